From an optimization exercise on the open Yosys and OpenROAD flow, aimed at a short achievable clock period and few clock cycles; shortcuts taken in it are not production practice. At most, simulation tests tie the RTL to the original design; equivalence was not proved. The runs stand in the order in which they began. Some may have run side by side, so a run need not build on the results above it, and the first need not be the original design. Some runs may be left out. An edit can pass the tests and still lose a function that they never use. Function not checked in runs 2 to 4: the RTL went through the layout flow alone.

===== config.mk =====
export PLATFORM = sky130hd
export DESIGN_NAME = cpu
export DESIGN_NICKNAME = cpu
export VERILOG_FILES = /design/flow/design.v
export SDC_FILE = /design/flow/constraint.sdc
export NUM_CORES = 4
export LEC_CHECK = 0
export CAP_MARGIN = 20
export CORE_MARGIN = 2
export CORE_UTILIZATION = 40
export SLEW_MARGIN = 20

===== constraint.sdc =====
create_clock -name core_clock -period 7.2 [get_ports {clk}]
set_input_delay 1.4400 -clock core_clock [delete_from_list [all_inputs] [get_ports {clk}]]
set_output_delay 1.4400 -clock core_clock [all_outputs]
set_load 0.01 [all_outputs]

===== design.v =====
`default_nettype none
package cpuPkg;
	localparam int dataW = 16;
	localparam int regAddrW = 4;
	localparam int regCount = 1 << regAddrW;
	typedef enum logic [3:0] {
		ADD = 4'h0,
		SUB = 4'h1,
		XOR = 4'h2,
		AND = 4'h3,
		LW  = 4'h8,
		SW  = 4'h9,
		LHB = 4'ha,
		LLB = 4'hb,
		B   = 4'hc,
		HLT = 4'hf
	} opcodeE;
	typedef struct packed {
		opcodeE opcode;
		logic [regAddrW-1:0] rd;
		logic [regAddrW-1:0] rs;
		logic [regAddrW-1:0] rt;
	} rTypeT;
	typedef struct packed {
		opcodeE opcode;
		logic [regAddrW-1:0] rd;
		logic [7:0] imm8;
	} immTypeT;
	typedef struct packed {
		opcodeE opcode;
		logic [2:0] cond;
		logic signed [8:0] offset;
	} brTypeT;
	typedef union packed {
		rTypeT rType;
		immTypeT immType;
		brTypeT brType;
	} instrU;
	typedef struct packed {
		logic n;
		logic v;
		logic z;
	} flagsT;
	typedef struct packed {
		logic valid;
		instrU instr;
		logic [dataW-1:0] pcNext;
		logic [dataW-1:0] srcA;
		logic [dataW-1:0] srcB;
		logic [regAddrW-1:0] rsIdx;
		logic [regAddrW-1:0] rtIdx;
		logic regWrite;
		logic memRead;
		logic memWrite;
		logic isBranch;
		logic isHalt;
	} decExT;
	typedef struct packed {
		logic valid;
		logic [dataW-1:0] aluOut;
		logic [dataW-1:0] storeData;
		logic [regAddrW-1:0] rd;
		logic regWrite;
		logic memRead;
		logic memWrite;
		logic isHalt;
	} exResT;
	typedef struct packed {
		logic [dataW-1:0] addr;
		logic [dataW-1:0] wdata;
		logic write;
	} memCmdT;
	typedef struct packed {
		logic en;
		logic [regAddrW-1:0] rd;
		logic [dataW-1:0] data;
	} wbT;
	localparam logic [2:0] NE = 3'b000;
	localparam logic [2:0] EQ = 3'b001;
	localparam logic [2:0] GT = 3'b010;
	localparam logic [2:0] LT = 3'b011;
	localparam logic [2:0] GE = 3'b100;
	localparam logic [2:0] LE = 3'b101;
	localparam logic [2:0] OV = 3'b110;
	localparam logic [2:0] UN = 3'b111;
endpackage
`default_nettype wire
`timescale 1ns/1ns
`default_nettype none
module registerFile (
	input wire logic clk,
	input wire logic arstN,
	input wire logic [cpuPkg::regAddrW-1:0] rsIdx,
	input wire logic [cpuPkg::regAddrW-1:0] rtIdx,
	input wire cpuPkg::wbT wb,
	output logic [cpuPkg::dataW-1:0] rsData,
	output logic [cpuPkg::dataW-1:0] rtData
);
	logic [cpuPkg::dataW-1:0] regs [1:cpuPkg::regCount-1];
	function automatic logic [cpuPkg::dataW-1:0] readPort(input logic [cpuPkg::regAddrW-1:0] idx);
		if (idx == '0)
			readPort = '0;
		else if (wb.en && wb.rd == idx)
			readPort = wb.data;
		else
			readPort = regs[idx];
	endfunction
	always_ff @(posedge clk or negedge arstN) begin
		if (!arstN) begin
			for (int i = 1; i < cpuPkg::regCount; i++)
				regs[i] <= '0;
		end else if (wb.en && wb.rd != '0) begin
			regs[wb.rd] <= wb.data;
		end
	end
	always_comb begin
		rsData = readPort(rsIdx);
		rtData = readPort(rtIdx);
	end
endmodule
`default_nettype wire
`timescale 1ns/1ns
`default_nettype none
module decodeStage (
	input wire logic clk,
	input wire logic arstN,
	input wire logic stall,
	input wire logic redirect,
	input wire logic [cpuPkg::dataW-1:0] redirectPc,
	input wire logic halted,
	input wire cpuPkg::instrU instr,
	output logic [cpuPkg::dataW-1:0] pc,
	output logic [cpuPkg::regAddrW-1:0] rsIdx,
	output logic [cpuPkg::regAddrW-1:0] rtIdx,
	input wire logic [cpuPkg::dataW-1:0] rsData,
	input wire logic [cpuPkg::dataW-1:0] rtData,
	output cpuPkg::decExT decEx
);
	logic [cpuPkg::dataW-1:0] pcReg;
	logic fetchStop;
	cpuPkg::opcodeE op;
	cpuPkg::decExT nextEntry;
	assign pc = pcReg;
	assign op = instr.rType.opcode;
	always_comb begin
		rsIdx = '0;
		rtIdx = '0;
		case (op)
			cpuPkg::ADD, cpuPkg::SUB, cpuPkg::AND, cpuPkg::XOR: begin
				rsIdx = instr.rType.rs;
				rtIdx = instr.rType.rt;
			end
			cpuPkg::LW:
				rsIdx = instr.rType.rs;
			cpuPkg::SW: begin
				rsIdx = instr.rType.rs;
				rtIdx = instr.rType.rd;
			end
			cpuPkg::LHB:
				rtIdx = instr.immType.rd;
			default: begin
			end
		endcase
	end
	always_comb begin
		nextEntry = '0;
		nextEntry.valid = 1'b1;
		nextEntry.instr = instr;
		nextEntry.pcNext = pcReg + 16'd1;
		nextEntry.srcA = rsData;
		nextEntry.srcB = rtData;
		nextEntry.rsIdx = rsIdx;
		nextEntry.rtIdx = rtIdx;
		nextEntry.regWrite = (op == cpuPkg::ADD) || (op == cpuPkg::SUB) || (op == cpuPkg::AND)
			|| (op == cpuPkg::XOR) || (op == cpuPkg::LW) || (op == cpuPkg::LLB) || (op == cpuPkg::LHB);
		nextEntry.memRead = (op == cpuPkg::LW);
		nextEntry.memWrite = (op == cpuPkg::SW);
		nextEntry.isBranch = (op == cpuPkg::B);
		nextEntry.isHalt = (op == cpuPkg::HLT);
	end
	always_ff @(posedge clk or negedge arstN) begin
		if (!arstN) begin
			pcReg <= '0;
			fetchStop <= 1'b0;
			decEx <= '0;
		end else if (!stall) begin
			if (redirect) begin
				pcReg <= redirectPc;
				decEx.valid <= 1'b0;
			end else if (!halted && !fetchStop) begin
				pcReg <= nextEntry.pcNext;
				decEx <= nextEntry;
				fetchStop <= nextEntry.isHalt;
			end else begin
				decEx.valid <= 1'b0;
			end
		end
	end
endmodule
`default_nettype wire
`timescale 1ns/1ns
`default_nettype none
module executeStage (
	input wire logic clk,
	input wire logic arstN,
	input wire logic stall,
	input wire cpuPkg::decExT decEx,
	input wire cpuPkg::wbT wb,
	output cpuPkg::exResT exRes,
	output logic redirect,
	output logic [cpuPkg::dataW-1:0] redirectPc
);
	cpuPkg::flagsT flags;
	cpuPkg::flagsT aluFlags;
	cpuPkg::opcodeE op;
	logic [cpuPkg::dataW-1:0] opA;
	logic [cpuPkg::dataW-1:0] opB;
	logic [cpuPkg::dataW-1:0] aluOut;
	logic [cpuPkg::dataW:0] wide;
	logic setFlags;
	logic taken;
	logic [cpuPkg::dataW-1:0] brOffset;
	cpuPkg::exResT nextRes;
	assign op = decEx.instr.rType.opcode;
	assign opA = (wb.en && wb.rd != '0 && wb.rd == decEx.rsIdx) ? wb.data : decEx.srcA;
	assign opB = (wb.en && wb.rd != '0 && wb.rd == decEx.rtIdx) ? wb.data : decEx.srcB;
	always_comb begin
		wide = '0;
		aluOut = '0;
		setFlags = 1'b0;
		aluFlags = flags;
		case (op)
			cpuPkg::ADD, cpuPkg::SUB: begin
				if (op == cpuPkg::ADD)
					wide = {opA[cpuPkg::dataW-1], opA} + {opB[cpuPkg::dataW-1], opB};
				else
					wide = {opA[cpuPkg::dataW-1], opA} - {opB[cpuPkg::dataW-1], opB};
				setFlags = 1'b1;
				if (wide[cpuPkg::dataW] != wide[cpuPkg::dataW-1]) begin
					aluOut = wide[cpuPkg::dataW] ? 16'h8000 : 16'h7fff;
					aluFlags.v = 1'b1;
				end else begin
					aluOut = wide[cpuPkg::dataW-1:0];
					aluFlags.v = 1'b0;
				end
			end
			cpuPkg::AND: begin
				aluOut = opA & opB;
				setFlags = 1'b1;
				aluFlags.v = 1'b0;
			end
			cpuPkg::XOR: begin
				aluOut = opA ^ opB;
				setFlags = 1'b1;
				aluFlags.v = 1'b0;
			end
			cpuPkg::LW, cpuPkg::SW:
				aluOut = opA + {12'b0, decEx.instr.rType.rt};
			cpuPkg::LLB:
				aluOut = {8'h00, decEx.instr.immType.imm8};
			cpuPkg::LHB:
				aluOut = {decEx.instr.immType.imm8, opB[7:0]};
			default: begin
			end
		endcase
		aluFlags.n = aluOut[cpuPkg::dataW-1];
		aluFlags.z = (aluOut == '0);
	end
	always_comb begin
		taken = 1'b0;
		case (decEx.instr.brType.cond)
			cpuPkg::NE: taken = !flags.z;
			cpuPkg::EQ: taken = flags.z;
			cpuPkg::GT: taken = !flags.z && !flags.n;
			cpuPkg::LT: taken = flags.n;
			cpuPkg::GE: taken = flags.z || !flags.n;
			cpuPkg::LE: taken = flags.n || flags.z;
			cpuPkg::OV: taken = flags.v;
			cpuPkg::UN: taken = 1'b1;
		endcase
	end
	assign brOffset = {{(cpuPkg::dataW-9){decEx.instr.brType.offset[8]}}, decEx.instr.brType.offset};
	assign redirectPc = decEx.pcNext + brOffset;
	assign redirect = decEx.valid && decEx.isBranch && taken && !stall;
	always_comb begin
		nextRes.valid = decEx.valid;
		nextRes.aluOut = aluOut;
		nextRes.storeData = opB;
		nextRes.rd = decEx.instr.rType.rd;
		nextRes.regWrite = decEx.regWrite;
		nextRes.memRead = decEx.memRead;
		nextRes.memWrite = decEx.memWrite;
		nextRes.isHalt = decEx.isHalt;
	end
	always_ff @(posedge clk or negedge arstN) begin
		if (!arstN) begin
			flags <= '0;
			exRes <= '0;
		end else if (!stall) begin
			if (decEx.valid && setFlags)
				flags <= aluFlags;
			exRes <= nextRes;
		end
	end
endmodule
`default_nettype wire
`timescale 1ns/1ns
`default_nettype none
module resultStage (
	input wire logic clk,
	input wire logic arstN,
	input wire cpuPkg::exResT exRes,
	output logic memReq,
	output cpuPkg::memCmdT memCmd,
	input wire logic memAck,
	input wire logic [cpuPkg::dataW-1:0] memRdata,
	output cpuPkg::wbT wb,
	output logic stall,
	output logic halted,
	output logic hlt
);
	typedef enum logic [1:0] {
		stIdle,
		stReq,
		stRelease
	} stateE;
	stateE state;
	stateE stateNext;
	logic memOp;
	logic retire;
	logic aluWrite;
	logic haltReg;
	assign memOp = exRes.valid && (exRes.memRead || exRes.memWrite);
	assign retire = (state == stReq) && memAck;
	assign memReq = (state == stReq);
	assign stall = memOp && !retire;
	always_comb begin
		memCmd.addr = exRes.aluOut;
		memCmd.wdata = exRes.storeData;
		memCmd.write = exRes.memWrite;
	end
	always_comb begin
		stateNext = state;
		case (state)
			stIdle:
				if (memOp && !memAck && !haltReg)
					stateNext = stReq;
			stReq:
				if (memAck)
					stateNext = stRelease;
			stRelease:
				if (!memAck)
					stateNext = (memOp && !haltReg) ? stReq : stIdle;
			default:
				stateNext = stIdle;
		endcase
	end
	assign aluWrite = exRes.valid && exRes.regWrite && !exRes.memRead;
	always_comb begin
		wb.en = aluWrite || (retire && exRes.memRead);
		wb.rd = exRes.rd;
		wb.data = exRes.memRead ? memRdata : exRes.aluOut;
	end
	always_ff @(posedge clk or negedge arstN) begin
		if (!arstN) begin
			state <= stIdle;
			haltReg <= 1'b0;
		end else begin
			state <= stateNext;
			if (exRes.valid && exRes.isHalt)
				haltReg <= 1'b1;
		end
	end
	assign halted = haltReg;
	assign hlt = haltReg;
endmodule
`default_nettype wire
`timescale 1ns/1ns
`default_nettype none
module cpu (
	input wire logic clk,
	input wire logic arstN,
	output logic [cpuPkg::dataW-1:0] pc,
	input wire cpuPkg::instrU instr,
	output logic memReq,
	output cpuPkg::memCmdT memCmd,
	input wire logic memAck,
	input wire logic [cpuPkg::dataW-1:0] memRdata,
	output logic hlt
);
	cpuPkg::decExT decEx;
	cpuPkg::exResT exRes;
	cpuPkg::wbT wb;
	logic [cpuPkg::regAddrW-1:0] rsIdx;
	logic [cpuPkg::regAddrW-1:0] rtIdx;
	logic [cpuPkg::dataW-1:0] rsData;
	logic [cpuPkg::dataW-1:0] rtData;
	logic redirect;
	logic [cpuPkg::dataW-1:0] redirectPc;
	logic stall;
	logic halted;
	decodeStage decode0 (
		.clk(clk),
		.arstN(arstN),
		.stall(stall),
		.redirect(redirect),
		.redirectPc(redirectPc),
		.halted(halted),
		.instr(instr),
		.pc(pc),
		.rsIdx(rsIdx),
		.rtIdx(rtIdx),
		.rsData(rsData),
		.rtData(rtData),
		.decEx(decEx)
	);
	registerFile regFile0 (
		.clk(clk),
		.arstN(arstN),
		.rsIdx(rsIdx),
		.rtIdx(rtIdx),
		.wb(wb),
		.rsData(rsData),
		.rtData(rtData)
	);
	executeStage execute0 (
		.clk(clk),
		.arstN(arstN),
		.stall(stall),
		.decEx(decEx),
		.wb(wb),
		.exRes(exRes),
		.redirect(redirect),
		.redirectPc(redirectPc)
	);
	resultStage result0 (
		.clk(clk),
		.arstN(arstN),
		.exRes(exRes),
		.memReq(memReq),
		.memCmd(memCmd),
		.memAck(memAck),
		.memRdata(memRdata),
		.wb(wb),
		.stall(stall),
		.halted(halted),
		.hlt(hlt)
	);
endmodule
`default_nettype wire

===== run.sh =====
#!/bin/bash
# synth_recipe.tcl (not shown) runs the flow's synth.tcl, then flattens the netlist and writes it again
# the make line also repeats each setting of config.mk as NAME=value (left out here)
make -C /OpenROAD-flow-scripts/flow DESIGN_CONFIG=/design/flow/config.mk WORK_HOME=/design/flow/orfs CLKGATE_MAP_FILE= SYNTH_SCRIPT=/design/flow/synth_recipe.tcl finish

==> results of run 1 <==
cell type report:
cell class                 instances  area, µm²  area share
sequential                       381       9530       0.380
clock inverter                    14        200     0.00798
timing repair buffer             185       1630      0.0652
multi-input combinational       1829      11400       0.455
clock buffer                      66       1280      0.0512
tap                              696        871      0.0347
inverter                          39        146     0.00584
flip-flops by register name (all words and copies together), names as in the netlist:
register,count
result0.state,2
regFile0.regs,240
execute0.flags,3
decode0.pcReg,16
decode0.decEx,78
result0.haltReg,1
execute0.exRes,41
metrics by stage:
stage                     TNS, ps  setup slack [ps]  hold slack [ps]
after floorplan                 0               828              432
after global placement          0              49.9              450
after detailed placement    -40.1             -40.1              453
after CTS                       0               554              464
after global routing            0               178              485
final                           0               482              460
tightest hold or removal path: stages, from the launching register on:
cell and delay [ps]:
dfrtp_1 330, nand2_1 50, nand2_1 50
path summary, 6_finish.rpt:
path | from | to | slack, ps
min reg2reg | execute0.exRes[3]$_DFFE_PN0N_ | execute0.exRes[3]$_DFFE_PN0N_ | 460
max in group asynchronous | arstN | regFile0.regs[8][14]$_DFFE_PN0P_ | 5010
min | execute0.exRes[3]$_DFFE_PN0N_ | execute0.exRes[3]$_DFFE_PN0N_ | 460
max reg2reg | execute0.exRes[6]$_DFFE_PN0N_ | execute0.flags[0]$_DFFE_PN0P_ | 770
max | memAck | execute0.flags[0]$_DFFE_PN0P_ | 480
min in group asynchronous | arstN | decode0.decEx[56]$_DFFE_PN0P_ | 870
Yosys cell counts, drive strengths merged (5+ instances only):
cell type	number
a221oi	35
a22oi	107
a21o	11
a222oi	35
nor2	297
nor2b	13
inv	38
o31ai	11
dfrtp	381
a31oi	9
o21a	14
a211oi	17
or4	5
nor4	16
a211o	5
xor2	29
or3	9
nor3	45
and4	5
mux2i	41
a22o	55
buf	48
nand3	56
and3	17
a221o	5
o21ai	194
xnor2	67
ha	53
or2	11
a21oi	263
o41ai	5
o22ai	6
nand4	28
nand2b	20
nand2	245
o221ai	6
mux2	32
clkbuf	166
and2	5
layer usage:
metal	vias to the layer above	share of wire	GRT usage
li1	8981	-	-
met5	-	0.0012	0.0121
met2	1096	0.45	0.446
met3	302	0.093	0.0730
met1	9680	0.40	0.370
met4	2	0.053	0.141
logic make-up (layout without fill, tap and decap cells):
group / Yosys count / after routing
AO/OA/AOI/OAI: 814 / 814
XOR/XNOR: 96 / 96
adder cells (fa/ha/maj): 58 / 58
buffers and inverters: 253 / 304
flip-flops: 381 / 381
multiplexers: 77 / 77
AND/OR/NAND/NOR: 784 / 784
==> qor.csv, run 1 <==
stage,metric,value,unit
outcome,status,no timing/DRC/antenna violations,
synthesis,largest family of logic cells by synthesized area,compound AO/OA/AOI/OAI gates,
synthesis,register area share after synthesis,0.437,
die,die area,0.0565,mm²
synthesis,warnings from Yosys,5,
synthesis,largest area contributor in the netlist,dfrtp_1,
synthesis,Synth Flop Type,dfrtp_1,
clock_network,TritonCTS buffer count,44,
synthesis,Synth Net Count,2554,
setup_path,CP peak stage delay,850,ps
hold_path,Hold Path Class,register to register,
clock_network,Resized Gates After CTS,0,
setup_path,slowest cell on the critical path,a31oi_1,
timing,minimum clock period,6720,ps
setup_path,Worst path top cell family by delay,compound AO/OA/AOI/OAI gates,
timing,Post-Route Skew,44.6,ps
timing,Final Hold Viols,0,
detailed_routing,DRC,0,
clock_network,"Clk Latency, worst-skew pair",610,ps
clock_network,root buffer cell,clkbuf_16,
synthesis,cells after synthesis,2463,
clock_network,postcts setup bufs,0,
synthesis,Avg Inst Size Synth,8.87,µm²
clock_network,clk buf depth,3,
global_route,first-pass GRT wire length,123000,µm
cells_and_area,antenna cells,0,
global_route,vias in the first global route,19419,
synthesis,post-synthesis compound-gate area fraction,0.241,
synthesis,XOR/XNOR Fraction of Synth Area,0.0385,
synthesis,"FF+latch count, synth",381,
setup_path,CP most frequent cell,o21ai_0,
global_route,initial antenna violation count,0,
global_route,largest net degree at the start of global routing,145,
cells_and_area,fraction of layout cells with a size suffix above 1,0.111,
cells_and_area,P&R area growth vs syn,14.8,%
place,Post-Place Cells,3130,
timing,final setup fails,0,
clock_network,Clock transition at path regs,60,ps
synthesis,number of distinct library cells after synthesis,82,
detailed_routing,"wirelength, routed",81700,µm
clock_network,CTS tree,done,
synthesis,Simple-Gate Fraction of Synth Area,0.160,
cells_and_area,"most common cell after layout, fill and taps aside",dfrtp_1,
place,Port Buf Inserts,85,
setup_path,Critical Path AT,7170,ps
job,Max Cap Violations,0,
cells_and_area,Final nets,2571,
setup_path,depth of the most critical reg-to-reg path,25,
timing,RSZ-0062 raised after global routing,false,
die,Core Rows,85,
timing,Slew Limit Fails,0,
cells_and_area,fin area,0.0251,mm²
detailed_routing,initial drt markers,2317,
synthesis,post-synth top area share,0.437,
setup_path,Worst EP required,7650,ps
detailed_routing,Via density,6.25,
global_route,Overflow after GRT,0,
timing,fin crit share,0.933,
setup_path,Startpoint Class,input port,
place,GP Congestion,0.965,
synthesis,"Async S/R FF share, synth",1.00,
place,"Cell Area, Placed",0.0236,mm²
hold_path,hold path cells,2,
synthesis,post-synthesis mux area share,0.0394,
cells_and_area,# fillers,5113,
synthesis,adder-cell share of the synthesized area,0.0340,
timing,Slew HR,0.164,
place,Post-DP HPWL,54200,µm
cells_and_area,Finished Core Util,0.465,
setup_path,WP buf/inv,3,
setup_path,Crit Path Max Fanout,11,
clock_network,Sink Count,381,
detailed_routing,DRT Pass-1 Iters,8,
setup_path,Worst setup EP type,register,
global_route,GRT Resource Usage Total,0.287,
detailed_routing,post-route ant nets,0,
setup_path,Setup Crit Path Kind,input port to register,
die,Core Area,0.0539,mm²
detailed_routing,wire per inst,25.5,µm
die,initial core utilization,0.405,
timing,f_max,149,MHz
setup_path,WP depth,25,
cells_and_area,most frequent cells in the layout,"dfrtp_1, nor2_1, a21oi_1",
cells_and_area,final cell count without fillers,3210,
timing,Worst Max-Slew Pin Slew,1240,ps
die,die span in y,238,µm
die,num ports,86,
synthesis,Post-synth EDFFs,0,
clock_network,H-Tree Depth,2,
synthesis,Netlist Area Pre-Place,0.0218,mm²
detailed_routing,total number of vias,20061,
die,chip width,238,µm
clock_network,"Hold-fix buffers, CTS",0,
synthesis,largest cells by area after synthesis,"dfrtp_1, a21oi_1, nor2_1",
Testbench counts, summed over its fixed seeds: cycles 51,580.
Power of run 1 is not shown: the default activity estimate is doubtful for this run.
==> run 2, diff against run 1 <==
==> design.v (replaced) <==
`default_nettype none
package cpuPkg;
	localparam int dataW = 16;
	localparam int regAddrW = 4;
	localparam int regCount = 1 << regAddrW;
	typedef enum logic [3:0] {
		ADD = 4'h0,
		SUB = 4'h1,
		XOR = 4'h2,
		AND = 4'h3,
		LW  = 4'h8,
		SW  = 4'h9,
		LHB = 4'ha,
		LLB = 4'hb,
		B   = 4'hc,
		HLT = 4'hf
	} opcodeE;
	typedef struct packed {
		opcodeE opcode;
		logic [regAddrW-1:0] rd;
		logic [regAddrW-1:0] rs;
		logic [regAddrW-1:0] rt;
	} rTypeT;
	typedef struct packed {
		opcodeE opcode;
		logic [regAddrW-1:0] rd;
		logic [7:0] imm8;
	} immTypeT;
	typedef struct packed {
		opcodeE opcode;
		logic [2:0] cond;
		logic signed [8:0] offset;
	} brTypeT;
	typedef union packed {
		rTypeT rType;
		immTypeT immType;
		brTypeT brType;
	} instrU;
	typedef struct packed {
		logic n;
		logic v;
		logic z;
	} flagsT;
	typedef struct packed {
		logic valid;
		instrU instr;
		logic [dataW-1:0] pcNext;
		logic [dataW-1:0] srcA;
		logic [dataW-1:0] srcB;
		logic [regAddrW-1:0] rsIdx;
		logic [regAddrW-1:0] rtIdx;
		logic regWrite;
		logic memRead;
		logic memWrite;
		logic isBranch;
		logic isHalt;
	} decExT;
	typedef struct packed {
		logic valid;
		logic [dataW-1:0] aluOut;
		logic [dataW-1:0] storeData;
		logic [regAddrW-1:0] rd;
		logic regWrite;
		logic memRead;
		logic memWrite;
		logic isHalt;
	} exResT;
	typedef struct packed {
		logic [dataW-1:0] addr;
		logic [dataW-1:0] wdata;
		logic write;
	} memCmdT;
	typedef struct packed {
		logic en;
		logic [regAddrW-1:0] rd;
		logic [dataW-1:0] data;
	} wbT;
	localparam logic [2:0] NE = 3'b000;
	localparam logic [2:0] EQ = 3'b001;
	localparam logic [2:0] GT = 3'b010;
	localparam logic [2:0] LT = 3'b011;
	localparam logic [2:0] GE = 3'b100;
	localparam logic [2:0] LE = 3'b101;
	localparam logic [2:0] OV = 3'b110;
	localparam logic [2:0] UN = 3'b111;
endpackage
`default_nettype wire
`timescale 1ns/1ns
`default_nettype none
module cpu (
	input wire logic clk,
	input wire logic arstN,
	output logic [cpuPkg::dataW-1:0] pc,
	input wire cpuPkg::instrU instr,
	output logic memReq,
	output cpuPkg::memCmdT memCmd,
	input wire logic memAck,
	input wire logic [cpuPkg::dataW-1:0] memRdata,
	output logic hlt
);
	logic [15:0] pcReg;
	logic haltF;
	logic [2:0] flags;  
	logic eValid;
	logic eAdd, eSub, eXor, eAnd, ePass, eLw, eSw;
	logic eWr;
	logic [3:0] eRd;
	logic [3:0] eOff;
	logic [15:0] eA, eB;
	localparam int QN = 3;
	logic pRel;
	logic [2:0] qCount;
	logic [15:0] qAddr [QN];
	logic [15:0] qData [QN];
	logic qWrite [QN];
	logic [3:0] qRd [QN];
	logic [15:0] pend;
	logic [15:0] regs [1:15];
	logic [15:0] rfv [16];
	always_comb begin
		rfv[0] = 16'h0;
		for (int i = 1; i < 16; i++)
			rfv[i] = regs[i];
	end
	logic [16:0] wide;
	logic ovf;
	logic [15:0] aluRes;
	logic [2:0] aluFlags;
	logic eSetsFlags;
	logic [15:0] eAddr;
	logic eMem;
	logic eStall;
	always_comb begin
		wide = eSub ? ({eA[15], eA} - {eB[15], eB}) : ({eA[15], eA} + {eB[15], eB});
		ovf = wide[16] != wide[15];
		if (eAdd || eSub)
			aluRes = ovf ? (wide[16] ? 16'h8000 : 16'h7fff) : wide[15:0];
		else if (eXor)
			aluRes = eA ^ eB;
		else if (eAnd)
			aluRes = eA & eB;
		else
			aluRes = eB;
		aluFlags = {aluRes[15], (eAdd || eSub) && ovf, aluRes == 16'h0};
	end
	assign eSetsFlags = eValid && (eAdd || eSub || eXor || eAnd);
	assign eAddr = eA + {12'h000, eOff};
	assign eMem = eValid && (eLw || eSw);
	logic qEmpty;
	logic hWrite;
	logic [3:0] hRd;
	logic done;
	logic push;
	assign qEmpty = qCount == 3'd0;
	assign memReq = !pRel && (!qEmpty || eMem);
	assign hWrite = qEmpty ? eSw : qWrite[0];
	assign hRd = qEmpty ? eRd : qRd[0];
	always_comb begin
		if (qEmpty) begin
			memCmd.addr = eAddr;
			memCmd.wdata = eB;
			memCmd.write = eSw;
		end else begin
			memCmd.addr = qAddr[0];
			memCmd.wdata = qData[0];
			memCmd.write = qWrite[0];
		end
	end
	assign done = memReq && memAck;
	assign push = eMem && !(qEmpty && done);
	assign eStall = eMem && qCount == 3'(QN) && !done;
	logic ldDone;
	logic [3:0] ldRd;
	assign ldDone = done && !hWrite;
	assign ldRd = hRd;
	logic [15:0] iw;
	logic [3:0] dOp, dRd, dRs, dRt, dBIdx;
	logic dAlu, dLw, dSw, dLhb, dLlb, dBr, dHlt;
	logic dUsesA, dUsesB, dWrites;
	logic [15:0] dA, dB;
	logic haz;
	logic dAdvance;
	logic taken;
	logic [2:0] brFlags;
	assign iw = instr;
	assign dOp = iw[15:12];
	assign dRd = iw[11:8];
	assign dRs = iw[7:4];
	assign dRt = iw[3:0];
	assign dAlu = dOp[3:2] == 2'b00;
	assign dLw = dOp == 4'h8;
	assign dSw = dOp == 4'h9;
	assign dLhb = dOp == 4'ha;
	assign dLlb = dOp == 4'hb;
	assign dBr = dOp == 4'hc;
	assign dHlt = dOp == 4'hf;
	assign dUsesA = dAlu || dLw || dSw;
	assign dUsesB = dAlu || dSw || dLhb;
	assign dBIdx = (dSw || dLhb) ? dRd : dRt;
	assign dWrites = dAlu || dLw || dLhb || dLlb;
	function automatic logic [15:0] readReg(input logic [3:0] idx);
		if (idx == 4'h0)
			readReg = 16'h0;
		else if (eValid && eWr && eRd == idx)
			readReg = aluRes;
		else if (ldDone && ldRd == idx)
			readReg = memRdata;
		else
			readReg = rfv[idx];
	endfunction
	assign dA = readReg(dRs);
	assign dB = readReg(dBIdx);
	function automatic logic busy(input logic [3:0] r);
		busy = pend[r] && !(ldDone && ldRd == r);
	endfunction
	assign haz = (dUsesA && busy(dRs)) || (dUsesB && busy(dBIdx)) || (dWrites && busy(dRd));
	assign brFlags = eSetsFlags ? aluFlags : flags;
	always_comb begin
		case (iw[11:9])
			3'd0: taken = !brFlags[0];
			3'd1: taken = brFlags[0];
			3'd2: taken = !brFlags[0] && !brFlags[2];
			3'd3: taken = brFlags[2];
			3'd4: taken = brFlags[0] || !brFlags[2];
			3'd5: taken = brFlags[2] || brFlags[0];
			3'd6: taken = brFlags[1];
			default: taken = 1'b1;
		endcase
	end
	assign dAdvance = !haltF && !eStall && !haz;
	logic [15:0] pcInc;
	logic [15:0] pcBr;
	assign pcInc = pcReg + 16'd1;
	assign pcBr = pcInc + {{7{iw[8]}}, iw[8:0]};
	assign pc = pcReg;
	assign hlt = haltF && qEmpty;
	always_ff @(posedge clk or negedge arstN) begin
		if (!arstN) begin
			for (int i = 1; i < 16; i++)
				regs[i] <= '0;
		end else begin
			for (int i = 1; i < 16; i++) begin
				if (ldDone && ldRd == 4'(i))
					regs[i] <= memRdata;
				else if (eValid && eWr && eRd == 4'(i))
					regs[i] <= aluRes;
			end
		end
	end
	always_ff @(posedge clk or negedge arstN) begin
		if (!arstN) begin
			pcReg <= '0;
			haltF <= 1'b0;
			flags <= '0;
			eValid <= 1'b0;
			eAdd <= 1'b0;
			eSub <= 1'b0;
			eXor <= 1'b0;
			eAnd <= 1'b0;
			ePass <= 1'b0;
			eLw <= 1'b0;
			eSw <= 1'b0;
			eWr <= 1'b0;
			eRd <= '0;
			eOff <= '0;
			eA <= '0;
			eB <= '0;
			pRel <= 1'b0;
			qCount <= '0;
			for (int i = 0; i < QN; i++) begin
				qAddr[i] <= '0;
				qData[i] <= '0;
				qWrite[i] <= 1'b0;
				qRd[i] <= '0;
			end
			pend <= '0;
		end else begin
			if (eSetsFlags)
				flags <= aluFlags;
			if (done)
				pRel <= 1'b1;
			else if (!memAck)
				pRel <= 1'b0;
			begin : queue
				logic [2:0] n;
				n = qCount;
				if (done && !qEmpty) begin
					for (int i = 0; i < QN - 1; i++) begin
						qAddr[i] <= qAddr[i + 1];
						qData[i] <= qData[i + 1];
						qWrite[i] <= qWrite[i + 1];
						qRd[i] <= qRd[i + 1];
					end
					n = n - 3'd1;
				end
				if (push && !eStall) begin
					qAddr[n] <= eAddr;
					qData[n] <= eB;
					qWrite[n] <= eSw;
					qRd[n] <= eRd;
					n = n + 3'd1;
				end
				qCount <= n;
			end
			begin : scoreboard
				logic [15:0] p;
				p = pend;
				if (ldDone)
					p[ldRd] = 1'b0;
				if (dAdvance && dLw && dRd != 4'h0)
					p[dRd] = 1'b1;
				pend <= p;
			end
			if (!eStall) begin
				eValid <= dAdvance && (dAlu || dLw || dSw || dLhb || dLlb);
				eAdd <= dOp == 4'h0;
				eSub <= dOp == 4'h1;
				eXor <= dOp == 4'h2;
				eAnd <= dOp == 4'h3;
				ePass <= dLhb || dLlb;
				eLw <= dLw;
				eSw <= dSw;
				eWr <= (dAlu || dLw || dLhb || dLlb) && !dLw && dRd != 4'h0;
				eRd <= dRd;
				eOff <= dRt;
				eA <= dA;
				eB <= dLlb ? {8'h00, iw[7:0]} : dLhb ? {iw[7:0], dB[7:0]} : dB;
			end
			if (dAdvance) begin
				if (dBr && taken)
					pcReg <= pcBr;
				else
					pcReg <= pcInc;
				if (dHlt)
					haltF <= 1'b1;
			end
		end
	end
endmodule
`default_nettype wire
--- a/config.mk
+++ b/config.mk
@@ -7,2 +7,3 @@
 export LEC_CHECK = 0
+export ABC_CLOCK_PERIOD_IN_PS = 2500
 export CAP_MARGIN = 20
@@ -10,2 +11,3 @@
 export CORE_UTILIZATION = 40
+export SETUP_SLACK_MARGIN = 4
 export SLEW_MARGIN = 20
==> qor.csv, run 2 <==
stage,metric,value,unit,change
die,die area,0.0720,mm²,+28%
synthesis,Synth Net Count,3490,,+37%
setup_path,Critical Path AT,5200,ps,-1970 ps
cells_and_area,most frequent cells in the layout,"nand2_1, dfrtp_1, o21ai_1",,
place,Post-DP HPWL,67500,µm,+25%
global_route,largest net degree at the start of global routing,169,,+17%
cells_and_area,fraction of layout cells with a size suffix above 1,0.256,,+0.145
outcome,status,no timing/DRC/antenna violations,,
cells_and_area,largest reg by FF count,regs,,
die,num ports,86,,unchanged
global_route,Overflow after GRT,0,,unchanged
detailed_routing,wire per inst,26.4,µm,+3.8%
setup_path,worst reg2reg setup slack,2470,ps,+1700 ps
hold_path,Hold Path Class,register to register,,
die,Core Rows,96,,+13%
die,Core Area,0.0689,mm²,+28%
place,Post-Place Cells,4187,,+34%
setup_path,Worst setup EP type,register,,
clock_network,Sink Count,439,,+15%
synthesis,largest area contributor in the netlist,dfrtp_1,,
die,initial core utilization,0.406,,+0.000603
setup_path,Startpoint Class,register,,
cells_and_area,register area,0.0110,mm²,+15%
cells_and_area,P&R area growth vs syn,31.9,%,
clock_network,"Hold-fix buffers, CTS",0,,unchanged
setup_path,depth of the most critical reg-to-reg path,21,,-16%
place,Port Buf Inserts,85,,unchanged
hold_path,Hold Path End,qAddr[2][8]$_DFFE_PN0P_,,
cells_and_area,number of flip-flops in the largest register,240,,unchanged
detailed_routing,"wirelength, routed",120000,µm,+47%
synthesis,"FF+latch count, synth",439,,+15%
timing,minimum clock period,4730,ps,-1980 ps
synthesis,Synth Flop Type,dfrtp_1,,
synthesis,post-synth top area share,0.393,,-0.0438
synthesis,Avg Inst Size Synth,8.27,µm²,-6.8%
setup_path,Crit Path Max Fanout,7,,-4
detailed_routing,Via density,6.26,,+0.11%
timing,fin crit share,0.658,,-0.276
synthesis,warnings from Yosys,7,,+2
cells_and_area,Final nets,3691,,+44%
global_route,initial antenna violation count,2,,+2
clock_network,clk buf depth,3,,unchanged
detailed_routing,DRC,0,,unchanged
detailed_routing,total number of vias,28466,,+42%
timing,f_max,211,MHz,+42%
global_route,GRT Resource Usage Total,0.326,,+0.0394
setup_path,Setup Crit Path Kind,register to register,,
place,GP Congestion,0.936,,-3.0%
global_route,first-pass GRT wire length,175000,µm,+43%
detailed_routing,DRT Pass-1 Iters,9,,+1
synthesis,number of distinct library cells after synthesis,87,,+6.1%
synthesis,largest cells by area after synthesis,"dfrtp_1, o21ai_0, nand2_1",,
synthesis,Netlist Area Pre-Place,0.0280,mm²,+28%
detailed_routing,post-route ant nets,0,,unchanged
timing,RSZ-0062 raised after global routing,true,,
synthesis,cells after synthesis,3383,,+37%
cells_and_area,final cell count without fillers,4550,,+42%
synthesis,"Async S/R FF share, synth",1.00,,unchanged
timing,Final Hold Viols,0,,unchanged
cells_and_area,Multi-input gate area,0.0182,mm²,+60%
clock_network,TritonCTS buffer count,49,,+11%
cells_and_area,Regs by FF count,"regs x240, qAddr x48, qData x48",,
detailed_routing,initial drt markers,4292,,+85%
job,Max Cap Violations,0,,unchanged
setup_path,Worst EP required,7670,ps,+20 ps
setup_path,Worst path top cell family by delay,simple AND/OR/NAND/NOR gates,,
setup_path,worst reg2reg endpoint,pcReg[5]$_DFFE_PN0P_,,
synthesis,register area share after synthesis,0.393,,-0.0438
clock_network,H-Tree Depth,2,,unchanged
setup_path,worst path cell trace,nor3_4 -> and4_4 -> nor2_2 -> xnor2_1 -> ha_2 -> buf_6 -> nand3_2 -> a2111oi_4 -> buf_4 -> nor4_4 -> buf_4 -> nor2_4 -> a21oi_4 -> o31ai_1 -> nor4b_4 -> nand4_1 -> buf_6 -> nand3_4 -> nand2_8 -> mux2i_1 -> a22oi_1,,
timing,Slew HR,0.137,,-0.0277
hold_path,hold path cells,2,,unchanged
setup_path,CP peak stage delay,470,ps,-380 ps
timing,Post-Route Skew,28.9,ps,-15.6 ps
timing,final setup fails,0,,unchanged
global_route,vias in the first global route,27154,,+40%
setup_path,CP startpoint,eB[2]$_DFFE_PN0N_,,
cells_and_area,# fillers,6077,,+19%
timing,Worst Max-Slew Pin Slew,1290,ps,+47.3 ps
setup_path,WP buf/inv,4,,+1
timing,Slew Limit Fails,0,,unchanged
die,die span in y,268,µm,+13%
clock_network,"Clk Latency, worst-skew pair",620,ps,about the same
synthesis,Post-synth EDFFs,0,,unchanged
setup_path,slowest cell on the critical path,o31ai_1,,
synthesis,most common cell in the netlist,nand2_1,,
setup_path,FF-to-FF Start,eB[2]$_DFFE_PN0N_,,
timing,Total Neg Setup Slack,0,ps,unchanged
clock_network,root buffer cell,clkbuf_16,,
clock_network,Clock transition at path regs,60,ps,about the same
die,chip width,268,µm,+13%
cells_and_area,"most common cell after layout, fill and taps aside",nand2_1,,
synthesis,commonest cells in the netlist,"nand2_1, o21ai_0, dfrtp_1",,
hold_path,Hold Startpoint,qAddr[2][8]$_DFFE_PN0P_,,
clock_network,CTS tree,done,,
run 2: final cells by class:
cell class | count | share of cell area
diodes | 1 | 0.0000678
clock buffers | 75 | 0.0397
clock inverters | 10 | 0.00550
inverters | 44 | 0.00478
multi-input cells | 2623 | 0.495
flip-flops and latches | 439 | 0.298
well taps | 931 | 0.0316
repair buffers | 426 | 0.125
repair inverters | 1 | 0.000204
run 2: kinds of logic (layout without fill, tap and decap cells):
| kind of cell | after synthesis | after routing | share of synthesized area |
|---|---|---|---|
| AOI/OAI and AO/OA | 1116 | 1116 | 0.243 |
| xor gates and xnor gates | 104 | 104 | 0.0332 |
| muxes | 208 | 209 | 0.0817 |
| buffers and inverters | 331 | 556 | 0.0477 |
| and+or+nand+nor | 1113 | 1122 | 0.169 |
| DFF | 439 | 439 | 0.393 |
| adders and majority gates | 72 | 72 | 0.0330 |
| other | 0 | 1 | 0 |
run 2: metal layers:
metal,up-vias,GRT usage,wire (µm)
met2,1874,0.474,50500
met1,13509,0.436,47000
met4,4,0.176,8010
met5,-,0,26
li1,12536,-,-
met3,543,0.0957,14700
run 2: tightest hold or removal path, delay by kind of cell (launching register included):
| family | cells | cell delay (ps) |
|---|---|---|
| DFF | 1 | 350 |
| and+or+nand+nor | 1 | 50 |
| AOI/OAI and AO/OA | 1 | 60 |
run 2: metrics by stage:
step / hold slack (ps) / util / area, µm² / worst slack [ps]
floorplan: 433 / - / 28800 / 2890
global placement: 446 / 0.435 / 30000 / 1160
detailed placement: 455 / 0.435 / 30000 / 1070
CTS: 477 / 0.515 / 35500 / 2600
global route: 503 / 0.535 / 36900 / 2290
finish: 483 / 0.535 / 36900 / 2470
run 2: worst max path at each step:
stage / cells after the start / to / slack [ps]
global route: 21 / pcReg[5]$_DFFE_PN0P_ / 2290
detailed placement: 11 / eB[1]$_DFFE_PN0N_ / 1070
finish: 21 / pcReg[5]$_DFFE_PN0P_ / 2470
global placement: 11 / eB[1]$_DFFE_PN0N_ / 1160
floorplan: 22 / pcReg[11]$_DFFE_PN0P_ / 2890
CTS: 19 / pcReg[5]$_DFFE_PN0P_ / 2600
run 2: timing repair:
| action | in CTS | in global routing |
|---|---|---|
| cloned | 20 | 6 |
| pin swaps | 171 | 151 |
| gates resized for setup | 720 | 206 |
| setup endpoints to repair | 454 | 379 |
| setup buffers | 195 | 55 |
Power of run 2 is not shown: the default activity estimate is doubtful for this run.
==> run 3, diff against run 2 <==
--- a/config.mk
+++ b/config.mk
@@ -11,3 +11,3 @@
 export CORE_UTILIZATION = 40
-export SETUP_SLACK_MARGIN = 4
+export SETUP_SLACK_MARGIN = 3
 export SLEW_MARGIN = 20
==> qor.csv, run 3 <==
stage,metric,value,unit,change
outcome,status,no timing/DRC/antenna violations,,
clock_network,root buffer cell,clkbuf_16,,
synthesis,post-synth top area share,0.393,,unchanged
die,chip width,268,µm,unchanged
cells_and_area,antenna cells,0,,-1
synthesis,Avg Inst Size Synth,8.27,µm²,unchanged
die,Core Area,0.0689,mm²,unchanged
synthesis,register area share after synthesis,0.393,,unchanged
global_route,first-pass GRT wire length,165000,µm,-5.7%
setup_path,worst reg2reg setup slack,2480,ps,about the same
setup_path,FF-to-FF Start,eB[2]$_DFFE_PN0N_,,
die,die area,0.0720,mm²,unchanged
cells_and_area,"most common cell after layout, fill and taps aside",nand2_1,,
clock_network,CTS tree,done,,
synthesis,warnings from Yosys,7,,unchanged
cells_and_area,Regs by FF count,"regs x240, qAddr x48, qData x48",,
hold_path,Hold Path Class,register to register,,
timing,Total Neg Setup Slack,0,ps,unchanged
synthesis,commonest cells in the netlist,"nand2_1, o21ai_0, dfrtp_1",,
global_route,Overflow after GRT,0,,unchanged
die,initial core utilization,0.406,,unchanged
synthesis,largest area contributor in the netlist,dfrtp_1,,
synthesis,Synth Net Count,3490,,unchanged
detailed_routing,Via density,6.13,,-2.0%
cells_and_area,number of flip-flops in the largest register,240,,unchanged
global_route,vias in the first global route,25465,,-6.2%
setup_path,worst reg2reg endpoint,pcReg[4]$_DFFE_PN0P_,,
timing,RSZ-0062 raised after global routing,true,,
synthesis,"FF+latch count, synth",439,,unchanged
global_route,initial antenna violation count,0,,-2
setup_path,Worst EP required,7680,ps,about the same
detailed_routing,DRC,0,,unchanged
synthesis,cells after synthesis,3383,,unchanged
hold_path,Hold Path End,eLw$_DFFE_PN0N_,,
hold_path,hold path cells,2,,unchanged
cells_and_area,most frequent cells in the layout,"nand2_1, dfrtp_1, o21ai_0",,
timing,Post-Route Skew,23.4,ps,-5.54 ps
die,num ports,86,,unchanged
global_route,largest net degree at the start of global routing,151,,-11%
clock_network,Clock transition at path regs,70,ps,about the same
synthesis,number of distinct library cells after synthesis,87,,unchanged
detailed_routing,total number of vias,27198,,-4.5%
cells_and_area,# fillers,6518,,+7.3%
global_route,GRT Resource Usage Total,0.303,,-0.0226
setup_path,Critical Path AT,5210,ps,about the same
timing,Slew HR,0.270,,+0.134
detailed_routing,"wirelength, routed",111000,µm,-7.7%
timing,Slew Limit Fails,0,,unchanged
timing,final setup fails,0,,unchanged
detailed_routing,initial drt markers,4193,,-2.3%
clock_network,H-Tree Depth,2,,unchanged
place,GP Congestion,0.966,,+3.2%
setup_path,Startpoint Class,register,,
setup_path,depth of the most critical reg-to-reg path,21,,unchanged
setup_path,Setup Crit Path Kind,register to register,,
cells_and_area,P&R area growth vs syn,20.8,%,
die,die span in y,268,µm,unchanged
synthesis,Synth Flop Type,dfrtp_1,,
timing,minimum clock period,4720,ps,-9.44 ps
detailed_routing,post-route ant nets,0,,unchanged
place,Post-DP HPWL,70200,µm,+4.0%
place,Port Buf Inserts,85,,unchanged
synthesis,largest cells by area after synthesis,"dfrtp_1, o21ai_0, nand2_1",,
synthesis,most common cell in the netlist,nand2_1,,
synthesis,Post-synth EDFFs,0,,unchanged
synthesis,"Async S/R FF share, synth",1.00,,unchanged
clock_network,clk buf depth,3,,unchanged
setup_path,Worst setup EP type,register,,
timing,fin crit share,0.656,,-0.00131
timing,f_max,212,MHz,+0.20%
clock_network,TritonCTS buffer count,50,,+2.0%
hold_path,Hold Startpoint,eLw$_DFFE_PN0N_,,
die,Core Rows,96,,unchanged
cells_and_area,largest reg by FF count,regs,,
clock_network,"Clk Latency, worst-skew pair",620,ps,about the same
timing,hold_ws,470,ps,-13.8 ps
timing,Final Hold Viols,0,,unchanged
job,Max Cap Violations,0,,unchanged
detailed_routing,DRT Pass-1 Iters,10,,+1
detailed_routing,wire per inst,25.0,µm,-5.3%
clock_network,"Hold-fix buffers, CTS",0,,unchanged
cells_and_area,fraction of layout cells with a size suffix above 1,0.169,,-0.0870
setup_path,Crit Path Max Fanout,7,,unchanged
timing,Worst Max-Slew Pin Slew,1090,ps,-196 ps
clock_network,Sink Count,439,,unchanged
cells_and_area,Final nets,3569,,-3.3%
synthesis,Netlist Area Pre-Place,0.0280,mm²,unchanged
run 3: area by class of cell:
cell class,count,area (µm²),share of cell area
multi-input combinational,2619,16900,0.500
tap,931,1160,0.0345
clock buffer,76,1540,0.0457
timing repair buffer,308,2740,0.0812
inverter,44,169,0.00500
clock inverter,17,269,0.00797
sequential,439,11000,0.326
run 3: what timing repair did:
| item | CTS | global route |
|---|---|---|
| pin swaps | 54 | 72 |
| setup buffers | 72 | 41 |
| setup endpoints to repair | 252 | 288 |
| gates resized for setup | 219 | 143 |
| cloned | 4 | 3 |
run 3: cell families (layout without fill, tap and decap cells):
group                      after synthesis  in the layout  share of synthesized area
AOI/OAI and AO/OA                     1116           1117                      0.243
adders and majority gates               72             72                     0.0330
muxes                                  208            208                     0.0817
DFF                                    439            439                      0.393
and+or+nand+nor                       1113           1118                      0.169
xor gates and xnor gates               104            104                     0.0332
buffers and inverters                  331            445                     0.0477
run 3: worst max path at each step:
stage	startpoint	end	slack (ps)	cells past startpoint
after global placement	instr[14]	eB[0]$_DFFE_PN0N_	1300	15
final	eB[2]$_DFFE_PN0N_	pcReg[4]$_DFFE_PN0P_	2480	21
after CTS	eB[2]$_DFFE_PN0N_	pcReg[8]$_DFFE_PN0P_	2550	20
after floorplan	eB[3]$_DFFE_PN0N_	pcReg[11]$_DFFE_PN0P_	2890	22
after detailed placement	instr[14]	eB[0]$_DFFE_PN0N_	1250	15
after global routing	eB[2]$_DFFE_PN0N_	pcReg[4]$_DFFE_PN0P_	2290	22
run 3: stage by stage:
step,worst slack (ps),instances,area [µm²],utilization
after CTS,2550,4390,32900,0.478
after floorplan,2890,3383,28100,-
after detailed placement,1250,4221,29900,0.433
final,2480,4434,33800,0.490
after global routing,2290,4434,33800,0.490
after global placement,1300,4221,29900,0.433
run 3: worst max-delay path, cell delays in order, from the launching register on:
cell and delay, ps:
dfrtp_1 390, buf_8 140, nor3_4 250, and4_4 340, a31oi_2 110, xnor2_1 150, ha_1 330, buf_4 130
nand2_1 80, o21ai_2 290, a21oi_4 130, buf_12 160, a21o_2 250, a31oi_1 310, o31ai_2 170, nor4b_4 290
nand4_1 140, buf_6 170, a21o_4 270, nand2_8 130, mux2i_2 220, a22oi_1 110
run 3: routing by layer:
| metal | GRT usage | part of all wire | up-vias |
|---|---|---|---|
| met5 | 0.00405 | 0 | - |
| met4 | 0.137 | 0.057 | 0 |
| met3 | 0.0812 | 0.11 | 439 |
| met2 | 0.458 | 0.43 | 1594 |
| met1 | 0.407 | 0.41 | 12934 |
| li1 | - | - | 12231 |
Power of run 3 is not shown: the default activity estimate is doubtful for this run.
==> run 4, diff against run 3 <==
--- a/design.v
+++ b/design.v
@@ -100,7 +100,9 @@
 );
+	localparam int QN = 3;
 	logic [15:0] pcReg;
 	logic haltF;
-	logic [2:0] flags;  
+	logic hltReg;
+	logic fN, fV, fZ;
 	logic eValid;
-	logic eAdd, eSub, eXor, eAnd, ePass, eLw, eSw;
+	logic eAs, eSub, eXor, eAnd, ePass, eLw, eSw;
 	logic eWr;
@@ -109,4 +111,4 @@
 	logic [15:0] eA, eB;
-	localparam int QN = 3;
-	logic pRel;
+	logic reqReg;
+	logic rel;  
 	logic [2:0] qCount;
@@ -124,53 +126,61 @@
 	end
+	logic [15:0] bOp;
 	logic [16:0] wide;
 	logic ovf;
+	logic [15:0] asRes;
 	logic [15:0] aluRes;
-	logic [2:0] aluFlags;
+	logic aN, aV, aZ;
 	logic eSetsFlags;
-	logic [15:0] eAddr;
 	logic eMem;
-	logic eStall;
+	assign bOp = eSub ? ~eB : eB;
+	assign wide = {eA[15], eA} + {bOp[15], bOp} + {16'h0, eSub};
+	assign ovf = wide[16] ^ wide[15];
+	assign asRes = ovf ? {wide[16], {15{!wide[16]}}} : wide[15:0];
 	always_comb begin
-		wide = eSub ? ({eA[15], eA} - {eB[15], eB}) : ({eA[15], eA} + {eB[15], eB});
-		ovf = wide[16] != wide[15];
-		if (eAdd || eSub)
-			aluRes = ovf ? (wide[16] ? 16'h8000 : 16'h7fff) : wide[15:0];
-		else if (eXor)
-			aluRes = eA ^ eB;
-		else if (eAnd)
-			aluRes = eA & eB;
-		else
-			aluRes = eB;
-		aluFlags = {aluRes[15], (eAdd || eSub) && ovf, aluRes == 16'h0};
+		aluRes = 16'h0;
+		if (eAs)
+			aluRes = aluRes | asRes;
+		if (eXor)
+			aluRes = aluRes | (eA ^ eB);
+		if (eAnd)
+			aluRes = aluRes | (eA & eB);
+		if (ePass)
+			aluRes = aluRes | eB;
 	end
-	assign eSetsFlags = eValid && (eAdd || eSub || eXor || eAnd);
-	assign eAddr = eA + {12'h000, eOff};
-	assign eMem = eValid && (eLw || eSw);
-	logic qEmpty;
-	logic hWrite;
-	logic [3:0] hRd;
-	logic done;
-	logic push;
-	assign qEmpty = qCount == 3'd0;
-	assign memReq = !pRel && (!qEmpty || eMem);
-	assign hWrite = qEmpty ? eSw : qWrite[0];
-	assign hRd = qEmpty ? eRd : qRd[0];
+	logic zAdd, zSub;
+	assign zSub = eA == eB;
+	assign zAdd = ((eA ^ eB) == {eA[14:0] | eB[14:0], 1'b0}) && !(eA[15] && eB[15]);
 	always_comb begin
-		if (qEmpty) begin
-			memCmd.addr = eAddr;
-			memCmd.wdata = eB;
-			memCmd.write = eSw;
+		if (eAs) begin
+			aN = wide[16];
+			aV = ovf;
+			aZ = eSub ? zSub : zAdd;
+		end else if (eXor) begin
+			aN = eA[15] ^ eB[15];
+			aV = 1'b0;
+			aZ = zSub;
 		end else begin
-			memCmd.addr = qAddr[0];
-			memCmd.wdata = qData[0];
-			memCmd.write = qWrite[0];
+			aN = eA[15] & eB[15];
+			aV = 1'b0;
+			aZ = (eA & eB) == 16'h0;
 		end
 	end
-	assign done = memReq && memAck;
-	assign push = eMem && !(qEmpty && done);
-	assign eStall = eMem && qCount == 3'(QN) && !done;
+	assign eSetsFlags = eValid && (eAs || eXor || eAnd);
+	assign eMem = eValid && (eLw || eSw);
+	logic [15:0] eAddr;
+	assign eAddr = eA + {12'h000, eOff};
+	logic done;
 	logic ldDone;
 	logic [3:0] ldRd;
-	assign ldDone = done && !hWrite;
-	assign ldRd = hRd;
+	logic eStall;
+	logic push;
+	assign done = reqReg && memAck;
+	assign ldDone = done && !qWrite[0];
+	assign ldRd = qRd[0];
+	assign eStall = eMem && qCount == 3'(QN) && !done;
+	assign push = eMem && !eStall;
+	assign memReq = reqReg;
+	assign memCmd.addr = qAddr[0];
+	assign memCmd.wdata = qData[0];
+	assign memCmd.write = qWrite[0];
 	logic [15:0] iw;
@@ -183,3 +193,3 @@
 	logic taken;
-	logic [2:0] brFlags;
+	logic bN, bV, bZ;
 	assign iw = instr;
@@ -201,7 +211,5 @@
 	function automatic logic [15:0] readReg(input logic [3:0] idx);
-		if (idx == 4'h0)
-			readReg = 16'h0;
-		else if (eValid && eWr && eRd == idx)
+		if (eValid && eWr && eRd == idx)
 			readReg = aluRes;
-		else if (ldDone && ldRd == idx)
+		else if (ldDone && ldRd == idx && idx != 4'h0)
 			readReg = memRdata;
@@ -216,12 +224,14 @@
 	assign haz = (dUsesA && busy(dRs)) || (dUsesB && busy(dBIdx)) || (dWrites && busy(dRd));
-	assign brFlags = eSetsFlags ? aluFlags : flags;
+	assign bN = eSetsFlags ? aN : fN;
+	assign bV = eSetsFlags ? aV : fV;
+	assign bZ = eSetsFlags ? aZ : fZ;
 	always_comb begin
 		case (iw[11:9])
-			3'd0: taken = !brFlags[0];
-			3'd1: taken = brFlags[0];
-			3'd2: taken = !brFlags[0] && !brFlags[2];
-			3'd3: taken = brFlags[2];
-			3'd4: taken = brFlags[0] || !brFlags[2];
-			3'd5: taken = brFlags[2] || brFlags[0];
-			3'd6: taken = brFlags[1];
+			3'd0: taken = !bZ;
+			3'd1: taken = bZ;
+			3'd2: taken = !bZ && !bN;
+			3'd3: taken = bN;
+			3'd4: taken = bZ || !bN;
+			3'd5: taken = bN || bZ;
+			3'd6: taken = bV;
 			default: taken = 1'b1;
@@ -235,16 +245,9 @@
 	assign pc = pcReg;
-	assign hlt = haltF && qEmpty;
-	always_ff @(posedge clk or negedge arstN) begin
-		if (!arstN) begin
-			for (int i = 1; i < 16; i++)
-				regs[i] <= '0;
-		end else begin
-			for (int i = 1; i < 16; i++) begin
-				if (ldDone && ldRd == 4'(i))
-					regs[i] <= memRdata;
-				else if (eValid && eWr && eRd == 4'(i))
-					regs[i] <= aluRes;
-			end
-		end
-	end
+	assign hlt = hltReg;
+	logic [2:0] qCountNext;
+	logic relNext;
+	logic haltNext;
+	assign qCountNext = qCount - {2'b00, done} + {2'b00, push};
+	assign relNext = done || (rel && memAck);
+	assign haltNext = haltF || (dAdvance && dHlt);
 	always_ff @(posedge clk or negedge arstN) begin
@@ -253,5 +256,8 @@
 			haltF <= 1'b0;
-			flags <= '0;
+			hltReg <= 1'b0;
+			fN <= 1'b0;
+			fV <= 1'b0;
+			fZ <= 1'b0;
 			eValid <= 1'b0;
-			eAdd <= 1'b0;
+			eAs <= 1'b0;
 			eSub <= 1'b0;
@@ -267,3 +273,4 @@
 			eB <= '0;
-			pRel <= 1'b0;
+			reqReg <= 1'b0;
+			rel <= 1'b0;
 			qCount <= '0;
@@ -276,29 +283,32 @@
 			pend <= '0;
+			for (int i = 1; i < 16; i++)
+				regs[i] <= '0;
 		end else begin
-			if (eSetsFlags)
-				flags <= aluFlags;
-			if (done)
-				pRel <= 1'b1;
-			else if (!memAck)
-				pRel <= 1'b0;
-			begin : queue
-				logic [2:0] n;
-				n = qCount;
-				if (done && !qEmpty) begin
-					for (int i = 0; i < QN - 1; i++) begin
-						qAddr[i] <= qAddr[i + 1];
-						qData[i] <= qData[i + 1];
-						qWrite[i] <= qWrite[i + 1];
-						qRd[i] <= qRd[i + 1];
-					end
-					n = n - 3'd1;
-				end
-				if (push && !eStall) begin
-					qAddr[n] <= eAddr;
-					qData[n] <= eB;
-					qWrite[n] <= eSw;
-					qRd[n] <= eRd;
-					n = n + 3'd1;
+			if (eSetsFlags) begin
+				fN <= aN;
+				fV <= aV;
+				fZ <= aZ;
+			end
+			for (int i = 1; i < 16; i++) begin
+				if (ldDone && ldRd == 4'(i))
+					regs[i] <= memRdata;
+				else if (eValid && eWr && eRd == 4'(i))
+					regs[i] <= aluRes;
+			end
+			rel <= relNext;
+			reqReg <= !relNext && qCountNext != 3'd0;
+			hltReg <= haltNext && qCountNext == 3'd0;
+			qCount <= qCountNext;
+			for (int i = 0; i < QN; i++) begin
+				if (push && qCount - {2'b00, done} == 3'(i)) begin
+					qAddr[i] <= eAddr;
+					qData[i] <= eB;
+					qWrite[i] <= eSw;
+					qRd[i] <= eRd;
+				end else if (done && i < QN - 1) begin
+					qAddr[i] <= qAddr[(i + 1) % QN];
+					qData[i] <= qData[(i + 1) % QN];
+					qWrite[i] <= qWrite[(i + 1) % QN];
+					qRd[i] <= qRd[(i + 1) % QN];
 				end
-				qCount <= n;
 			end
@@ -315,3 +325,3 @@
 				eValid <= dAdvance && (dAlu || dLw || dSw || dLhb || dLlb);
-				eAdd <= dOp == 4'h0;
+				eAs <= dOp[3:1] == 3'b000;
 				eSub <= dOp == 4'h1;
@@ -322,3 +332,3 @@
 				eSw <= dSw;
-				eWr <= (dAlu || dLw || dLhb || dLlb) && !dLw && dRd != 4'h0;
+				eWr <= (dAlu || dLhb || dLlb) && dRd != 4'h0;
 				eRd <= dRd;
@@ -333,5 +343,4 @@
 					pcReg <= pcInc;
-				if (dHlt)
-					haltF <= 1'b1;
 			end
+			haltF <= haltNext;
 		end
--- a/config.mk
+++ b/config.mk
@@ -7,3 +7,3 @@
 export LEC_CHECK = 0
-export ABC_CLOCK_PERIOD_IN_PS = 2500
+export ABC_CLOCK_PERIOD_IN_PS = 1000
 export CAP_MARGIN = 20
@@ -11,3 +11,3 @@
 export CORE_UTILIZATION = 40
-export SETUP_SLACK_MARGIN = 3
+export SETUP_SLACK_MARGIN = 4.5
 export SLEW_MARGIN = 20
==> qor.csv, run 4 <==
stage,metric,value,unit,change
cells_and_area,largest reg by FF count,regs,,
synthesis,"Async S/R FF share, synth",1.00,,unchanged
die,die span in y,269,µm,+0.32%
global_route,initial antenna violation count,1,,+1
synthesis,commonest cells in the netlist,"dfrtp_1, nand2_1, a21oi_1",,
hold_path,hold path cells,2,,unchanged
cells_and_area,most frequent cells in the layout,"dfrtp_1, nand2_1, o21ai_1",,
clock_network,clk buf depth,3,,unchanged
detailed_routing,wire per inst,28.5,µm,+14%
clock_network,TritonCTS buffer count,52,,+4.0%
timing,Slew HR,0.0862,,-0.184
place,GP Congestion,0.952,,-1.4%
timing,fin crit share,0.526,,-0.130
synthesis,largest cells by area after synthesis,"dfrtp_1, a21oi_1, nand2_1",,
die,chip width,269,µm,+0.32%
detailed_routing,Via density,6.49,,+5.8%
setup_path,Worst setup EP type,register,,
detailed_routing,DRC,0,,unchanged
setup_path,Worst path top cell family by delay,compound AO/OA/AOI/OAI gates,,
synthesis,register area share after synthesis,0.393,,about the same
setup_path,depth of the most critical reg-to-reg path,16,,-24%
synthesis,most common cell in the netlist,dfrtp_1,,
clock_network,root buffer cell,clkbuf_16,,
clock_network,Sink Count,442,,+0.68%
setup_path,WP buf/inv,4,,unchanged
setup_path,CP peak stage delay,420,ps,+30 ps
clock_network,H-Tree Depth,2,,unchanged
die,Core Area,0.0699,mm²,+1.4%
setup_path,Crit Path Max Fanout,8,,+1
synthesis,Avg Inst Size Synth,8.48,µm²,+2.6%
cells_and_area,"most common cell after layout, fill and taps aside",dfrtp_1,,
global_route,GRT Resource Usage Total,0.341,,+0.0379
synthesis,Synth Net Count,3437,,-1.5%
setup_path,Critical Path AT,4280,ps,-930 ps
die,die area,0.0725,mm²,+0.63%
job,Max Cap Violations,0,,unchanged
detailed_routing,DRT Pass-1 Iters,12,,+2
clock_network,"Clk Latency, worst-skew pair",630,ps,about the same
place,Port Buf Inserts,85,,unchanged
global_route,first-pass GRT wire length,187000,µm,+13%
timing,Final Hold Viols,0,,unchanged
cells_and_area,fraction of layout cells with a size suffix above 1,0.319,,+0.150
timing,f_max,264,MHz,+25%
timing,Total Neg Setup Slack,0,ps,unchanged
detailed_routing,post-route ant nets,0,,unchanged
synthesis,number of distinct library cells after synthesis,89,,+2.3%
global_route,Overflow after GRT,0,,unchanged
timing,Slew Limit Fails,0,,unchanged
die,initial core utilization,0.403,,-0.00300
setup_path,WP depth,16,,-24%
cells_and_area,Finished Core Util,0.546,,+0.0565
setup_path,CP most frequent cell,buf_12,,
detailed_routing,"wirelength, routed",130000,µm,+17%
cells_and_area,Regs by FF count,"regs x240, qAddr x48, qData x48",,
global_route,vias in the first global route,27590,,+8.3%
synthesis,warnings from Yosys,7,,unchanged
timing,RSZ-0062 raised after global routing,true,,
synthesis,largest area contributor in the netlist,dfrtp_1,,
cells_and_area,number of flip-flops in the largest register,240,,unchanged
synthesis,cells after synthesis,3319,,-1.9%
hold_path,Hold Path Class,register to register,,
setup_path,Startpoint Class,register,,
clock_network,CTS tree,done,,
timing,minimum clock period,3790,ps,-936 ps
timing,Post-Route Skew,36.8,ps,+13.4 ps
cells_and_area,Final nets,3682,,+3.2%
detailed_routing,initial drt markers,4890,,+17%
setup_path,Worst EP required,7690,ps,about the same
setup_path,worst path cell trace,buf_12 -> xor2_4 -> inv_2 -> fa_2 -> nand3b_1 -> a211o_1 -> a21o_4 -> a31oi_4 -> o21ai_4 -> buf_12 -> buf_12 -> a32oi_4 -> o21a_4 -> nor2_1 -> a21oi_1 -> o21ai_1,,
clock_network,Clock transition at path regs,60,ps,about the same
outcome,status,no timing/DRC/antenna violations,,
timing,Worst Max-Slew Pin Slew,1370,ps,+276 ps
detailed_routing,total number of vias,29512,,+8.5%
synthesis,Post-synth EDFFs,0,,unchanged
timing,final setup fails,0,,unchanged
setup_path,slowest cell on the critical path,dfrtp_2,,
global_route,largest net degree at the start of global routing,141,,-6.6%
setup_path,Setup Crit Path Kind,register to register,,
place,Post-DP HPWL,70900,µm,+0.88%
die,num ports,86,,unchanged
synthesis,Synth Flop Type,dfrtp_1,,
synthesis,post-synth top area share,0.393,,about the same
synthesis,Netlist Area Pre-Place,0.0281,mm²,+0.64%
cells_and_area,P&R area growth vs syn,35.7,%,
synthesis,"FF+latch count, synth",442,,+0.68%
die,Core Rows,97,,+1.0%
clock_network,"Hold-fix buffers, CTS",0,,unchanged
run 4: per-stage QoR:
step / instances / worst slack, ps / hold slack (ps) / instance area, µm²
2_1_floorplan: 3319 / 3510 / 445 / 29600
3_3_place_gp: 4110 / 1650 / 460 / 30100
3_5_place_dp: 4110 / 1570 / 463 / 30100
4_1_cts: 4483 / 3540 / 477 / 36600
5_1_grt: 4544 / 3300 / 506 / 38200
6_report: 4547 / 3410 / 481 / 38200
run 4: final cells by class:
class | count | area (µm²)
clock buffers | 70 | 1450
clock inverters | 24 | 256
fillers | 6098 | 31700
repair buffers | 451 | 4910
multi-input cells | 2552 | 19000
inverters | 63 | 265
repair inverters | 2 | 17.5
flip-flops and latches | 442 | 11100
well taps | 940 | 1180
diodes | 3 | 7.51
run 4: cell families (layout without fill, tap and decap cells):
kind of cell / Yosys count / after routing / synth area share
xor gates and xnor gates: 103 / 103 / 0.0330
DFF: 442 / 442 / 0.393
and+or+nand+nor: 1056 / 1069 / 0.166
adders and majority gates: 83 / 83 / 0.0377
AOI/OAI and AO/OA: 1112 / 1135 / 0.250
muxes: 162 / 162 / 0.0647
other: 0 / 3 / 0
buffers and inverters: 361 / 610 / 0.0563
run 4: path summary, 6_finish.rpt:
| path | from | to | slack [ps] |
|---|---|---|---|
| worst min register to register | eOff[2]$_DFFE_PN0N_ | eOff[2]$_DFFE_PN0N_ | 480 |
| worst min-delay path | eOff[2]$_DFFE_PN0N_ | eOff[2]$_DFFE_PN0N_ | 480 |
| worst max-delay path | eSub$_DFFE_PN0N_ | regs[10][14]$_DFFE_PN0P_ | 3410 |
| worst max register to register | eSub$_DFFE_PN0N_ | regs[10][14]$_DFFE_PN0P_ | 3410 |
| max in group asynchronous | arstN | eB[15]$_DFFE_PN0N_ | 4890 |
| min in group asynchronous | arstN | qAddr[1][10]$_DFFE_PN0P_ | 860 |
run 4: worst reg2reg max path, stage by stage (launching register included):
cell,delay (ps)
dfrtp_2,420
buf_12,180
xor2_4,190
inv_2,60
fa_2,400
nand3b_1,230
a211o_1,360
a21o_4,270
a31oi_4,240
o21ai_4,110
buf_12,150
buf_12,130
a32oi_4,320
o21a_4,310
nor2_1,70
a21oi_1,170
o21ai_1,80
run 4: what timing repair did:
action                                  4_1_cts  5_1_grt
resized for setup                           631      356
endpoints found under the setup margin      491      452
setup buffers                               225       51
gates cloned                                 54        3
pin swaps                                   210      204
hold endpoints to repair                      0        0
run 4: routing by layer:
metal	GRT usage	up-vias	wire length, µm
met5	0	-	10
met4	0.178	2	9210
met3	0.115	618	16200
met2	0.505	2157	54700
met1	0.441	14205	49600
li1	-	12530	-
Power of run 4 is not shown: the default activity estimate is doubtful for this run.
==> run 5, diff against run 4 <==
--- a/design.v
+++ b/design.v
@@ -89,2 +89,37 @@
 `default_nettype none
+module pfxAdd16 (
+	input wire logic [15:0] a,
+	input wire logic [15:0] b,
+	input wire logic cin,
+	output logic [15:0] s,
+	output logic c15,
+	output logic c16
+);
+	logic [15:0] p0;
+	logic [15:0] g [5];
+	logic [15:0] p [5];
+	always_comb begin
+		p0 = a ^ b;
+		g[0] = a & b;
+		g[0][0] = (a[0] & b[0]) | (p0[0] & cin);
+		p[0] = p0;
+		for (int l = 0; l < 4; l++) begin
+			for (int i = 0; i < 16; i++) begin
+				if (i >= (1 << l)) begin
+					g[l + 1][i] = g[l][i] | (p[l][i] & g[l][i - (1 << l)]);
+					p[l + 1][i] = p[l][i] & p[l][i - (1 << l)];
+				end else begin
+					g[l + 1][i] = g[l][i];
+					p[l + 1][i] = p[l][i];
+				end
+			end
+		end
+		s = p0 ^ {g[4][14:0], cin};
+		c15 = g[4][14];
+		c16 = g[4][15];
+	end
+endmodule
+`default_nettype wire
+`timescale 1ns/1ns
+`default_nettype none
 module cpu (
@@ -100,3 +135,3 @@
 );
-	localparam int QN = 3;
+	localparam int QN = 4;
 	logic [15:0] pcReg;
@@ -106,2 +141,5 @@
 	logic eValid;
+	logic wValid;
+	logic [3:0] wRd;
+	logic [15:0] wRes;
 	logic eAs, eSub, eXor, eAnd, ePass, eLw, eSw;
@@ -112,3 +150,2 @@
 	logic reqReg;
-	logic rel;  
 	logic [2:0] qCount;
@@ -134,5 +171,15 @@
 	logic eMem;
-	assign bOp = eSub ? ~eB : eB;
-	assign wide = {eA[15], eA} + {bOp[15], bOp} + {16'h0, eSub};
-	assign ovf = wide[16] ^ wide[15];
+	logic [15:0] sum;
+	logic c15, c16;
+	assign bOp = eB;
+	pfxAdd16 aluAdd (
+		.a(eA),
+		.b(bOp),
+		.cin(eSub),
+		.s(sum),
+		.c15(c15),
+		.c16(c16)
+	);
+	assign wide = {eA[15] ^ bOp[15] ^ c16, sum};
+	assign ovf = c16 ^ c15;
 	assign asRes = ovf ? {wide[16], {15{!wide[16]}}} : wide[15:0];
@@ -149,4 +196,5 @@
 	end
-	logic zAdd, zSub;
-	assign zSub = eA == eB;
+	logic zAdd, zSub, zXor;
+	assign zSub = (eA ^ eB) == 16'hffff;
+	assign zXor = eA == eB;
 	assign zAdd = ((eA ^ eB) == {eA[14:0] | eB[14:0], 1'b0}) && !(eA[15] && eB[15]);
@@ -160,3 +208,3 @@
 			aV = 1'b0;
-			aZ = zSub;
+			aZ = zXor;
 		end else begin
@@ -174,3 +222,2 @@
 	logic [3:0] ldRd;
-	logic eStall;
 	logic push;
@@ -179,4 +226,3 @@
 	assign ldRd = qRd[0];
-	assign eStall = eMem && qCount == 3'(QN) && !done;
-	assign push = eMem && !eStall;
+	assign push = eMem;
 	assign memReq = reqReg;
@@ -213,2 +259,4 @@
 			readReg = aluRes;
+		else if (wValid && wRd == idx)
+			readReg = wRes;
 		else if (ldDone && ldRd == idx && idx != 4'h0)
@@ -239,3 +287,7 @@
 	end
-	assign dAdvance = !haltF && !eStall && !haz;
+	logic dMem;
+	logic qFull;
+	assign dMem = dLw || dSw;
+	assign qFull = qCount - {2'b00, done} + {2'b00, eMem} == 3'(QN);
+	assign dAdvance = !haltF && !haz && !(dMem && qFull);
 	logic [15:0] pcInc;
@@ -243,3 +295,11 @@
 	assign pcInc = pcReg + 16'd1;
-	assign pcBr = pcInc + {{7{iw[8]}}, iw[8:0]};
+	logic brC15, brC16;
+	pfxAdd16 brAdd (
+		.a(pcReg),
+		.b({{7{iw[8]}}, iw[8:0]}),
+		.cin(1'b1),
+		.s(pcBr),
+		.c15(brC15),
+		.c16(brC16)
+	);
 	assign pc = pcReg;
@@ -247,6 +307,4 @@
 	logic [2:0] qCountNext;
-	logic relNext;
 	logic haltNext;
 	assign qCountNext = qCount - {2'b00, done} + {2'b00, push};
-	assign relNext = done || (rel && memAck);
 	assign haltNext = haltF || (dAdvance && dHlt);
@@ -261,23 +319,5 @@
 			eValid <= 1'b0;
-			eAs <= 1'b0;
-			eSub <= 1'b0;
-			eXor <= 1'b0;
-			eAnd <= 1'b0;
-			ePass <= 1'b0;
-			eLw <= 1'b0;
-			eSw <= 1'b0;
-			eWr <= 1'b0;
-			eRd <= '0;
-			eOff <= '0;
-			eA <= '0;
-			eB <= '0;
+			wValid <= 1'b0;
 			reqReg <= 1'b0;
-			rel <= 1'b0;
 			qCount <= '0;
-			for (int i = 0; i < QN; i++) begin
-				qAddr[i] <= '0;
-				qData[i] <= '0;
-				qWrite[i] <= 1'b0;
-				qRd[i] <= '0;
-			end
 			pend <= '0;
@@ -294,22 +334,8 @@
 					regs[i] <= memRdata;
-				else if (eValid && eWr && eRd == 4'(i))
-					regs[i] <= aluRes;
+				else if (wValid && wRd == 4'(i))
+					regs[i] <= wRes;
 			end
-			rel <= relNext;
-			reqReg <= !relNext && qCountNext != 3'd0;
+			reqReg <= !memAck && qCountNext != 3'd0;
 			hltReg <= haltNext && qCountNext == 3'd0;
 			qCount <= qCountNext;
-			for (int i = 0; i < QN; i++) begin
-				if (push && qCount - {2'b00, done} == 3'(i)) begin
-					qAddr[i] <= eAddr;
-					qData[i] <= eB;
-					qWrite[i] <= eSw;
-					qRd[i] <= eRd;
-				end else if (done && i < QN - 1) begin
-					qAddr[i] <= qAddr[(i + 1) % QN];
-					qData[i] <= qData[(i + 1) % QN];
-					qWrite[i] <= qWrite[(i + 1) % QN];
-					qRd[i] <= qRd[(i + 1) % QN];
-				end
-			end
 			begin : scoreboard
@@ -323,17 +349,4 @@
 			end
-			if (!eStall) begin
-				eValid <= dAdvance && (dAlu || dLw || dSw || dLhb || dLlb);
-				eAs <= dOp[3:1] == 3'b000;
-				eSub <= dOp == 4'h1;
-				eXor <= dOp == 4'h2;
-				eAnd <= dOp == 4'h3;
-				ePass <= dLhb || dLlb;
-				eLw <= dLw;
-				eSw <= dSw;
-				eWr <= (dAlu || dLhb || dLlb) && dRd != 4'h0;
-				eRd <= dRd;
-				eOff <= dRt;
-				eA <= dA;
-				eB <= dLlb ? {8'h00, iw[7:0]} : dLhb ? {iw[7:0], dB[7:0]} : dB;
-			end
+			eValid <= dAdvance && (dAlu || dLw || dSw || dLhb || dLlb);
+			wValid <= eValid && eWr;
 			if (dAdvance) begin
@@ -346,2 +359,33 @@
 		end
+	end
+	always_ff @(posedge clk) begin
+		for (int i = 0; i < QN; i++) begin
+			if (push && qCount - {2'b00, done} == 3'(i)) begin
+				qAddr[i] <= eAddr;
+				qData[i] <= eB;
+				qWrite[i] <= eSw;
+				qRd[i] <= eRd;
+			end else if (done && i < QN - 1) begin
+				qAddr[i] <= qAddr[(i + 1) % QN];
+				qData[i] <= qData[(i + 1) % QN];
+				qWrite[i] <= qWrite[(i + 1) % QN];
+				qRd[i] <= qRd[(i + 1) % QN];
+			end
+		end
+		wRd <= eRd;
+		wRes <= aluRes;
+		begin
+			eAs <= dOp[3:1] == 3'b000;
+			eSub <= dOp == 4'h1;
+			eXor <= dOp == 4'h2;
+			eAnd <= dOp == 4'h3;
+			ePass <= dLhb || dLlb;
+			eLw <= dLw;
+			eSw <= dSw;
+			eWr <= (dAlu || dLhb || dLlb) && dRd != 4'h0;
+			eRd <= dRd;
+			eOff <= dRt;
+			eA <= dA;
+			eB <= dLlb ? {8'h00, iw[7:0]} : dLhb ? {iw[7:0], dB[7:0]} : (dOp == 4'h1) ? ~dB : dB;
+		end
 	end
==> qor.csv, run 5 <==
stage,metric,value,unit,change
setup_path,Critical Path AT,4110,ps,-170 ps
timing,fin crit share,0.500,,-0.0263
die,die area,0.0778,mm²,+7.3%
clock_network,root buffer cell,clkbuf_16,,
detailed_routing,DRT Pass-1 Iters,10,,-2
setup_path,CP most frequent cell,fa_2,,
setup_path,Setup Crit Path Kind,register to register,,
clock_network,clk buf depth,3,,unchanged
synthesis,register area share after synthesis,0.426,,+0.0334
synthesis,Post-synth EDFFs,148,,+148
synthesis,Simple-Gate Fraction of Synth Area,0.155,,-0.0104
timing,Slew Limit Fails,0,,unchanged
die,Core Area,0.0746,mm²,+6.7%
hold_path,Hold Path Class,register to register,,
synthesis,largest area contributor in the netlist,dfrtp_1,,
die,num ports,86,,unchanged
timing,final setup fails,0,,unchanged
clock_network,TritonCTS buffer count,57,,+9.6%
cells_and_area,# fillers,6557,,+7.5%
global_route,GR Util met3,0.0812,,-0.0341
setup_path,Worst EP required,7710,ps,+20 ps
synthesis,post-synth top area share,0.234,,-0.159
cells_and_area,largest reg by FF count,regs,,
setup_path,slowest cell on the critical path,fa_2,,
clock_network,"Clk Latency, worst-skew pair",640,ps,about the same
detailed_routing,total number of vias,29815,,+1.0%
synthesis,adder-cell share of the synthesized area,0.0295,,-0.00822
global_route,Overflow after GRT,0,,unchanged
timing,Slew HR,0.229,,+0.142
detailed_routing,DRC,0,,unchanged
job,Max Cap Violations,0,,unchanged
cells_and_area,final cell count without fillers,4509,,-0.84%
place,Post-Place Cells,4086,,-0.58%
timing,f_max,278,MHz,+5.3%
clock_network,Clock transition at path regs,70,ps,about the same
setup_path,Startpoint Class,register,,
clock_network,Sink Count,499,,+13%
synthesis,cells after synthesis,3263,,-1.7%
timing,Final Hold Viols,0,,unchanged
cells_and_area,Regs by FF count,"regs x240, qAddr x64, qData x64",,
synthesis,post-synthesis mux area share,0.101,,+0.0367
die,die span in y,279,µm,+3.6%
detailed_routing,initial drt markers,4548,,-7.0%
synthesis,post-synthesis compound-gate area fraction,0.210,,-0.0401
setup_path,CP peak stage delay,400,ps,-20 ps
timing,minimum clock period,3600,ps,-189 ps
cells_and_area,fraction of layout cells with a size suffix above 1,0.275,,-0.0440
global_route,vias in the first global route,28898,,+4.7%
global_route,grt met2 use,0.538,,+0.0327
cells_and_area,P&R area growth vs syn,31.3,%,
detailed_routing,"wirelength, routed",139000,µm,+7.2%
synthesis,Synth Flop Type,dfrtp_1,,
timing,RSZ-0062 raised after global routing,true,,
cells_and_area,most frequent cells in the layout,"nor2_1, dfrtp_1, mux2i_1",,
synthesis,largest cells by area after synthesis,"dfrtp_1, edfxtp_1, mux2i_1",,
cells_and_area,number of flip-flops in the largest register,240,,unchanged
cells_and_area,"most common cell after layout, fill and taps aside",nor2_1,,
global_route,initial antenna violation count,5,,+4
synthesis,number of distinct library cells after synthesis,107,,+20%
global_route,first-pass GRT wire length,197000,µm,+5.6%
cells_and_area,Final nets,3594,,-2.4%
die,chip width,279,µm,+3.6%
clock_network,H-Tree Depth,2,,unchanged
place,GP Congestion,1.00,,+5.3%
timing,Total Neg Setup Slack,0,ps,unchanged
timing,Post-Route Skew,24.7,ps,-12.1 ps
die,Core Rows,100,,+3.1%
synthesis,Avg Inst Size Synth,9.26,µm²,+9.2%
place,Post-DP HPWL,82300,µm,+16%
synthesis,largest family of logic cells by synthesized area,compound AO/OA/AOI/OAI gates,,
synthesis,warnings from Yosys,10,,+3
global_route,largest net degree at the start of global routing,115,,-18%
synthesis,Netlist Area Pre-Place,0.0302,mm²,+7.4%
place,Port Buf Inserts,85,,unchanged
cells_and_area,fin area,0.0397,mm²,+3.9%
synthesis,Synth Net Count,3366,,-2.1%
outcome,status,no timing/DRC/antenna violations,,
detailed_routing,Via density,6.61,,+1.9%
place,"Cell Area, Placed",0.0323,mm²,+7.4%
setup_path,Crit Path Max Fanout,8,,unchanged
global_route,GRT Resource Usage Total,0.343,,+0.00157
detailed_routing,post-route ant nets,0,,unchanged
global_route,met1 usage,0.431,,-0.00958
synthesis,XOR/XNOR Fraction of Synth Area,0.0224,,-0.0105
setup_path,worst path cell trace,fa_2 -> inv_2 -> fa_2 -> nor2b_4 -> o31a_1 -> o211a_4 -> a211o_4 -> a31o_4 -> xnor2_4 -> a2111oi_4 -> buf_6 -> buf_12 -> mux2i_1 -> a22oi_1,,
die,initial core utilization,0.405,,+0.00272
timing,hold_ws,487,ps,+5.58 ps
global_route,"Most Used Layer, Global Route",met2,,
detailed_routing,wire per inst,30.8,µm,+8.1%
synthesis,"Async S/R FF share, synth",0.567,,-0.433
synthesis,commonest cells in the netlist,"nand2_1, nor2_1, dfrtp_1",,
synthesis,most common cell in the netlist,nand2_1,,
clock_network,CTS tree,done,,
setup_path,Worst setup EP type,register,,
timing,Worst Max-Slew Pin Slew,1150,ps,-216 ps
synthesis,"FF+latch count, synth",499,,+13%
[run 5: cell types whose count changed after synthesis, moves of 59 or more]
cell,before,now
mux2i_1,101,268
dfrtp_1,442,283
edfxtp_1,0,148
nand2_1,396,304
a21oi_1,362,278
dfxtp_1,0,68
o21ai_1,71,8
nor2_1,360,301
[run 5: what timing repair did]
item / 4_1_cts / 5_1_grt
pin swaps: 153 / 116
setup buffers: 217 / 45
gates cloned: 33 / 20
endpoints found under the setup margin: 640 / 384
hold buffers: 0 / 0
gates resized for setup: 681 / 146
[run 5: cells by family (layout without fill, tap and decap cells)]
family,after synthesis,after routing
AOI/OAI and AO/OA,945,945
muxes,291,291
buffers and inverters,392,636
adders and majority gates,69,69
xor gates and xnor gates,71,72
other,0,3
and+or+nand+nor,996,1025
DFF,499,499
[run 5: per-stage QoR]
step,util,setup WS (ps)
floorplan,-,3400
global placement,0.434,1250
detailed placement,0.434,1090
CTS,0.515,3680
global route,0.532,3540
finish,0.532,3600
[run 5: final timing paths]
kind                                start                        to  slack [ps]  cells past startpoint
min in group asynchronous           arstN  regs[10][10]$_DFFE_PN0P_         830                      1
max in group asynchronous           arstN     pcReg[13]$_DFFE_PN0P_        5140                      2
min                        eRd[2]$_DFF_P_            wRd[2]$_DFF_P_         490                      0
max                         eA[0]$_DFF_P_      pcReg[2]$_DFFE_PN0P_        3600                     14
max reg2reg                 eA[0]$_DFF_P_      pcReg[2]$_DFFE_PN0P_        3600                     14
min reg2reg                eRd[2]$_DFF_P_            wRd[2]$_DFF_P_         490                      0
[run 5: worst max-delay path: cells and delay by family (launching register included)]
kind / cells / cell delay, ps
DFF: 1 / 350
muxes: 1 / 230
buffers and inverters: 3 / 420
and+or+nand+nor: 1 / 50
xor gates and xnor gates: 1 / 140
AOI/OAI and AO/OA: 6 / 1650
adders and majority gates: 2 / 630
[run 5: per-layer routing]
layer  wire (µm)  up-vias
met4       10000        4
li1            -    12610
met5          23        -
met3       14300      590
met2       62500     2067
met1       52300    14544
[run 5: cell type report]
type	instances	area, µm²	area share
multi-input cells	2402	18700	0.472
flip-flops and latches	499	13000	0.326
repair buffers	431	4500	0.113
clock buffers	76	1620	0.0409
well taps	969	1210	0.0305
inverters	100	414	0.0104
clock inverters	29	243	0.00612
diodes	3	7.51	0.000189
Testbench counts for the RTL of run 5, summed over its fixed seeds: cycles 37,596.
Power of run 5 is not shown: the default activity estimate is doubtful for this run.
==> run 6, diff against run 5 <==
--- a/design.v
+++ b/design.v
@@ -236,3 +236,2 @@
 	logic [15:0] dA, dB;
-	logic haz;
 	logic dAdvance;
@@ -257,37 +256,56 @@
 	function automatic logic [15:0] readReg(input logic [3:0] idx);
-		if (eValid && eWr && eRd == idx)
-			readReg = aluRes;
-		else if (wValid && wRd == idx)
-			readReg = wRes;
-		else if (ldDone && ldRd == idx && idx != 4'h0)
-			readReg = memRdata;
-		else
-			readReg = rfv[idx];
+		logic [15:0] base;
+		logic hitW, hitL;
+		base = rfv[idx];
+		hitW = wValid && wRd == idx;
+		hitL = ldDone && ldRd == idx && idx != 4'h0;
+		readReg = hitW ? wRes : hitL ? memRdata : base;
 	endfunction
+	logic [15:0] dBt, dBd;
 	assign dA = readReg(dRs);
-	assign dB = readReg(dBIdx);
-	function automatic logic busy(input logic [3:0] r);
-		busy = pend[r] && !(ldDone && ldRd == r);
+	assign dBt = readReg(dRt);
+	assign dBd = readReg(dRd);
+	assign dB = (dSw || dLhb) ? dBd : dBt;
+	logic ldOnAck;
+	assign ldOnAck = reqReg && !qWrite[0];
+	function automatic logic hazFor(input logic ack);
+		logic [15:0] busyL, busyR;
+		for (int r = 0; r < 16; r++) begin
+			busyL[r] = pend[r] && !(ack && ldOnAck && ldRd == 4'(r));
+			busyR[r] = busyL[r] || (eValid && eWr && eRd == 4'(r));
+		end
+		hazFor = (dUsesA && busyR[dRs]) || (dAlu && busyR[dRt]) || ((dSw || dLhb) && busyR[dRd])
+			|| (dWrites && busyL[dRd]);
 	endfunction
-	assign haz = (dUsesA && busy(dRs)) || (dUsesB && busy(dBIdx)) || (dWrites && busy(dRd));
-	assign bN = eSetsFlags ? aN : fN;
-	assign bV = eSetsFlags ? aV : fV;
-	assign bZ = eSetsFlags ? aZ : fZ;
-	always_comb begin
-		case (iw[11:9])
-			3'd0: taken = !bZ;
-			3'd1: taken = bZ;
-			3'd2: taken = !bZ && !bN;
-			3'd3: taken = bN;
-			3'd4: taken = bZ || !bN;
-			3'd5: taken = bN || bZ;
-			3'd6: taken = bV;
-			default: taken = 1'b1;
+	function automatic logic condHolds(input logic [2:0] c, input logic n, input logic v, input logic z);
+		case (c)
+			3'd0: condHolds = !z;
+			3'd1: condHolds = z;
+			3'd2: condHolds = !z && !n;
+			3'd3: condHolds = n;
+			3'd4: condHolds = z || !n;
+			3'd5: condHolds = n || z;
+			3'd6: condHolds = v;
+			default: condHolds = 1'b1;
 		endcase
-	end
+	endfunction
+	logic predict;
+	logic bPend, bPredT;
+	logic [2:0] bCond;
+	logic [15:0] bAlt;
+	logic mis;
+	assign predict = eSetsFlags && iw[11:9] != 3'd7;
+	assign taken = predict ? iw[8] : condHolds(iw[11:9], fN, fV, fZ);
+	assign mis = bPend && (condHolds(bCond, fN, fV, fZ) != bPredT);
 	logic dMem;
-	logic qFull;
 	assign dMem = dLw || dSw;
-	assign qFull = qCount - {2'b00, done} + {2'b00, eMem} == 3'(QN);
-	assign dAdvance = !haltF && !haz && !(dMem && qFull);
+	function automatic logic advFor(input logic ack);
+		logic full;
+		full = qCount - {2'b00, ack && reqReg} + {2'b00, eMem} == 3'(QN);
+		advFor = !haltF && !hazFor(ack) && !(dMem && full) && !mis;
+	endfunction
+	logic adv0, adv1;
+	assign adv0 = advFor(1'b0);
+	assign adv1 = advFor(1'b1);
+	assign dAdvance = memAck ? adv1 : adv0;
 	logic [15:0] pcInc;
@@ -320,2 +338,3 @@
 			wValid <= 1'b0;
+			bPend <= 1'b0;
 			reqReg <= 1'b0;
@@ -351,3 +370,6 @@
 			wValid <= eValid && eWr;
-			if (dAdvance) begin
+			bPend <= dAdvance && dBr && predict;
+			if (mis)
+				pcReg <= bAlt;
+			else if (dAdvance) begin
 				if (dBr && taken)
@@ -376,2 +398,5 @@
 		wRes <= aluRes;
+		bPredT <= taken;
+		bCond <= iw[11:9];
+		bAlt <= taken ? pcInc : pcBr;
 		begin
==> qor.csv, run 6 <==
stage,metric,value,unit,change
cells_and_area,"most common cell after layout, fill and taps aside",nor2_1,,
synthesis,register area share after synthesis,0.417,,-0.00958
global_route,vias in the first global route,30423,,+5.3%
synthesis,cells after synthesis,3534,,+8.3%
cells_and_area,Final nets,3923,,+9.2%
job,Max Cap Violations,0,,unchanged
timing,minimum clock period,3300,ps,-301 ps
place,GP Congestion,0.985,,-1.8%
synthesis,Post-synth EDFFs,148,,unchanged
detailed_routing,wire per inst,31.3,µm,+1.5%
cells_and_area,most frequent cells in the layout,"nor2_1, a21oi_1, nand2_1",,
synthesis,warnings from Yosys,10,,unchanged
synthesis,"FF+latch count, synth",517,,+3.6%
die,num ports,86,,unchanged
detailed_routing,DRC,0,,unchanged
detailed_routing,DRT Pass-1 Iters,13,,+3
synthesis,Synth Flop Type,dfrtp_1,,
hold_path,Hold Path Class,register to register,,
setup_path,Setup Crit Path Kind,register to register,,
synthesis,largest cells by area after synthesis,"dfrtp_1, edfxtp_1, mux2i_1",,
global_route,first-pass GRT wire length,215000,µm,+9.1%
hold_path,Hold Startpoint,bAlt[1]$_DFF_P_,,
setup_path,worst reg2reg endpoint,bPend$_DFF_PN0_,,
cells_and_area,P&R area growth vs syn,31.7,%,
clock_network,"Clk Latency, worst-skew pair",660,ps,+20 ps
synthesis,Netlist Area Pre-Place,0.0318,mm²,+5.2%
die,die span in y,286,µm,+2.5%
timing,fin crit share,0.458,,-0.0419
detailed_routing,post-route ant nets,0,,unchanged
global_route,GRT Resource Usage Total,0.357,,+0.0139
detailed_routing,"wirelength, routed",154000,µm,+11%
outcome,status,no timing/DRC/antenna violations,,
detailed_routing,initial drt markers,5220,,+15%
place,Post-DP HPWL,88100,µm,+7.1%
die,Core Area,0.0789,mm²,+5.8%
clock_network,clk buf depth,3,,unchanged
synthesis,"Async S/R FF share, synth",0.549,,-0.0178
timing,Slew HR,0.186,,-0.0426
synthesis,post-synthesis mux area share,0.0975,,-0.00395
timing,Worst Max-Slew Pin Slew,1220,ps,+62.8 ps
clock_network,Clock transition at path regs,60,ps,about the same
synthesis,number of distinct library cells after synthesis,95,,-11%
die,Core Rows,103,,+3.0%
setup_path,depth of the most critical reg-to-reg path,15,,+1
synthesis,post-synth top area share,0.223,,-0.0108
die,die area,0.0818,mm²,+5.1%
detailed_routing,total number of vias,32933,,+10%
cells_and_area,number of flip-flops in the largest register,240,,unchanged
clock_network,CTS tree,done,,
timing,Post-Route Skew,37.8,ps,+13.1 ps
timing,RSZ-0062 raised after global routing,true,,
hold_path,hold path cells,2,,+2
setup_path,Worst setup EP type,register,,
clock_network,"Hold-fix buffers, CTS",0,,unchanged
global_route,Overflow after GRT,0,,unchanged
synthesis,Simple-Gate Fraction of Synth Area,0.149,,-0.00614
timing,post-route setup slack,3900,ps,+301 ps
setup_path,Crit Path Max Fanout,8,,unchanged
timing,Total Neg Setup Slack,0,ps,unchanged
setup_path,Critical Path AT,3860,ps,-250 ps
timing,final setup fails,0,,unchanged
timing,Slew Limit Fails,0,,unchanged
clock_network,TritonCTS buffer count,59,,+3.5%
detailed_routing,Via density,6.70,,+1.3%
clock_network,root buffer cell,clkbuf_16,,
timing,f_max,303,MHz,+9.1%
setup_path,Startpoint Class,register,,
synthesis,largest area contributor in the netlist,dfrtp_1,,
die,initial core utilization,0.403,,-0.00217
setup_path,Worst EP required,7760,ps,+50 ps
setup_path,worst reg2reg setup slack,3900,ps,+300 ps
synthesis,most common cell in the netlist,nor2_1,,
cells_and_area,Regs by FF count,"regs x240, qAddr x64, qData x64",,
global_route,initial antenna violation count,3,,-2
clock_network,Sink Count,517,,+3.6%
synthesis,Synth Net Count,3644,,+8.3%
synthesis,XOR/XNOR Fraction of Synth Area,0.0275,,+0.00511
hold_path,Hold Path End,pcReg[1]$_DFFE_PN0P_,,
setup_path,FF-to-FF Start,qRd[0][1]$_DFFE_PP_,,
global_route,largest net degree at the start of global routing,103,,-10%
place,Port Buf Inserts,85,,unchanged
synthesis,Avg Inst Size Synth,9.00,µm²,-2.9%
cells_and_area,largest reg by FF count,regs,,
cells_and_area,fraction of layout cells with a size suffix above 1,0.270,,-0.00535
place,pre-CTS WS,1920,ps,+836 ps
synthesis,post-synthesis compound-gate area fraction,0.228,,+0.0189
timing,Final Hold Viols,0,,unchanged
synthesis,adder-cell share of the synthesized area,0.0307,,+0.00122
synthesis,largest family of logic cells by synthesized area,compound AO/OA/AOI/OAI gates,,
synthesis,commonest cells in the netlist,"nor2_1, nand2_1, a21oi_1",,
clock_network,H-Tree Depth,2,,unchanged
die,chip width,286,µm,+2.5%
run 6: cell families (layout without fill, tap and decap cells):
logic type      count (synthesis)  in the layout
simple gates                 1044           1073
flops                         517            517
other cells                     0              3
buf+inv                       396            695
compound gates               1109           1110
mux                           293            293
fa+ha+maj                      75             75
xor+xnor                      100            100
run 6: critical path: stages, from the launching register on:
cell and delay [ps]:
edfxtp_1 400, buf_8 170, inv_8 70, buf_4 90
ha_1 270, nand2_2 150, o21ai_2 240, a21boi_0 120
nor4_1 370, o21ai_1 190, o22ai_1 160, o31a_2 230
a21o_4 190, nand2_8 110, buf_12 200, nor4b_4 220
run 6: cell type report:
| class | count | area, µm² |
|---|---|---|
| multi-input combinational | 2651 | 19700 |
| timing repair buffer | 493 | 5250 |
| clock inverter | 28 | 256 |
| antenna | 3 | 7.51 |
| timing repair inverter | 1 | 8.76 |
| fill | 7071 | 37000 |
| sequential | 517 | 13300 |
| clock buffer | 83 | 1620 |
| inverter | 90 | 408 |
| tap | 1050 | 1310 |
run 6: metal layers:
| metal | GRT usage | part of all wire | vias up |
|---|---|---|---|
| li1 | - | - | 13733 |
| met1 | 0.457 | 0.38 | 15818 |
| met2 | 0.535 | 0.43 | 2549 |
| met3 | 0.113 | 0.12 | 827 |
| met4 | 0.190 | 0.074 | 6 |
| met5 | 0.0145 | 0.0013 | - |
run 6: what timing repair did:
item                                    CTS  global route
resized for setup                       709           198
endpoints found under the setup margin  625           357
setup buffers                           191            85
pin swaps                               133           103
cloned                                   32            18
run 6: worst max-delay path by stage:
stage / start / endpoint / slack (ps) / cells past startpoint
5_1_grt: qRd[0][1]$_DFFE_PP_ / bPend$_DFF_PN0_ / 3820 / 16
3_5_place_dp: instr[10] / pend[8]$_DFF_PN0_ / 1920 / 11
4_1_cts: instr[9] / pcReg[15]$_DFFE_PN0P_ / 4050 / 15
2_1_floorplan: instr[8] / eB[13]$_SDFF_PP0_ / 3510 / 14
6_report: qRd[0][1]$_DFFE_PP_ / bPend$_DFF_PN0_ / 3900 / 15
3_3_place_gp: instr[10] / pend[8]$_DFF_PN0_ / 2000 / 11
run 6: per-stage QoR:
| step | cell area, µm² | utilization | instances | hold WS [ps] |
|---|---|---|---|---|
| 2_1_floorplan | 32900 | - | 3534 | 389 |
| 5_1_grt | 41900 | 0.531 | 4915 | 440 |
| 3_5_place_dp | 34300 | 0.435 | 4476 | 417 |
| 6_report | 41900 | 0.531 | 4916 | 429 |
| 3_3_place_gp | 34300 | 0.435 | 4476 | 420 |
| 4_1_cts | 40200 | 0.509 | 4810 | 429 |
Testbench counts for the RTL of run 6, summed over its fixed seeds: cycles 38,951.
Power of run 6 is not shown: the default activity estimate is doubtful for this run.
==> run 7, diff against run 6 <==
--- a/design.v
+++ b/design.v
@@ -138,2 +138,4 @@
 	logic haltF;
+	logic hValid;
+	logic [15:0] hIw;
 	logic hltReg;
@@ -144,9 +146,12 @@
 	logic [15:0] wRes;
-	logic eAs, eSub, eXor, eAnd, ePass, eLw, eSw;
+	logic wAs, wOvf, wSign;
+	logic [15:0] wSum, wOther;
+	logic eAs, eSub, eXor, eAnd, eLlb, eLhb, eLw, eSw;
 	logic eWr;
 	logic [3:0] eRd;
-	logic [3:0] eOff;
-	logic [15:0] eA, eB;
+	logic [7:0] eImm;
+	logic [15:0] eA, eBt, eBd;
+	logic [15:0] eWrOH;
 	logic reqReg;
-	logic [2:0] qCount;
+	logic [QN-1:0] qV;
 	logic [15:0] qAddr [QN];
@@ -155,3 +160,11 @@
 	logic [3:0] qRd [QN];
+	logic [15:0] qRdOH [QN];
 	logic [15:0] pend;
+	logic [15:0] eLdOH;
+	always_comb begin
+		pend = (eValid && eLw) ? eLdOH : 16'h0;
+		for (int i = 0; i < QN; i++)
+			if (qV[i])
+				pend = pend | qRdOH[i];
+	end
 	logic [15:0] regs [1:15];
@@ -167,3 +180,2 @@
 	logic [15:0] asRes;
-	logic [15:0] aluRes;
 	logic aN, aV, aZ;
@@ -173,3 +185,3 @@
 	logic c15, c16;
-	assign bOp = eB;
+	assign bOp = eBt;
 	pfxAdd16 aluAdd (
@@ -184,18 +196,19 @@
 	assign ovf = c16 ^ c15;
-	assign asRes = ovf ? {wide[16], {15{!wide[16]}}} : wide[15:0];
+	assign wRes = !wAs ? wOther : wOvf ? {wSign, {15{!wSign}}} : wSum;
+	logic [15:0] otherRes;
 	always_comb begin
-		aluRes = 16'h0;
-		if (eAs)
-			aluRes = aluRes | asRes;
+		otherRes = 16'h0;
 		if (eXor)
-			aluRes = aluRes | (eA ^ eB);
+			otherRes = otherRes | (eA ^ eBt);
 		if (eAnd)
-			aluRes = aluRes | (eA & eB);
-		if (ePass)
-			aluRes = aluRes | eB;
+			otherRes = otherRes | (eA & eBt);
+		if (eLlb)
+			otherRes = otherRes | {8'h00, eImm};
+		if (eLhb)
+			otherRes = otherRes | {eImm, eBd[7:0]};
 	end
 	logic zAdd, zSub, zXor;
-	assign zSub = (eA ^ eB) == 16'hffff;
-	assign zXor = eA == eB;
-	assign zAdd = ((eA ^ eB) == {eA[14:0] | eB[14:0], 1'b0}) && !(eA[15] && eB[15]);
+	assign zSub = (eA ^ eBt) == 16'hffff;
+	assign zXor = eA == eBt;
+	assign zAdd = ((eA ^ eBt) == {eA[14:0] | eBt[14:0], 1'b0}) && !(eA[15] && eBt[15]);
 	always_comb begin
@@ -206,3 +219,3 @@
 		end else if (eXor) begin
-			aN = eA[15] ^ eB[15];
+			aN = eA[15] ^ eBt[15];
 			aV = 1'b0;
@@ -210,5 +223,5 @@
 		end else begin
-			aN = eA[15] & eB[15];
+			aN = eA[15] & eBt[15];
 			aV = 1'b0;
-			aZ = (eA & eB) == 16'h0;
+			aZ = (eA & eBt) == 16'h0;
 		end
@@ -218,3 +231,3 @@
 	logic [15:0] eAddr;
-	assign eAddr = eA + {12'h000, eOff};
+	assign eAddr = eA + {12'h000, eImm[3:0]};
 	logic done;
@@ -235,3 +248,3 @@
 	logic dUsesA, dUsesB, dWrites;
-	logic [15:0] dA, dB;
+	logic [15:0] dA;
 	logic dAdvance;
@@ -239,3 +252,3 @@
 	logic bN, bV, bZ;
-	assign iw = instr;
+	assign iw = hValid ? hIw : instr;
 	assign dOp = iw[15:12];
@@ -267,11 +280,6 @@
 	assign dBd = readReg(dRd);
-	assign dB = (dSw || dLhb) ? dBd : dBt;
-	logic ldOnAck;
-	assign ldOnAck = reqReg && !qWrite[0];
 	function automatic logic hazFor(input logic ack);
 		logic [15:0] busyL, busyR;
-		for (int r = 0; r < 16; r++) begin
-			busyL[r] = pend[r] && !(ack && ldOnAck && ldRd == 4'(r));
-			busyR[r] = busyL[r] || (eValid && eWr && eRd == 4'(r));
-		end
+		busyL = pend & ~({16{ack && reqReg}} & qRdOH[0]);
+		busyR = busyL | (eValid ? eWrOH : 16'h0);
 		hazFor = (dUsesA && busyR[dRs]) || (dAlu && busyR[dRt]) || ((dSw || dLhb) && busyR[dRd])
@@ -296,4 +304,6 @@
 	logic mis;
-	assign predict = eSetsFlags && iw[11:9] != 3'd7;
-	assign taken = predict ? iw[8] : condHolds(iw[11:9], fN, fV, fZ);
+	logic fBr;
+	assign fBr = instr[15:12] == 4'hc;
+	assign predict = eSetsFlags && instr[11:9] != 3'd7;
+	assign taken = predict ? instr[8] : condHolds(instr[11:9], fN, fV, fZ);
 	assign mis = bPend && (condHolds(bCond, fN, fV, fZ) != bPredT);
@@ -303,3 +313,6 @@
 		logic full;
-		full = qCount - {2'b00, ack && reqReg} + {2'b00, eMem} == 3'(QN);
+		if (ack && reqReg)
+			full = eMem && qV[QN - 1];
+		else
+			full = qV[QN - 1] || (eMem && qV[QN - 2]);
 		advFor = !haltF && !hazFor(ack) && !(dMem && full) && !mis;
@@ -316,3 +329,3 @@
 		.a(pcReg),
-		.b({{7{iw[8]}}, iw[8:0]}),
+		.b({{7{instr[8]}}, instr[8:0]}),
 		.cin(1'b1),
@@ -324,5 +337,7 @@
 	assign hlt = hltReg;
-	logic [2:0] qCountNext;
+	logic [QN-1:0] qAfterPop;
+	logic [QN-1:0] qVNext;
 	logic haltNext;
-	assign qCountNext = qCount - {2'b00, done} + {2'b00, push};
+	assign qAfterPop = done ? qV >> 1 : qV;
+	assign qVNext = push ? {qAfterPop[QN-2:0], 1'b1} : qAfterPop;
 	assign haltNext = haltF || (dAdvance && dHlt);
@@ -339,5 +354,5 @@
 			bPend <= 1'b0;
+			hValid <= 1'b0;
 			reqReg <= 1'b0;
-			qCount <= '0;
-			pend <= '0;
+			qV <= '0;
 			for (int i = 1; i < 16; i++)
@@ -356,14 +371,5 @@
 			end
-			reqReg <= !memAck && qCountNext != 3'd0;
-			hltReg <= haltNext && qCountNext == 3'd0;
-			qCount <= qCountNext;
-			begin : scoreboard
-				logic [15:0] p;
-				p = pend;
-				if (ldDone)
-					p[ldRd] = 1'b0;
-				if (dAdvance && dLw && dRd != 4'h0)
-					p[dRd] = 1'b1;
-				pend <= p;
-			end
+			reqReg <= !memAck && qVNext[0];
+			hltReg <= haltNext && !qVNext[0];
+			qV <= qVNext;
 			eValid <= dAdvance && (dAlu || dLw || dSw || dLhb || dLlb);
@@ -373,4 +379,4 @@
 				pcReg <= bAlt;
-			else if (dAdvance) begin
-				if (dBr && taken)
+			else if (!hValid && !haltF) begin
+				if (fBr && taken)
 					pcReg <= pcBr;
@@ -379,2 +385,3 @@
 			end
+			hValid <= !dAdvance && !mis && !haltF;
 			haltF <= haltNext;
@@ -384,7 +391,8 @@
 		for (int i = 0; i < QN; i++) begin
-			if (push && qCount - {2'b00, done} == 3'(i)) begin
+			if (push && !qAfterPop[i] && (i == 0 || qAfterPop[(i + QN - 1) % QN])) begin
 				qAddr[i] <= eAddr;
-				qData[i] <= eB;
+				qData[i] <= eBd;
 				qWrite[i] <= eSw;
 				qRd[i] <= eRd;
+				qRdOH[i] <= eLw ? eLdOH : 16'h0;
 			end else if (done && i < QN - 1) begin
@@ -394,8 +402,15 @@
 				qRd[i] <= qRd[(i + 1) % QN];
+				qRdOH[i] <= qRdOH[(i + 1) % QN];
 			end
 		end
+		if (!hValid)
+			hIw <= instr;
 		wRd <= eRd;
-		wRes <= aluRes;
+		wAs <= eAs;
+		wOvf <= ovf;
+		wSign <= wide[16];
+		wSum <= sum;
+		wOther <= otherRes;
 		bPredT <= taken;
-		bCond <= iw[11:9];
+		bCond <= instr[11:9];
 		bAlt <= taken ? pcInc : pcBr;
@@ -406,3 +421,4 @@
 			eAnd <= dOp == 4'h3;
-			ePass <= dLhb || dLlb;
+			eLlb <= dLlb;
+			eLhb <= dLhb;
 			eLw <= dLw;
@@ -411,5 +427,8 @@
 			eRd <= dRd;
-			eOff <= dRt;
+			eImm <= iw[7:0];
+			eWrOH <= (dAlu || dLhb || dLlb) ? 16'(1) << dRd & 16'hfffe : 16'h0;
+			eLdOH <= 16'(1) << dRd & 16'hfffe;
 			eA <= dA;
-			eB <= dLlb ? {8'h00, iw[7:0]} : dLhb ? {iw[7:0], dB[7:0]} : (dOp == 4'h1) ? ~dB : dB;
+			eBt <= (dOp == 4'h1) ? ~dBt : dBt;
+			eBd <= dBd;
 		end
==> qor.csv, run 7 <==
stage,metric,value,unit,change
setup_path,worst reg2reg endpoint,fV$_DFFE_PN0P_,,
synthesis,post-synth top area share,0.193,,-0.0303
die,Core Rows,108,,+4.9%
timing,Slew Limit Fails,0,,unchanged
place,Post-DP HPWL,97700,µm,+11%
cells_and_area,Final nets,4476,,+14%
synthesis,most common cell in the netlist,nand2_1,,
synthesis,largest cells by area after synthesis,"dfrtp_1, edfxtp_1, dfxtp_1",,
synthesis,commonest cells in the netlist,"nand2_1, nor2_1, o21ai_0",,
cells_and_area,most frequent cells in the layout,"nand2_1, o21ai_0, nor2_1",,
setup_path,Worst path top cell family by delay,compound AO/OA/AOI/OAI gates,,
setup_path,worst reg2reg setup slack,4170,ps,+270 ps
hold_path,Hold Path Class,register to register,,
clock_network,TritonCTS buffer count,77,,+31%
setup_path,Crit Path Max Fanout,8,,unchanged
global_route,vias in the first global route,33904,,+11%
timing,RSZ-0062 raised after global routing,true,,
cells_and_area,"most common cell after layout, fill and taps aside",nand2_1,,
clock_network,root buffer cell,clkbuf_16,,
synthesis,Avg Inst Size Synth,8.67,µm²,-3.6%
detailed_routing,total number of vias,36719,,+11%
clock_network,CTS tree,done,,
clock_network,"Clk Latency, worst-skew pair",660,ps,about the same
global_route,largest net degree at the start of global routing,137,,+33%
detailed_routing,DRC,0,,unchanged
outcome,status,no timing/DRC/antenna violations,,
job,Max Cap Violations,0,,unchanged
timing,post-route setup slack,4080,ps,+180 ps
detailed_routing,Via density,6.55,,-2.3%
clock_network,Sink Count,640,,+24%
synthesis,register area share after synthesis,0.464,,+0.0477
hold_path,Hold Path End,pcReg[9]$_DFFE_PN0P_,,
setup_path,slowest cell on the critical path,a221oi_4,,
clock_network,clk buf depth,3,,unchanged
setup_path,Setup Crit Path Kind,input port to register,,
die,num ports,86,,unchanged
setup_path,Critical Path AT,3640,ps,-220 ps
cells_and_area,number of flip-flops in the largest register,240,,unchanged
timing,Post-Route Skew,57.5,ps,+19.7 ps
timing,fin crit share,0.433,,-0.0250
global_route,GRT Resource Usage Total,0.368,,+0.0118
timing,Worst Max-Slew Pin Slew,1120,ps,-97.9 ps
setup_path,worst path cell trace,buf_8 -> mux2i_4 -> inv_6 -> nand2_8 -> nor2_4 -> buf_6 -> a22o_1 -> a221oi_2 -> nand4_1 -> a221oi_4 -> a21oi_2,,
setup_path,Startpoint Class,input port,,
timing,Slew HR,0.252,,+0.0655
timing,Final Hold Viols,0,,unchanged
detailed_routing,post-route ant nets,0,,unchanged
cells_and_area,P&R area growth vs syn,33.7,%,
timing,final setup fails,0,,unchanged
cells_and_area,Regs by FF count,"regs x240, qAddr x64, qData x64",,
synthesis,Netlist Area Pre-Place,0.0350,mm²,+10%
die,Core Area,0.0868,mm²,+10%
synthesis,"Async S/R FF share, synth",0.422,,-0.127
die,chip width,300,µm,+4.8%
synthesis,Synth Flop Type,dfrtp_1,,
clock_network,"Hold-fix buffers, CTS",0,,unchanged
setup_path,Worst setup EP type,register,,
setup_path,depth of the most critical reg-to-reg path,13,,-2
die,die span in y,300,µm,+4.8%
global_route,first-pass GRT wire length,244000,µm,+13%
cells_and_area,fraction of layout cells with a size suffix above 1,0.259,,-0.0109
synthesis,number of distinct library cells after synthesis,86,,-9.5%
synthesis,Post-synth EDFFs,208,,+41%
detailed_routing,wire per inst,30.5,µm,-2.6%
timing,Total Neg Setup Slack,0,ps,unchanged
clock_network,H-Tree Depth,3,,+1
synthesis,"FF+latch count, synth",640,,+24%
place,Port Buf Inserts,85,,unchanged
place,pre-CTS WS,1990,ps,+65.7 ps
timing,f_max,321,MHz,+5.8%
hold_path,Hold Startpoint,bAlt[9]$_DFF_P_,,
setup_path,CP peak stage delay,460,ps,+60 ps
global_route,Overflow after GRT,0,,unchanged
cells_and_area,largest reg by FF count,regs,,
die,initial core utilization,0.403,,about the same
detailed_routing,DRT Pass-1 Iters,12,,-1
synthesis,Synth Net Count,4123,,+13%
setup_path,Worst EP required,7720,ps,-40 ps
clock_network,Clock transition at path regs,60,ps,about the same
global_route,initial antenna violation count,4,,+1
detailed_routing,"wirelength, routed",171000,µm,+11%
synthesis,largest area contributor in the netlist,dfrtp_1,,
setup_path,WP buf/inv,3,,-1
place,GP Congestion,1.01,,+2.1%
synthesis,warnings from Yosys,11,,+1
hold_path,hold path cells,2,,unchanged
synthesis,cells after synthesis,4033,,+14%
die,die area,0.0898,mm²,+9.9%
setup_path,FF-to-FF Start,eBt[0]$_DFF_P_,,
detailed_routing,initial drt markers,6615,,+27%
timing,minimum clock period,3120,ps,-180 ps
-- run 7: changes by cell type after synthesis, moves of 25 or more --
cell      previous run  this run
dfxtp_1             85       162
o21ai_0            238       386
nand2_1            331       621
a22oi_1            205       250
mux2i_1            268        24
a221oi_1            58        84
a21oi_1            308       357
nor2_1             367       398
edfxtp_1           148       208
and3_1              21        46
a31oi_1             42        17
-- run 7: per-layer routing --
| layer | share of wire | vias to the layer above | wire length (µm) | GRT usage |
|---|---|---|---|---|
| met5 | 0.0013 | - | 227 | 0.00688 |
| met4 | 0.073 | 8 | 12500 | 0.207 |
| met3 | 0.13 | 874 | 22700 | 0.138 |
| met2 | 0.41 | 2834 | 70200 | 0.526 |
| met1 | 0.38 | 17528 | 65400 | 0.479 |
| li1 | - | 15475 | - | - |
-- run 7: how the worst max path moves through the flow --
stage	start	to	slack, ps	cells after the start
floorplan	instr[11]	pcReg[1]$_DFFE_PN0P_	3690	11
global placement	instr[0]	hValid$_DFF_PN0_	2100	11
detailed placement	instr[8]	eBd[4]$_DFF_P_	1990	11
CTS	eBt[0]$_DFF_P_	fV$_DFFE_PN0P_	4110	13
global route	eBt[0]$_DFF_P_	fV$_DFFE_PN0P_	4080	13
finish	instr[7]	eA[8]$_DFF_P_	4080	11
-- run 7: layout make-up --
type,count,area [µm²]
Sequential cell,640,16300
Clock buffer,111,2200
Inverter,101,470
Antenna cell,4,10.0
Multi-Input combinational cell,2985,19800
Timing Repair Buffer,580,6170
Timing Repair inverter,1,8.76
Fill cell,7650,40000
Clock inverter,32,412
Tap cell,1155,1450
-- run 7: logic make-up after synthesis --
group	share of synthesized area
and+or+nand+nor	0.175
AOI/OAI and AO/OA	0.245
DFF	0.464
buffers and inverters	0.0475
xor gates and xnor gates	0.0278
muxes	0.0203
adders and majority gates	0.0205
-- run 7: through the flow --
stage | instance area (µm²) | hold slack (ps) | util | std cells
6_report | 46800 | 420 | 0.539 | 5609
5_1_grt | 46800 | 436 | 0.539 | 5606
4_1_cts | 45500 | 423 | 0.524 | 5537
3_5_place_dp | 37900 | 418 | 0.437 | 5045
3_3_place_gp | 37900 | 414 | 0.437 | 5045
2_1_floorplan | 36400 | 403 | - | 4033
-- run 7: worst min-delay path, cell delays in order, from the launching register on --
cell and delay, ps:
dfxtp_1 290, nand2_1 40, o21ai_1 50
-- run 7: repair_timing --
item                       in CTS  in global routing
setup buffers                 328                 63
setup endpoints to repair     779                403
cloned                         21                  5
pin swaps                     243                167
resized for setup             663                148
Testbench counts for the RTL of run 7, summed over its fixed seeds: cycles 38,951.
Power of run 7 is not shown: the default activity estimate is doubtful for this run.

[separate check: timing with driven ports]
No port has a modelled driver above. Below, the same layouts with a new extraction and two added sets of constraints.
Step 1: set_driving_cell puts a clkbuf_16 on clk and a buf_2 on each other input, an assumption about the parent block.
Step 2 times the ports against the registers' clock, not the clock port: input delays grow and output delays shrink by t, the midpoint of the rising clock arrivals with the driver on.
Three values: no drivers, after step 1, after step 2; two values: the first two.
run | shift t [ns] | slack for setup (ns) | slew at the worst register clock pin (ns) | cell pins on the clock port's net
run 1 | 0.649 | 0.482 / 0.520 / -0.128 | 0.06 / 0.06 | 1
run 2 | 0.671 | 2.466 / 2.466 / 2.219 | 0.07 / 0.07 | 1
run 3 | 0.676 | 2.475 / 2.475 / 2.190 | 0.07 / 0.07 | 1
run 4 | 0.682 | 3.411 / 3.411 / 2.996 | 0.07 / 0.07 | 1
run 5 | 0.692 | 3.600 / 3.600 / 2.939 | 0.07 / 0.07 | 1
run 6 | 0.713 | 3.901 / 3.901 / 3.200 | 0.07 / 0.07 | 1
run 7 | 0.712 | 4.081 / 4.115 / 3.403 | 0.06 / 0.06 | 1
Met with ideal ports but missed after step 2: setup timing in run 1. The setup slack of run 6, which loses most, moves by 0.000 ns with the drivers and by -0.701 ns with both steps.
